This design comes from an exercise in tuning for small area on the open sky130 flow, not from production work.
Function was checked by simulation only, so behaviour that the tests miss may differ from the original.
Order is by start time. A run may have started before the one above it ended, and the first run may already hold edits.
Some runs may be left out. An edit can pass the tests and still lose a function that they never use.
Power figures rest on the tool's default switching activity, not on a simulated workload.

**flow/constraint.sdc**
```tcl
create_clock -name core_clock -period 10.0 [get_ports {clk}]
set_input_delay 2.0000 -clock core_clock [delete_from_list [all_inputs] [get_ports {clk}]]
set_output_delay 2.0000 -clock core_clock [all_outputs]
set_load 0.01 [all_outputs]
```
**flow/config.mk**
```make
export PLATFORM = sky130hd
export DESIGN_NAME = icache_refill_top
export DESIGN_NICKNAME = icache_refill_top
export VERILOG_FILES = /design/flow/design.v
export SDC_FILE = /design/flow/constraint.sdc
export NUM_CORES = 4
export LEC_CHECK = 0
export CAP_MARGIN = 20
export CORE_MARGIN = 2
export CORE_UTILIZATION = 40
export SLEW_MARGIN = 20
```
**flow/design.v**
```verilog
package icache_pkg;
	localparam int BUNDLES = 4;
	localparam int BEAT_W = 2;
	localparam int SETS = 16;
	localparam int SET_W = 4;
	localparam int WAYS = 2;
	localparam int WAY_W = 1;
	localparam int SLOTS = 4;
	localparam int SLOT_W = 2;
	localparam int TAGQ_DEPTH = 16;
	localparam int TAGQ_W = 4;
	localparam int LFSR_W = 17;
	localparam logic [LFSR_W-1:0] LFSR_SEED = 17'h1ACE5;
	typedef logic [31:0] addr_t;
	typedef logic [31:0] word_t;
	typedef logic [BUNDLES*32-1:0] line_data_t;
	typedef logic [23:0] tag_t;
	typedef logic [27:0] line_addr_t;
endpackage
module icache_array (
	input  logic                   clk,
	input  logic                   rst,
	input  logic                   fetch_valid,
	input  icache_pkg::addr_t      fetch_addr,
	output logic                   fetch_ready,
	output logic                   resp_valid,
	output logic                   resp_hit,
	output icache_pkg::word_t      resp_data,
	output logic                   miss_valid,
	output icache_pkg::line_addr_t miss_line,
	input  logic                   wr_valid,
	input  logic [icache_pkg::SET_W-1:0] wr_set,
	input  logic [icache_pkg::WAY_W-1:0] wr_way,
	input  icache_pkg::tag_t       wr_tag,
	input  icache_pkg::line_data_t wr_data
);
	logic [icache_pkg::SETS-1:0] vld [icache_pkg::WAYS];
	icache_pkg::tag_t tag_mem [icache_pkg::WAYS*icache_pkg::SETS];
	icache_pkg::line_data_t data_mem [icache_pkg::WAYS*icache_pkg::SETS];
	icache_pkg::line_data_t lk_line;
	logic lk_valid;
	icache_pkg::addr_t lk_addr;
	logic [icache_pkg::SET_W-1:0] lk_set;
	icache_pkg::tag_t lk_tag;
	logic [icache_pkg::BEAT_W-1:0] lk_bundle;
	logic lk_hit;
	logic [icache_pkg::WAY_W-1:0] lk_way;
	assign fetch_ready = !wr_valid;
	always_ff @(posedge clk) begin
		if (rst) begin
			lk_valid <= 1'b0;
		end else begin
			lk_valid <= fetch_valid && fetch_ready;
		end
	end
	always_ff @(posedge clk) begin
		if (fetch_valid && fetch_ready) begin
			lk_addr <= fetch_addr;
		end
	end
	assign lk_set = lk_addr[icache_pkg::SET_W+3:4];
	assign lk_tag = lk_addr[31:icache_pkg::SET_W+4];
	assign lk_bundle = lk_addr[3:2];
	always_comb begin
		lk_hit = 1'b0;
		lk_way = '0;
		for (int w = 0; w < icache_pkg::WAYS; w++) begin
			if (vld[w][lk_set] && tag_mem[{w[icache_pkg::WAY_W-1:0], lk_set}] == lk_tag) begin
				lk_hit = 1'b1;
				lk_way = w[icache_pkg::WAY_W-1:0];
			end
		end
	end
	assign resp_valid = lk_valid;
	assign resp_hit = lk_hit;
	assign lk_line = data_mem[{lk_way, lk_set}];
	assign resp_data = lk_line[lk_bundle*32 +: 32];
	assign miss_valid = lk_valid && !lk_hit;
	assign miss_line = lk_addr[31:4];
	always_ff @(posedge clk) begin
		if (rst) begin
			for (int w = 0; w < icache_pkg::WAYS; w++) begin
				vld[w] <= '0;
			end
		end else if (wr_valid) begin
			vld[wr_way][wr_set] <= 1'b1;
		end
	end
	always_ff @(posedge clk) begin
		if (wr_valid) begin
			tag_mem[{wr_way, wr_set}] <= wr_tag;
			data_mem[{wr_way, wr_set}] <= wr_data;
		end
	end
endmodule
module refill_request (
	input  logic                          clk,
	input  logic                          rst,
	input  logic                          miss_valid,
	input  icache_pkg::line_addr_t        miss_line,
	input  logic                          slot_done,
	input  logic [icache_pkg::SLOT_W-1:0] slot_done_id,
	output icache_pkg::addr_t             araddr,
	output logic                          arvalid,
	input  logic                          arready,
	output logic                          tag_valid,
	output logic [icache_pkg::SLOT_W-1:0] tag_slot,
	output logic [icache_pkg::BEAT_W-1:0] tag_beat,
	output icache_pkg::line_addr_t        tag_line_addr,
	input  logic                          tag_pop
);
	logic [icache_pkg::SLOTS-1:0] busy;
	icache_pkg::line_addr_t slot_line [icache_pkg::SLOTS];
	logic dup_hit;
	logic free_any;
	logic [icache_pkg::SLOT_W-1:0] free_id;
	logic alloc;
	logic [icache_pkg::SLOT_W-1:0] pq_mem [icache_pkg::SLOTS];
	logic [icache_pkg::SLOT_W-1:0] pq_wr;
	logic [icache_pkg::SLOT_W-1:0] pq_rd;
	logic [icache_pkg::SLOT_W:0] pq_cnt;
	logic [icache_pkg::SLOT_W-1:0] ar_slot;
	logic [icache_pkg::BEAT_W-1:0] ar_beat;
	logic ar_fire;
	logic ar_last;
	logic [icache_pkg::SLOT_W-1:0] tq_slot [icache_pkg::TAGQ_DEPTH];
	logic [icache_pkg::BEAT_W-1:0] tq_beat [icache_pkg::TAGQ_DEPTH];
	icache_pkg::line_addr_t tq_line [icache_pkg::TAGQ_DEPTH];
	logic [icache_pkg::TAGQ_W-1:0] tq_wr;
	logic [icache_pkg::TAGQ_W-1:0] tq_rd;
	logic [icache_pkg::TAGQ_W:0] tq_cnt;
	logic tq_pop;
	always_comb begin
		dup_hit = 1'b0;
		free_any = 1'b0;
		free_id = '0;
		for (int s = icache_pkg::SLOTS - 1; s >= 0; s--) begin
			if (busy[s] && slot_line[s] == miss_line) begin
				dup_hit = 1'b1;
			end
			if (!busy[s]) begin
				free_any = 1'b1;
				free_id = s[icache_pkg::SLOT_W-1:0];
			end
		end
	end
	assign alloc = miss_valid && !dup_hit && free_any;
	always_ff @(posedge clk) begin
		if (rst) begin
			busy <= '0;
		end else begin
			if (slot_done) begin
				busy[slot_done_id] <= 1'b0;
			end
			if (alloc) begin
				busy[free_id] <= 1'b1;
			end
		end
	end
	always_ff @(posedge clk) begin
		if (alloc) begin
			slot_line[free_id] <= miss_line;
			pq_mem[pq_wr] <= free_id;
		end
	end
	assign ar_slot = pq_mem[pq_rd];
	assign arvalid = pq_cnt != '0;
	assign araddr = {slot_line[ar_slot], ar_beat, 2'b00};
	assign ar_fire = arvalid && arready;
	assign ar_last = ar_fire && ar_beat == 2'd3;
	always_ff @(posedge clk) begin
		if (rst) begin
			pq_wr <= '0;
			pq_rd <= '0;
			pq_cnt <= '0;
			ar_beat <= '0;
		end else begin
			if (alloc) begin
				pq_wr <= pq_wr + 1'b1;
			end
			if (ar_last) begin
				pq_rd <= pq_rd + 1'b1;
			end
			if (ar_fire) begin
				ar_beat <= ar_last ? '0 : ar_beat + 1'b1;
			end
			case ({alloc, ar_last})
				2'b10: pq_cnt <= pq_cnt + 1'b1;
				2'b01: pq_cnt <= pq_cnt - 1'b1;
				default: ;
			endcase
		end
	end
	always_ff @(posedge clk) begin
		if (ar_fire) begin
			tq_slot[tq_wr] <= ar_slot;
			tq_beat[tq_wr] <= ar_beat;
			tq_line[tq_wr] <= slot_line[ar_slot];
		end
	end
	assign tq_pop = tag_pop && tag_valid;
	always_ff @(posedge clk) begin
		if (rst) begin
			tq_wr <= '0;
			tq_rd <= '0;
			tq_cnt <= '0;
		end else begin
			if (ar_fire) begin
				tq_wr <= tq_wr + 1'b1;
			end
			if (tq_pop) begin
				tq_rd <= tq_rd + 1'b1;
			end
			case ({ar_fire, tq_pop})
				2'b10: tq_cnt <= tq_cnt + 1'b1;
				2'b01: tq_cnt <= tq_cnt - 1'b1;
				default: ;
			endcase
		end
	end
	assign tag_valid = tq_cnt != '0;
	assign tag_slot = tq_slot[tq_rd];
	assign tag_beat = tq_beat[tq_rd];
	assign tag_line_addr = tq_line[tq_rd];
endmodule
module fill_collector (
	input  logic                          clk,
	input  logic                          rst,
	input  icache_pkg::word_t             rdata,
	input  logic                          rvalid,
	input  logic                          tag_valid,
	input  logic [icache_pkg::SLOT_W-1:0] tag_slot,
	input  logic [icache_pkg::BEAT_W-1:0] tag_beat,
	input  icache_pkg::line_addr_t        tag_line_addr,
	output logic                          tag_pop,
	output logic                          wr_valid,
	output logic [icache_pkg::SET_W-1:0]  wr_set,
	output logic [icache_pkg::WAY_W-1:0]  wr_way,
	output icache_pkg::tag_t              wr_tag,
	output icache_pkg::line_data_t        wr_data,
	output logic                          slot_done,
	output logic [icache_pkg::SLOT_W-1:0] slot_done_id
);
	logic [icache_pkg::BUNDLES-1:0] beat_v [icache_pkg::SLOTS];
	icache_pkg::line_data_t slot_buf [icache_pkg::SLOTS];
	logic take;
	logic [icache_pkg::BUNDLES-1:0] beat_set;
	icache_pkg::line_data_t merged;
	logic complete;
	logic [icache_pkg::LFSR_W-1:0] lfsr;
	logic done_q;
	icache_pkg::line_addr_t out_line;
	icache_pkg::line_data_t out_data;
	logic [icache_pkg::WAY_W-1:0] out_way;
	logic [icache_pkg::SLOT_W-1:0] out_slot;
	assign take = rvalid && tag_valid;
	assign tag_pop = take;
	assign beat_set = beat_v[tag_slot] | (4'b0001 << tag_beat);
	assign complete = take && beat_set == '1;
	always_comb begin
		merged = slot_buf[tag_slot];
		merged[tag_beat*32 +: 32] = rdata;
	end
	always_ff @(posedge clk) begin
		if (rst) begin
			for (int s = 0; s < icache_pkg::SLOTS; s++) begin
				beat_v[s] <= '0;
			end
			done_q <= 1'b0;
			lfsr <= icache_pkg::LFSR_SEED;
		end else begin
			lfsr <= {lfsr[icache_pkg::LFSR_W-2:0], lfsr[icache_pkg::LFSR_W-1] ^ lfsr[icache_pkg::LFSR_W-4]};
			done_q <= complete;
			if (take) begin
				beat_v[tag_slot] <= complete ? '0 : beat_set;
			end
		end
	end
	always_ff @(posedge clk) begin
		if (take) begin
			slot_buf[tag_slot] <= merged;
		end
		if (complete) begin
			out_line <= tag_line_addr;
			out_data <= merged;
			out_way <= lfsr[icache_pkg::WAY_W-1:0];
			out_slot <= tag_slot;
		end
	end
	assign wr_valid = done_q;
	assign wr_set = out_line[icache_pkg::SET_W-1:0];
	assign wr_tag = out_line[27:icache_pkg::SET_W];
	assign wr_way = out_way;
	assign wr_data = out_data;
	assign slot_done = done_q;
	assign slot_done_id = out_slot;
endmodule
module icache_refill_top (
	input  logic              clk,
	input  logic              rst,
	input  logic              fetch_valid,
	input  icache_pkg::addr_t fetch_addr,
	output logic              fetch_ready,
	output logic              resp_valid,
	output logic              resp_hit,
	output icache_pkg::word_t resp_data,
	output icache_pkg::addr_t araddr,
	output logic [2:0]        arprot,
	output logic              arvalid,
	input  logic              arready,
	input  icache_pkg::word_t rdata,
	input  logic [1:0]        rresp,
	input  logic              rvalid,
	output logic              rready
);
	logic miss_valid;
	icache_pkg::line_addr_t miss_line;
	logic slot_done;
	logic [icache_pkg::SLOT_W-1:0] slot_done_id;
	logic tag_valid;
	logic [icache_pkg::SLOT_W-1:0] tag_slot;
	logic [icache_pkg::BEAT_W-1:0] tag_beat;
	icache_pkg::line_addr_t tag_line_addr;
	logic tag_pop;
	logic wr_valid;
	logic [icache_pkg::SET_W-1:0] wr_set;
	logic [icache_pkg::WAY_W-1:0] wr_way;
	icache_pkg::tag_t wr_tag;
	icache_pkg::line_data_t wr_data;
	assign arprot = 3'b100;
	assign rready = 1'b1;
	icache_array i_array (
		.clk         (clk),
		.rst         (rst),
		.fetch_valid (fetch_valid),
		.fetch_addr  (fetch_addr),
		.fetch_ready (fetch_ready),
		.resp_valid  (resp_valid),
		.resp_hit    (resp_hit),
		.resp_data   (resp_data),
		.miss_valid  (miss_valid),
		.miss_line   (miss_line),
		.wr_valid    (wr_valid),
		.wr_set      (wr_set),
		.wr_way      (wr_way),
		.wr_tag      (wr_tag),
		.wr_data     (wr_data)
	);
	refill_request i_request (
		.clk          (clk),
		.rst          (rst),
		.miss_valid   (miss_valid),
		.miss_line    (miss_line),
		.slot_done    (slot_done),
		.slot_done_id (slot_done_id),
		.araddr       (araddr),
		.arvalid      (arvalid),
		.arready      (arready),
		.tag_valid     (tag_valid),
		.tag_slot      (tag_slot),
		.tag_beat      (tag_beat),
		.tag_line_addr (tag_line_addr),
		.tag_pop       (tag_pop)
	);
	fill_collector i_collector (
		.clk          (clk),
		.rst          (rst),
		.rdata        (rdata),
		.rvalid       (rvalid),
		.tag_valid     (tag_valid),
		.tag_slot      (tag_slot),
		.tag_beat      (tag_beat),
		.tag_line_addr (tag_line_addr),
		.tag_pop       (tag_pop),
		.wr_valid      (wr_valid),
		.wr_set        (wr_set),
		.wr_way        (wr_way),
		.wr_tag        (wr_tag),
		.wr_data       (wr_data),
		.slot_done    (slot_done),
		.slot_done_id (slot_done_id)
	);
endmodule
```
**flow/run.sh**
```bash
#!/bin/bash
# synth_recipe.tcl (not shown) runs the flow's synth.tcl, then flattens the netlist and writes it again
# the make line also repeats each setting of config.mk as NAME=value (left out here)
make -C /OpenROAD-flow-scripts/flow DESIGN_CONFIG=/design/flow/config.mk WORK_HOME=/design/flow/orfs CLKGATE_MAP_FILE= SYNTH_SCRIPT=/design/flow/synth_recipe.tcl finish
```
==> out/results.txt, run 1 <==
Clock Skews -> 0.0743 ns
PD cells -> 207 mW/mm²
Synth-to-Final Area Change -> 13.5%
RSZ-0062 raised after global routing -> no
worst min-delay path category -> flop to flop
CTS Buf Count -> 627
initial antenna violation count -> 36
status -> timing/DRC/antenna clean
final instance area -> 0.273 mm²
synthesized flop and latch total -> 6300
vias in the first global route -> 115000
Post-DP Area -> 0.253 mm²
Max FO, Critical Path -> 49
post-place setup slack -> 1.86 ns
Leak Pwr -> 83.6 nW
syn_area_per_cell -> 24.2 µm²
Slew Limit Fails -> 0
post-route worst setup slack -> 0.711 ns
worst-margin pin slew -> 1.16 ns
endpoints failing setup -> 0
Max-slew headroom -> 0.229
maxcap violations -> 0
largest net degree at the start of global routing -> 145
commonest non-fill, non-tap cell in the layout -> edfxtp_1
worst setup path class -> flop to primary output
commonest cells after routing, fill and taps aside -> edfxtp_1 (6245), mux4_2 (1804), clkbuf_16 (633), buf_4 (230), clkbuf_1 (136)
total wire length -> 620000 µm
GPL Wtd Cong -> 0.792
DIE HEIGHT -> 780 µm
row count -> 285
final period utilization -> 0.929
post-layout net count -> 10500
overflow left after global routing -> 0
top-area cell type share of the netlist area -> 0.779
hold_buf cts -> 0
Simple-Gate Fraction of Synth Area -> 0.0125
drt first pass iters -> 6
Data arrival, critical path -> 7.29 ns
sequential area share after synthesis -> 0.783
post-synthesis compound-gate area fraction -> 0.0110
CTS tree -> built
WL/cell -> 32.7 µm
Synth area leader -> edfxtp_1
synth warn -> 3
core area -> 0.601 mm²
main combinational cell family by area after synthesis -> multiplexers
Post-Syn Area -> 0.241 mm²
CTS Root Cell -> clkbuf_16
Worst VDD drop -> 0.000192 V
Final min period -> 9.29 ns
Starting Density -> 0.401
share of cells above drive strength 1 -> 0.283
CTS max path bufs -> 4
post-detail-place hpwl -> 311000 µm
Clock Latency Late Sink -> 1.14 ns
die width -> 780 µm
Cell variety after synth -> 58
adder-cell share of the synthesized area -> 0.00121
largest cells by area after synthesis -> edfxtp_1 (78%), mux4_2 (17%), clkbuf_1 (0.52%), a22o_1 (0.47%), dfxtp_1 (0.46%)
Post-synth EDFFs -> 6245
Clk pin slew, worst setup/hold paths -> 0.06 ns
CP Launch Type -> flop
CTS-repair resized insts -> 0
IO Pins -> 143
Main synth FF type -> edfxtp_1
Layout Utilization -> 0.455
Hold Vio Cnt, Final -> 0
Die ar. -> 0.608 mm²
WP data required -> 8.00 ns
fmax -> 0.108 GHz
DRC violations left -> 0
port bufs -> 132
post-CTS setup buffers -> 0
post-route ant nets -> 0
vias per cell -> 5.88
post-synthesis mux area share -> 0.175
first-pass GRT wire length -> 869000 µm
crit end category -> primary output
via count -> 112000
Clock Sinks -> 6300
TNS Setup -> 0 ns
total track usage -> 0.199
initial DRC count -> 13200
Cells after Synth -> 9947
H-tree levels -> 6
XOR/XNOR Fraction of Synth Area -> 0.00702
ys async rst share -> 0
where the power goes:
part	total (mW)	leakage [nW]	internal (mW)	switching, mW
Sequential	29.9	56.7	29.6	0.332
Combinational	3.65	17.1	1.59	2.07
Clock	23.1	9.76	13.1	10.0
Total	56.7	83.6	44.3	12.4
area by class of cell:
| class | count | area (µm²) |
|---|---|---|
| fill | 49000 | 328000 |
| sequential | 6300 | 189000 |
| multi-input combinational | 3060 | 50200 |
| clock buffer | 771 | 16400 |
| tap | 8036 | 10100 |
| timing repair buffer | 418 | 4170 |
| clock inverter | 345 | 3730 |
| inverter | 27 | 101 |
| antenna | 22 | 55.1 |
flip-flops by register name, indices dropped and copies added, names as in the netlist, 5 cells and up, named ones only:
| signal | count |
|---|---|
| i_request.tq_slot | 32 |
| i_collector.slot_buf | 512 |
| i_collector.lfsr | 17 |
| i_array.tag_mem | 768 |
| i_request.tq_line | 448 |
| i_request.tq_cnt | 5 |
| i_collector.out_line | 28 |
| i_array.lk_addr | 30 |
| i_request.pq_mem | 8 |
| i_request.tq_beat | 32 |
| i_collector.out_data | 128 |
| i_collector.beat_v | 16 |
| i_array.data_mem | 4096 |
| i_array.vld | 32 |
| i_request.slot_line | 112 |
through the flow:
stage | power (mW) | instances | hold WS, ns
floorplan | 32.8 | 9951 | 0.389
global placement | 34.0 | 17800 | 0.394
detailed placement | 34.1 | 17800 | 0.399
CTS | 57.1 | 19000 | 0.411
global route | 58.3 | 19000 | 0.421
finish | 56.7 | 19000 | 0.407
worst paths after layout:
check                      start                  end  slack (ns)  depth (start not counted)
min reg2reg  i_collector.lfsr[6]  i_collector.lfsr[7]        0.41                          1
max                         flop         resp_data[8]        0.71                         14
min          i_collector.lfsr[6]  i_collector.lfsr[7]        0.41                          1
max reg2reg                 flop  i_request.pq_cnt[2]        3.47                         16
synth_stat cells, types with 16 or more instances:
library cell  number
a211oi_1          29
buf_4             23
edfxtp_1        6245
nand4_1           69
and2_1            19
xnor2_1           93
buf_1            124
nor4_1            24
ha_1              20
nand2b_1          49
inv_1             24
o21ai_0           18
mux2_2            24
or2_2             48
dfxtp_1           55
a22o_1           129
a32o_1            34
mux4_2          1805
nand3_1           17
o211ai_1          24
nor3_1            32
mux2i_1          102
clkbuf_1         335
nor2_1           111
mux2_1            16
a21oi_1           29
nand2_1           89
xor2_1           100
buf_2             76
nor2b_1           66
kinds of logic (layout without fill, tap and decap cells):
family	count (synthesis)	in the layout
and+or+nand+nor	562	562
buffers and inverters	591	1561
AOI/OAI and AO/OA	329	329
DFF	6300	6300
adders and majority gates	22	22
other	2	28
xor gates and xnor gates	193	193
muxes	1948	1948
critical path, cell delays in order, from the launching register on:
cell and delay, ns:
dfxtp_4 1.00, buf_4 0.49, nor2b_1 0.18, buf_4 0.27
a221oi_1 0.14, a22oi_1 0.20, o21ai_1 0.12, xor2_1 0.22
nor4_4 0.76, buf_4 0.78, buf_4 0.60, nand4_1 0.15
a31oi_1 0.23, a21o_1 0.30, clkdlybuf4s50_1 0.67
routing by layer:
layer,wire (µm),up-vias,part of all wire,GRT usage
met2,306000,4821,0.49,0.333
met4,15500,10,0.025,0.0480
met1,248000,62000,0.40,0.274
li1,-,43800,-,-
met3,51300,914,0.083,0.0363
met5,66,-,0.00011,0
==> run 2, diff against run 1 <==
==> flow/design.v (replaced) <==
package icache_pkg;
	localparam int BUNDLES = 4;
	localparam int BEAT_W = 2;
	localparam int SETS = 16;
	localparam int SET_W = 4;
	localparam int WAYS = 2;
	localparam int WAY_W = 1;
	localparam int SLOTS = 4;
	localparam int SLOT_W = 2;
	localparam int TAGQ_DEPTH = 16;
	localparam int TAGQ_W = 4;
	localparam int LFSR_W = 17;
	localparam logic [LFSR_W-1:0] LFSR_SEED = 17'h1ACE5;
	typedef logic [31:0] addr_t;
	typedef logic [31:0] word_t;
	typedef logic [BUNDLES*32-1:0] line_data_t;
	typedef logic [23:0] tag_t;
	typedef logic [27:0] line_addr_t;
endpackage
module icache_refill_top (
	input  logic              clk,
	input  logic              rst,
	input  logic              fetch_valid,
	input  icache_pkg::addr_t fetch_addr,
	output logic              fetch_ready,
	output logic              resp_valid,
	output logic              resp_hit,
	output icache_pkg::word_t resp_data,
	output icache_pkg::addr_t araddr,
	output logic [2:0]        arprot,
	output logic              arvalid,
	input  logic              arready,
	input  icache_pkg::word_t rdata,
	input  logic [1:0]        rresp,
	input  logic              rvalid,
	output logic              rready
);
	localparam int ROWS = icache_pkg::WAYS * icache_pkg::SETS;
	logic [ROWS-1:0] vld;
	icache_pkg::tag_t tag_mem [ROWS];
	icache_pkg::line_data_t data_mem [ROWS];
	logic lk_valid;
	logic [31:2] lk_addr;
	logic [3:0] lk_set;
	logic hit0, hit1, lk_hit;
	logic [icache_pkg::SETS-1:0] set_oh;
	icache_pkg::tag_t rtag0, rtag1;
	logic rvld0, rvld1;
	logic [icache_pkg::SETS*icache_pkg::BUNDLES-1:0] bsel0, bsel1;
	icache_pkg::line_addr_t fq_line [icache_pkg::SLOTS];
	logic [icache_pkg::SLOTS-1:0] busy;
	logic [2:0] wp;      
	logic [2:0] ap;      
	logic [1:0] ar_beat;
	logic [2:0] rp;      
	logic [1:0] r_beat;
	logic dup_hit, alloc;
	logic ar_fire, ar_last, take, complete;
	icache_pkg::word_t lb0, lb1, lb2, lb3;
	logic done_q;
	logic [1:0] wr_slot;
	icache_pkg::line_addr_t wr_line;
	logic [4:0] wr_row;
	logic [icache_pkg::LFSR_W-1:0] lfsr;
	assign arprot = 3'b100;
	assign rready = 1'b1;
	assign fetch_ready = !done_q;
	always_ff @(posedge clk) begin
		if (rst) begin
			lk_valid <= 1'b0;
		end else begin
			lk_valid <= fetch_valid && !done_q;
		end
	end
	always_ff @(posedge clk) begin
		lk_addr <= fetch_addr[31:2];
	end
	assign lk_set = lk_addr[7:4];
	always_comb begin
		for (int i = 0; i < icache_pkg::SETS; i++) begin
			set_oh[i] = lk_set == i[3:0];
		end
	end
	always_comb begin
		rtag0 = '0;
		rtag1 = '0;
		rvld0 = 1'b0;
		rvld1 = 1'b0;
		for (int i = 0; i < icache_pkg::SETS; i++) begin
			rtag0 = rtag0 | (tag_mem[i] & {24{set_oh[i]}});
			rtag1 = rtag1 | (tag_mem[icache_pkg::SETS + i] & {24{set_oh[i]}});
			rvld0 = rvld0 | (vld[i] & set_oh[i]);
			rvld1 = rvld1 | (vld[icache_pkg::SETS + i] & set_oh[i]);
		end
	end
	assign hit0 = rvld0 && rtag0 == lk_addr[31:8];
	assign hit1 = rvld1 && rtag1 == lk_addr[31:8];
	assign lk_hit = hit0 || hit1;
	always_comb begin
		for (int i = 0; i < icache_pkg::SETS * icache_pkg::BUNDLES; i++) begin
			bsel0[i] = !hit1 && lk_addr[7:2] == i[5:0];
			bsel1[i] = hit1 && lk_addr[7:2] == i[5:0];
		end
	end
	always_comb begin
		resp_data = '0;
		for (int i = 0; i < icache_pkg::SETS * icache_pkg::BUNDLES; i++) begin
			resp_data = resp_data
				| (data_mem[i / 4][(i % 4)*32 +: 32] & {32{bsel0[i]}})
				| (data_mem[icache_pkg::SETS + i / 4][(i % 4)*32 +: 32] & {32{bsel1[i]}});
		end
	end
	assign resp_valid = lk_valid;
	assign resp_hit = lk_hit;
	always_comb begin
		dup_hit = 1'b0;
		for (int s = 0; s < icache_pkg::SLOTS; s++) begin
			if (busy[s] && fq_line[s] == lk_addr[31:4]) begin
				dup_hit = 1'b1;
			end
		end
	end
	assign alloc = lk_valid && !lk_hit && !dup_hit && !(&busy);
	always_ff @(posedge clk) begin
		if (alloc) begin
			fq_line[wp[1:0]] <= lk_addr[31:4];
		end
	end
	assign arvalid = ap != wp;
	assign araddr = {fq_line[ap[1:0]], ar_beat, 2'b00};
	assign ar_fire = arvalid && arready;
	assign ar_last = ar_fire && ar_beat == 2'd3;
	assign take = rvalid && {ap, ar_beat} != {rp, r_beat};
	assign complete = take && r_beat == 2'd3;
	assign wr_slot = rp[1:0] - 2'd1;
	always_ff @(posedge clk) begin
		if (rst) begin
			busy <= '0;
			wp <= '0;
			ap <= '0;
			ar_beat <= '0;
			rp <= '0;
			r_beat <= '0;
			done_q <= 1'b0;
			lfsr <= icache_pkg::LFSR_SEED;
		end else begin
			lfsr <= {lfsr[icache_pkg::LFSR_W-2:0], lfsr[icache_pkg::LFSR_W-1] ^ lfsr[icache_pkg::LFSR_W-4]};
			if (done_q) begin
				busy[wr_slot] <= 1'b0;
			end
			if (alloc) begin
				busy[wp[1:0]] <= 1'b1;
				wp <= wp + 3'd1;
			end
			if (ar_fire) begin
				ar_beat <= ar_beat + 2'd1;
			end
			if (ar_last) begin
				ap <= ap + 3'd1;
			end
			if (take) begin
				r_beat <= r_beat + 2'd1;
			end
			if (complete) begin
				rp <= rp + 3'd1;
			end
			done_q <= complete;
		end
	end
	always_ff @(posedge clk) begin
		if (take && r_beat == 2'd0) lb0 <= rdata;
		if (take && r_beat == 2'd1) lb1 <= rdata;
		if (take && r_beat == 2'd2) lb2 <= rdata;
		lb3 <= rdata;
	end
	assign wr_line = fq_line[wr_slot];
	assign wr_row = {lfsr[1], wr_line[3:0]};
	always_ff @(posedge clk) begin
		if (rst) begin
			vld <= '0;
		end else if (done_q) begin
			vld[wr_row] <= 1'b1;
		end
	end
	always_ff @(posedge clk) begin
		if (done_q) begin
			tag_mem[wr_row] <= wr_line[27:4];
			data_mem[wr_row] <= {lb3, lb2, lb1, lb0};
		end
	end
endmodule
==> out/results.txt, run 2 <==
status -> timing/DRC/antenna clean
Slew Limit Fails -> 0
Worst VDD drop -> 0.000170 V
endpoints failing setup -> 0
post-route worst setup slack -> 0.531 ns
post-detail-place hpwl -> 375000 µm
CP Launch Type -> flop
vias in the first global route -> 111000
Post-synth EDFFs -> 5072
Starting Density -> 0.401
Synth-to-Final Area Change -> 15.1%
final period utilization -> 0.947
CTS Root Cell -> clkbuf_16
die width -> 693 µm
Main synth FF type -> edfxtp_1
XOR/XNOR Fraction of Synth Area -> 0.00742
worst-margin pin slew -> 1.28 ns
post-synthesis mux area share -> 0.0154
GPL Wtd Cong -> 0.877
Data arrival, critical path -> 7.47 ns
Max FO, Critical Path -> 46
Clk pin slew, worst setup/hold paths -> 0.06 ns
Post-DP Area -> 0.202 mm²
Cell variety after synth -> 93
Power Total -> 43.8 mW
sequential area share after synthesis -> 0.816
WL/cell -> 41.8 µm
initial DRC count -> 24100
port bufs -> 132
Simple-Gate Fraction of Synth Area -> 0.0407
Reg2Reg Setup Slack -> 3.06 ns
row count -> 253
WP data required -> 8.00 ns
IO Pins -> 143
Hold Path Origin -> lfsr[5]
Max-slew headroom -> 0.148
max reg flops -> 4096
vias per cell -> 6.82
initial antenna violation count -> 50
slowest cell on the critical path -> o31ai_1
reg2reg start -> lk_addr[6]
Final min period -> 9.47 ns
DIE HEIGHT -> 693 µm
main combinational cell family by area after synthesis -> compound AO/OA/AOI/OAI gates
total wire length -> 736000 µm
TNS Setup -> 0 ns
fmax -> 0.106 GHz
adder-cell share of the synthesized area -> 0.00138
largest net degree at the start of global routing -> 92
synth warn -> 1
CTS-repair resized insts -> 0
post-place setup slack -> 1.93 ns
post-CTS setup buffers -> 0
Leak Pwr -> 68.2 nW
largest cells by area after synthesis -> edfxtp_1 (80%), a22oi_1 (7.3%), dfxtp_1 (1.4%), nand2_1 (1.0%), mux4_2 (0.79%)
post-layout net count -> 11000
CTS tree -> built
Clock Skews -> 0.131 ns
Hold Slack -> 0.413 ns
Layout Utilization -> 0.461
ys async rst share -> 0
maxcap violations -> 0
commonest cells after routing, fill and taps aside -> edfxtp_1 (5072), a22oi_1 (1846), nand2_1 (526), clkbuf_16 (488), buf_4 (322)
via count -> 120000
Biggest register -> data_mem
Synth top cells by count -> edfxtp_1 (5072), a22oi_1 (1846), nand2_1 (527)
Hold Vio Cnt, Final -> 0
share of cells above drive strength 1 -> 0.130
overflow left after global routing -> 0
CTS Buf Count -> 484
Placed Cells incl. Taps -> 16600
synthesized flop and latch total -> 5204
post-route ant nets -> 0
post-synthesis compound-gate area fraction -> 0.105
crit end category -> primary output
crit-path max cell delay -> 0.84 ns
commonest non-fill, non-tap cell in the layout -> edfxtp_1
hold_buf cts -> 0
worst hold endpoint -> lfsr[6]
Non-Filler Instances -> 17600
drt first pass iters -> 12
Clock Sinks -> 5204
Worst R2R End -> fq_line[3][23]
Cells after Synth -> 10400
DRC violations left -> 0
Die ar. -> 0.480 mm²
Post-Syn Area -> 0.190 mm²
worst path cell trace -> buf_4 > mux4_2 > a22o_1 > a221oi_1 > xor2_1 > o2111ai_1 > nor4_1 > and4_4 > buf_12 > a211oi_1 > o31ai_1 > clkdlybuf4s50_1
first-pass GRT wire length -> 981000 µm
core area -> 0.474 mm²
syn_area_per_cell -> 18.2 µm²
CTS max path bufs -> 4
PD cells -> 200 mW/mm²
Worst Hold Depth -> 1
Synth area leader -> edfxtp_1
final instance area -> 0.219 mm²
Worst R2R Path Depth -> 13
RSZ-0062 raised after global routing -> no
Clock Latency Late Sink -> 1.13 ns
H-tree levels -> 5
top-area cell type share of the netlist area -> 0.802
worst setup path class -> flop to primary output
total track usage -> 0.297
most frequent cell after synthesis -> edfxtp_1
worst min-delay path category -> flop to flop
[run 2: cell count changes in the layout (fill, tap and decap cells not counted), moves of 145 or more]
cell,previous run,this run
clkbuf_16,633,488
nand4_1,69,223
mux4_2,1804,67
a22oi_1,7,1846
edfxtp_1,6245,5072
nand2_1,89,526
[run 2: worst max-delay path by stage]
stage / startpoint / to / slack, ns / depth (start not counted)
after floorplan: rp[0] / data_mem[13][0] / -0.37 / 11
after global placement: lk_addr[6] / resp_data[25] / 1.89 / 11
after detailed placement: lk_addr[6] / resp_data[11] / 1.93 / 12
after CTS: lk_addr[6] / resp_data[22] / 0.71 / 11
after global routing: lk_addr[6] / resp_data[25] / 0.53 / 12
final: lk_addr[6] / resp_data[22] / 0.53 / 12
[run 2: cell families (layout without fill, tap and decap cells)]
logic type,after synthesis,count (layout)
buffers and inverters,653,1549
XOR/XNOR,161,161
other,2,43
AO/OA/AOI/OAI,2627,2627
flip-flops,5204,5204
multiplexers,202,202
adder cells (fa/ha/maj),21,21
AND/OR/NAND/NOR,1542,1542
[run 2: critical path: cells and delay by family, from the launching register on]
kind	cells	cell delay, ns
AND/OR/NAND/NOR	2	1.00
XOR/XNOR	1	0.44
multiplexers	1	0.57
buffers and inverters	3	1.69
flip-flops	1	0.78
AO/OA/AOI/OAI	5	1.66
[run 2: where the power goes]
part | total [mW] | switching (mW) | internal (mW)
registers | 24.1 | 0.197 | 23.9
logic | 1.37 | 0.960 | 0.407
clock network | 18.4 | 8.28 | 10.1
total | 43.8 | 9.44 | 34.3
[run 2: final cells by class]
| class | count | area, µm² |
|---|---|---|
| Fill cell | 39200 | 255000 |
| Sequential cell | 5204 | 155000 |
| Multi-Input combinational cell | 4559 | 33200 |
| Clock buffer | 647 | 13100 |
| Tap cell | 6247 | 7820 |
| Timing Repair Buffer | 617 | 6720 |
| Clock inverter | 260 | 2500 |
| Inverter | 25 | 93.8 |
| Antenna cell | 37 | 92.6 |
[run 2: metal layers]
metal  track usage  part of all wire
met3        0.0819              0.16
met2         0.445              0.44
met1         0.400              0.34
met5             0           0.00030
met4         0.147             0.059
==> run 3, diff against run 2 <==
--- a/flow/design.v
+++ b/flow/design.v
@@ -35,18 +35,24 @@
 	input  logic              rvalid,
 	output logic              rready
 );
-	localparam int ROWS = icache_pkg::WAYS * icache_pkg::SETS;
-	logic [ROWS-1:0] vld;
-	icache_pkg::tag_t tag_mem [ROWS];
-	icache_pkg::line_data_t data_mem [ROWS];
+	localparam int SETS = icache_pkg::SETS;
+	localparam int ENT_W = 24 + icache_pkg::BUNDLES * 32;
+	logic [SETS-1:0] vld0, vld1;
+	logic [ENT_W-1:0] row0 [SETS];
+	logic [ENT_W-1:0] row1 [SETS];
+	logic [1:0] ph;
+	logic [SETS-1:0] ld, ld_n;
+	logic pol0, pol1, wpol;
+	logic [ENT_W-1:0] wr_ent;
 	logic lk_valid;
 	logic [31:2] lk_addr;
 	logic [3:0] lk_set;
+	logic [SETS-1:0] set_oh;
+	logic [23:0] rtag0, rtag1, x0, x1;
+	logic rvld0, rvld1;
 	logic hit0, hit1, lk_hit;
-	logic [icache_pkg::SETS-1:0] set_oh;
-	icache_pkg::tag_t rtag0, rtag1;
-	logic rvld0, rvld1;
-	logic [icache_pkg::SETS*icache_pkg::BUNDLES-1:0] bsel0, bsel1;
+	logic [SETS*icache_pkg::BUNDLES-1:0] bsel;
+	icache_pkg::word_t rd0, rd1;
 	icache_pkg::line_addr_t fq_line [icache_pkg::SLOTS];
 	logic [icache_pkg::SLOTS-1:0] busy;
 	logic [2:0] wp;      
@@ -56,11 +62,12 @@
 	logic [1:0] r_beat;
 	logic dup_hit, alloc;
 	logic ar_fire, ar_last, take, complete;
-	icache_pkg::word_t lb0, lb1, lb2, lb3;
+	icache_pkg::word_t lb0, lb1, lb2, lb3, lb0h;
 	logic done_q;
 	logic [1:0] wr_slot;
 	icache_pkg::line_addr_t wr_line;
-	logic [4:0] wr_row;
+	logic [3:0] cur_set;
+	logic ld_now, ld_next;
 	logic [icache_pkg::LFSR_W-1:0] lfsr;
 	assign arprot = 3'b100;
 	assign rready = 1'b1;
@@ -76,8 +83,10 @@
 		lk_addr <= fetch_addr[31:2];
 	end
 	assign lk_set = lk_addr[7:4];
-	always_comb begin
-		for (int i = 0; i < icache_pkg::SETS; i++) begin
+	assign pol0 = ph[1];
+	assign pol1 = !(ph[1] ^ ph[0]);
+	always_comb begin
+		for (int i = 0; i < SETS; i++) begin
 			set_oh[i] = lk_set == i[3:0];
 		end
 	end
@@ -86,32 +95,34 @@
 		rtag1 = '0;
 		rvld0 = 1'b0;
 		rvld1 = 1'b0;
-		for (int i = 0; i < icache_pkg::SETS; i++) begin
-			rtag0 = rtag0 | (tag_mem[i] & {24{set_oh[i]}});
-			rtag1 = rtag1 | (tag_mem[icache_pkg::SETS + i] & {24{set_oh[i]}});
-			rvld0 = rvld0 | (vld[i] & set_oh[i]);
-			rvld1 = rvld1 | (vld[icache_pkg::SETS + i] & set_oh[i]);
-		end
-	end
-	assign hit0 = rvld0 && rtag0 == lk_addr[31:8];
-	assign hit1 = rvld1 && rtag1 == lk_addr[31:8];
+		for (int i = 0; i < SETS; i++) begin
+			rtag0 = rtag0 | (row0[i][ENT_W-1 -: 24] & {24{set_oh[i]}});
+			rtag1 = rtag1 | (row1[i][ENT_W-1 -: 24] & {24{set_oh[i]}});
+			rvld0 = rvld0 | (vld0[i] & set_oh[i]);
+			rvld1 = rvld1 | (vld1[i] & set_oh[i]);
+		end
+	end
+	assign x0 = rtag0 ^ lk_addr[31:8];
+	assign x1 = rtag1 ^ lk_addr[31:8];
+	assign hit0 = rvld0 && (pol0 ? &x0 : !(|x0));
+	assign hit1 = rvld1 && (pol1 ? &x1 : !(|x1));
 	assign lk_hit = hit0 || hit1;
 	always_comb begin
-		for (int i = 0; i < icache_pkg::SETS * icache_pkg::BUNDLES; i++) begin
-			bsel0[i] = !hit1 && lk_addr[7:2] == i[5:0];
-			bsel1[i] = hit1 && lk_addr[7:2] == i[5:0];
-		end
-	end
-	always_comb begin
-		resp_data = '0;
-		for (int i = 0; i < icache_pkg::SETS * icache_pkg::BUNDLES; i++) begin
-			resp_data = resp_data
-				| (data_mem[i / 4][(i % 4)*32 +: 32] & {32{bsel0[i]}})
-				| (data_mem[icache_pkg::SETS + i / 4][(i % 4)*32 +: 32] & {32{bsel1[i]}});
+		for (int i = 0; i < SETS * icache_pkg::BUNDLES; i++) begin
+			bsel[i] = lk_addr[7:2] == i[5:0];
+		end
+	end
+	always_comb begin
+		rd0 = '0;
+		rd1 = '0;
+		for (int i = 0; i < SETS * icache_pkg::BUNDLES; i++) begin
+			rd0 = rd0 | (row0[i / 4][(i % 4)*32 +: 32] & {32{bsel[i]}});
+			rd1 = rd1 | (row1[i / 4][(i % 4)*32 +: 32] & {32{bsel[i]}});
 		end
 	end
 	assign resp_valid = lk_valid;
 	assign resp_hit = lk_hit;
+	assign resp_data = hit1 ? rd1 ^ {32{pol1}} : rd0 ^ {32{pol0}};
 	always_comb begin
 		dup_hit = 1'b0;
 		for (int s = 0; s < icache_pkg::SLOTS; s++) begin
@@ -171,21 +182,43 @@
 		if (take && r_beat == 2'd0) lb0 <= rdata;
 		if (take && r_beat == 2'd1) lb1 <= rdata;
 		if (take && r_beat == 2'd2) lb2 <= rdata;
-		lb3 <= rdata;
+		if (take && r_beat == 2'd3) lb3 <= rdata;
+		lb0h <= lb0;
 	end
 	assign wr_line = fq_line[wr_slot];
-	assign wr_row = {lfsr[1], wr_line[3:0]};
+	assign cur_set = fq_line[rp[1:0]][3:0];
+	assign ld_now = complete && lfsr[0] == ph[0];
+	assign ld_next = done_q && lfsr[1] == ph[0];
 	always_ff @(posedge clk) begin
 		if (rst) begin
-			vld <= '0;
-		end else if (done_q) begin
-			vld[wr_row] <= 1'b1;
-		end
-	end
-	always_ff @(posedge clk) begin
-		if (done_q) begin
-			tag_mem[wr_row] <= wr_line[27:4];
-			data_mem[wr_row] <= {lb3, lb2, lb1, lb0};
+			ph <= '0;
+			ld <= '0;
+			ld_n <= '1;
+		end else begin
+			ph <= ph + 2'd1;
+			for (int s = 0; s < SETS; s++) begin
+				ld[s] <= (ld_now && cur_set == s[3:0]) || (ld_next && wr_line[3:0] == s[3:0]);
+				ld_n[s] <= !((ld_now && cur_set == s[3:0]) || (ld_next && wr_line[3:0] == s[3:0]));
+			end
+		end
+	end
+	assign wpol = !(ph[1] ^ ph[0]);
+	assign wr_ent = {wr_line[27:4], lb3, lb2, lb1, lb0h} ^ {ENT_W{wpol}};
+	always_ff @(posedge clk) begin
+		for (int s = 0; s < SETS; s++) begin
+			if (rst) begin
+				vld0[s] <= 1'b0;
+				vld1[s] <= 1'b0;
+			end else begin
+				vld0[s] <= ld[s] || vld1[s];
+				vld1[s] <= vld0[s];
+			end
+		end
+	end
+	always_ff @(posedge clk) begin
+		for (int s = 0; s < SETS; s++) begin
+			row0[s] <= ~((row1[s] | {ENT_W{ld[s]}}) & (wr_ent | {ENT_W{ld_n[s]}}));
+			row1[s] <= row0[s];
 		end
 	end
 endmodule
--- a/flow/config.mk
+++ b/flow/config.mk
@@ -7,5 +7,8 @@
 export LEC_CHECK = 0
 export CAP_MARGIN = 20
 export CORE_MARGIN = 2
-export CORE_UTILIZATION = 40
+export CORE_UTILIZATION = 55
+export CTS_BUF_LIST = sky130_fd_sc_hd__clkbuf_16
+export CTS_CLUSTER_DIAMETER = 80
+export CTS_CLUSTER_SIZE = 24
 export SLEW_MARGIN = 20
==> out/results.txt, run 3 <==
Cell variety after synth -> 92
largest net degree at the start of global routing -> 104
global route hottest layer -> met2
drt first pass iters -> 19
commonest cells after routing, fill and taps aside -> dfxtp_1 (4992), o22ai_1 (2473), a221oi_1 (992), a22o_1 (979), buf_4 (465)
vias in the first global route -> 128000
synth warn -> 3
Filler Cell Count -> 23500
Slew Limit Fails -> 0
CTS max path bufs -> 4
Clock Latency Late Sink -> 1.01 ns
Hold Slack -> 0.322 ns
Power Total -> 35.5 mW
post-layout net count -> 12800
RSZ-0062 raised after global routing -> no
PD cells -> 202 mW/mm²
endpoints failing setup -> 0
post-route ant nets -> 0
Leak Pwr -> 64.3 nW
total wire length -> 741000 µm
syn_area_per_cell -> 12.4 µm²
maxcap violations -> 0
Clk pin slew, worst setup/hold paths -> 0.10 ns
port bufs -> 132
Synth area leader -> dfxtp_1
Die ar. -> 0.299 mm²
overflow left after global routing -> 0
DRC violations left -> 0
CP Launch Type -> flop
Post-Syn Area -> 0.162 mm²
Data arrival, critical path -> 7.91 ns
commonest non-fill, non-tap cell in the layout -> dfxtp_1
footprint of the multi-input gates -> 0.0495 mm²
vias per cell -> 7.98
GPL Wtd Cong -> 0.977
Clock Skews -> 0.0517 ns
WL/cell -> 44.3 µm
CTS Root Cell -> clkbuf_16
Synth top cells by count -> dfxtp_1 (5032), o22ai_1 (2473), clkbuf_1 (1069)
CTS Buf Count -> 244
post-CTS setup buffers -> 0
sequential area share after synthesis -> 0.665
Synth-to-Final Area Change -> 8.17%
core area -> 0.294 mm²
GR Layer Usage met3 -> 0.154
Reg2Reg Setup Slack -> 3.52 ns
Seq. cell area -> 0.108 mm²
H-tree levels -> 4
final period utilization -> 0.991
crit end category -> primary output
ys async rst share -> 0
Clock Sinks -> 5272
most frequent cell after synthesis -> dfxtp_1
first-pass GRT wire length -> 1010000 µm
initial antenna violation count -> 28
Post-synth EDFFs -> 240
CTS tree -> built
DIE HEIGHT -> 547 µm
IO Pins -> 143
Starting Density -> 0.552
status -> timing/DRC/antenna clean
grt met1 use -> 0.625
via count -> 134000
worst min-delay path category -> flop to flop
post-detail-place hpwl -> 406000 µm
WP data required -> 8.00 ns
GRT met2 Usage -> 0.679
fmax -> 0.101 GHz
Main synth FF type -> dfxtp_1
Max-slew headroom -> 0.157
Cells after Synth -> 13100
total track usage -> 0.475
share of cells above drive strength 1 -> 0.0864
Hold Vio Cnt, Final -> 0
Worst VDD drop -> 0.000169 V
initial DRC count -> 24900
die width -> 547 µm
hold_buf cts -> 0
Final min period -> 9.91 ns
largest cells by area after synthesis -> dfxtp_1 (62%), o22ai_1 (9.5%), a221oi_1 (5.4%), a22o_1 (5.3%), edfxtp_1 (4.4%)
worst setup path class -> flop to primary output
worst-margin pin slew -> 1.26 ns
CTS-repair resized insts -> 0
top-area cell type share of the netlist area -> 0.621
synthesized flop and latch total -> 5272
TNS Setup -> 0 ns
Max FO, Critical Path -> 50
row count -> 199
[run 3: cell types whose count changed after synthesis, moves of 77 or more]
cell / previous run / this run
xnor2_1: 65 / 255
nand2_1: 527 / 75
clkbuf_1: 376 / 1069
a221oi_1: 133 / 992
a22o_1: 149 / 979
nand4_1: 223 / 300
nor2_1: 233 / 105
a21oi_1: 112 / 34
edfxtp_1: 5072 / 240
dfxtp_1: 132 / 5032
a22oi_1: 1846 / 257
o22ai_1: 51 / 2473
nand3_1: 124 / 47
nor3_1: 130 / 51
[run 3: area by class of cell]
| cell class | count | share of cell area |
|---|---|---|
| Sequential cell | 5272 | 0.616 |
| Multi-Input combinational cell | 6494 | 0.282 |
| Timing Repair Buffer | 668 | 0.0357 |
| Clock buffer | 249 | 0.0355 |
| Tap cell | 3919 | 0.0279 |
| Clock inverter | 74 | 0.00230 |
| Inverter | 37 | 0.000805 |
| Antenna cell | 28 | 0.000399 |
[run 3: critical path: stages (launching register included)]
cell and delay (ns):
dfxtp_4 0.91, buf_4 0.38, nand2b_1 0.66, o22ai_1 0.19, o31ai_1 0.88, a222oi_1 0.16, and4_1 0.28, nand4_1 0.12
o31a_2 0.90, buf_4 0.69, mux2i_1 0.40, xor2_1 0.57, clkdlybuf4s50_1 0.68
[run 3: metal layers]
layer  vias up  part of all wire
li1      50400                 -
met1     66700              0.37
met2     13200              0.41
met3      3170              0.15
met4        18             0.074
met5         -           0.00017
[run 3: per-stage QoR]
stage	setup WS, ns	util	instance area (µm²)	instances
floorplan	4.57	-	162000	13100
global placement	1.58	0.574	169000	16400
detailed placement	1.62	0.575	169000	16400
CTS	0.545	0.597	175000	16700
global route	0.328	0.597	175000	16700
finish	0.0901	0.598	176000	16700
[run 3: kinds of logic (layout without fill, tap and decap cells)]
logic type	after synthesis	in the layout	share of synthesized area
xor+xnor	373	373	0.0201
buf+inv	1333	1028	0.0334
compound gates	4930	4930	0.224
other cells	2	34	0.0000463
flops	5272	5272	0.665
fa+ha+maj	17	17	0.00131
mux	256	256	0.0225
simple gates	912	912	0.0332
[run 3: path summary, 6_finish.rpt]
| path | start | to | depth (start not counted) |
|---|---|---|---|
| max | lk_addr[6] | resp_data[19] | 12 |
| max reg2reg | lk_addr[6] | fq_line[1][26] | 12 |
| min | row0[7][7] | row1[7][7] | 0 |
| min reg2reg | row0[7][7] | row1[7][7] | 0 |
[run 3: report_power, final]
part	leakage (nW)	switching [mW]	internal, mW	total, mW
Combinational	15.3	1.73	0.782	2.51
Sequential	45.6	0.235	21.4	21.7
Clock	3.47	6.77	4.52	11.3
==> run 4, diff against run 3 <==
--- a/flow/config.mk
+++ b/flow/config.mk
@@ -5,10 +5,10 @@
 export SDC_FILE = /design/flow/constraint.sdc
 export NUM_CORES = 4
 export LEC_CHECK = 0
-export CAP_MARGIN = 20
+export CAP_MARGIN = 10
 export CORE_MARGIN = 2
-export CORE_UTILIZATION = 55
+export CORE_UTILIZATION = 45
 export CTS_BUF_LIST = sky130_fd_sc_hd__clkbuf_16
 export CTS_CLUSTER_DIAMETER = 80
 export CTS_CLUSTER_SIZE = 24
-export SLEW_MARGIN = 20
+export SLEW_MARGIN = 10
==> out/results.txt, run 4 <==
GRT met2 Usage -> 0.557
most frequent cell after synthesis -> dfxtp_1
initial antenna violation count -> 30
Final min period -> 10.18 ns
initial DRC count -> 24900
hold_buf cts -> 0
top-area cell type share of the netlist area -> 0.621
CTS tree -> built
reg2reg start -> lk_addr[4]
drt first pass iters -> 10
post-detail-place hpwl -> 401000 µm
largest net degree at the start of global routing -> 112
synth warn -> 3
Post-synth EDFFs -> 240
fmax -> 0.0983 GHz
Power Total -> 35.4 mW
synthesized flop and latch total -> 5272
IO Pins -> 143
Synth top cells by count -> dfxtp_1 (5032), o22ai_1 (2473), clkbuf_1 (1069)
post-synthesis compound-gate area fraction -> 0.224
total track usage -> 0.387
ys async rst share -> 0
commonest cells after routing, fill and taps aside -> dfxtp_1 (4991), o22ai_1 (2473), a221oi_1 (992), a22o_1 (979), buf_4 (417)
final period utilization -> 1.02
Data arrival, critical path -> 8.18 ns
Hold Path Origin -> row0[10][103]
Simple-Gate Fraction of Synth Area -> 0.0332
Leak Pwr -> 64.1 nW
Synth area leader -> dfxtp_1
Fail Reasons -> setup timing
Max FO, Critical Path -> 40
post-route ant nets -> 0
post-layout net count -> 12800
worst path cell trace -> buf_4 > nand3b_1 > o2bb2ai_1 > or4_1 > o31ai_1 > a222oi_1 > and4_1 > nand4_1 > o31a_2 > buf_12 > mux2i_1 > xnor2_1 > clkdlybuf4s50_1
H-tree levels -> 4
Top Family by Delay on Critical Path -> compound AO/OA/AOI/OAI gates
post-route worst setup slack -> -0.176 ns
largest cells by area after synthesis -> dfxtp_1 (62%), o22ai_1 (9.5%), a221oi_1 (5.4%), a22o_1 (5.3%), edfxtp_1 (4.4%)
crit end category -> primary output
Clock Sinks -> 5272
die width -> 605 µm
RSZ-0062 raised after global routing -> no
post-synthesis mux area share -> 0.0225
CTS Root Cell -> clkbuf_16
port bufs -> 132
post-CTS setup buffers -> 0
Cells after Synth -> 13100
Worst VDD drop -> 0.000193 V
commonest non-fill, non-tap cell in the layout -> dfxtp_1
XOR/XNOR Fraction of Synth Area -> 0.0201
CP Launch Type -> flop
Max-slew headroom -> 0.0260
CP Launch Point -> lk_addr[5]
maxcap violations -> 0
worst setup path class -> flop to primary output
overflow left after global routing -> 0
vias in the first global route -> 128000
slowest cell on the critical path -> mux2i_1
PD cells -> 201 mW/mm²
DRC violations left -> 0
Post-Syn Area -> 0.162 mm²
GPL Wtd Cong -> 0.961
Clock Skews -> 0.107 ns
CTS Buf Count -> 244
endpoints failing setup -> 4
WL/cell -> 42.2 µm
sequential area share after synthesis -> 0.665
status -> finished with violations
Main synth FF type -> dfxtp_1
main combinational cell family by area after synthesis -> compound AO/OA/AOI/OAI gates
CTS max path bufs -> 4
adder-cell share of the synthesized area -> 0.00131
Cell variety after synth -> 92
global route hottest layer -> met2
Synth-to-Final Area Change -> 8.65%
first-pass GRT wire length -> 1010000 µm
WP buf/inv -> 3
vias per cell -> 7.60
share of cells above drive strength 1 -> 0.0842
worst min-delay path category -> flop to flop
Clock Latency Late Sink -> 1.05 ns
row count -> 220
post-place setup slack -> 1.43 ns
WP data required -> 8.00 ns
grt met1 use -> 0.499
Hold Vio Cnt, Final -> 0
Starting Density -> 0.452
crit-path max cell delay -> 1.00 ns
Die ar. -> 0.365 mm²
worst-margin pin slew -> 1.46 ns
core area -> 0.359 mm²
DIE HEIGHT -> 605 µm
via count -> 133000
GR Layer Usage met3 -> 0.124
CTS-repair resized insts -> 0
Clk pin slew, worst setup/hold paths -> 0.10 ns
Slew Limit Fails -> 0
total wire length -> 740000 µm
syn_area_per_cell -> 12.4 µm²
-- run 4: cell counts after synthesis --
Identical to the previous run, type by type.
-- run 4: power breakdown --
part           switching (mW)  internal (mW)  leakage [nW]
clock                    6.81           4.45          3.43
combinational            1.71          0.780          15.1
sequential              0.226           21.4          45.6
total                    8.75           26.7          64.1
-- run 4: cells by family (layout without fill, tap and decap cells) --
logic type | count (synthesis) | in the layout
adder cells (fa/ha/maj) | 17 | 17
AND/OR/NAND/NOR | 912 | 912
other | 2 | 30
XOR/XNOR | 373 | 373
AO/OA/AOI/OAI | 4930 | 4930
multiplexers | 256 | 256
flip-flops | 5272 | 5272
buffers and inverters | 1333 | 982
-- run 4: layout make-up --
type | count | area [µm²]
Fill cell | 31300 | 183000
Sequential cell | 5272 | 108000
Multi-Input combinational cell | 6494 | 49500
Tap cell | 4773 | 5970
Antenna cell | 24 | 60.1
Clock inverter | 76 | 480
Inverter | 37 | 141
Clock buffer | 244 | 6110
Timing Repair Buffer | 625 | 5980
-- run 4: per-stage QoR --
stage	area [µm²]	cells	hold WS (ns)	TNS (ns)	utilization
global route	176000	17500	0.326	0	0.491
global placement	170000	17200	0.324	0	0.473
floorplan	162000	13100	0.323	0	-
detailed placement	170000	17200	0.327	0	0.473
finish	176000	17500	0.302	-0.449	0.491
CTS	176000	17500	0.318	0	0.491
-- run 4: path summary, 6_finish.rpt --
check	end	slack, ns	depth (start not counted)
worst max-delay path	resp_data[12]	-0.18	13
worst min-delay path	row1[10][103]	0.30	0
worst max register to register	fq_line[2][21]	3.77	12
worst min register to register	row1[10][103]	0.30	0
-- run 4: metal layers --
metal | vias up | wire length, µm
li1 | 50400 | -
met1 | 66100 | 269000
met2 | 13500 | 302000
met3 | 3350 | 111000
met4 | 16 | 58900
met5 | - | 139
==> run 5, diff against run 4 <==
--- a/flow/design.v
+++ b/flow/design.v
@@ -81,15 +81,13 @@
 	end
 	always_ff @(posedge clk) begin
 		lk_addr <= fetch_addr[31:2];
+		for (int i = 0; i < SETS; i++) begin
+			set_oh[i] <= fetch_addr[7:4] == i[3:0];
+		end
 	end
 	assign lk_set = lk_addr[7:4];
 	assign pol0 = ph[1];
 	assign pol1 = !(ph[1] ^ ph[0]);
-	always_comb begin
-		for (int i = 0; i < SETS; i++) begin
-			set_oh[i] = lk_set == i[3:0];
-		end
-	end
 	always_comb begin
 		rtag0 = '0;
 		rtag1 = '0;
==> flow/config.mk (replaced) <==
export PLATFORM = sky130hd
export DESIGN_NAME = icache_refill_top
export DESIGN_NICKNAME = icache_refill_top
export VERILOG_FILES = /design/flow/design.v
export SDC_FILE = /design/flow/constraint.sdc
export NUM_CORES = 4
export LEC_CHECK = 0
export CAP_MARGIN = 20
export CORE_MARGIN = 2
export CORE_UTILIZATION = 55
export CTS_BUF_LIST = sky130_fd_sc_hd__clkbuf_16
export CTS_CLUSTER_DIAMETER = 90
export CTS_CLUSTER_SIZE = 27
export SLEW_MARGIN = 20
==> out/results.txt, run 5 <==
status -> timing/DRC/antenna clean
vias per cell -> 7.62
PD cells -> 205 mW/mm²
die width -> 546 µm
IO Pins -> 143
Clock Skews -> 0.0380 ns
Max-slew headroom -> 0.119
first-pass GRT wire length -> 974000 µm
synth warn -> 3
commonest cells after routing, fill and taps aside -> dfxtp_1 (4996), o22ai_1 (2440), a22oi_1 (2044), nand2_1 (693), buf_4 (411)
post-place setup slack -> 2.23 ns
CTS-repair resized insts -> 0
CTS tree -> built
initial DRC count -> 23600
via count -> 131000
post-detail-place hpwl -> 386000 µm
main combinational cell family by area after synthesis -> compound AO/OA/AOI/OAI gates
top-area cell type share of the netlist area -> 0.626
Post-Syn Area -> 0.161 mm²
CTS Root Cell -> clkbuf_16
Starting Density -> 0.554
sequential area share after synthesis -> 0.671
Main synth FF type -> dfxtp_1
RSZ-0062 raised after global routing -> no
Die ar. -> 0.298 mm²
drt first pass iters -> 17
port bufs -> 132
worst-margin pin slew -> 1.32 ns
TNS Setup -> 0 ns
total wire length -> 708000 µm
Placed Cells incl. Taps -> 16800
post-synthesis mux area share -> 0.0106
largest cells by area after synthesis -> dfxtp_1 (63%), a22oi_1 (9.5%), o22ai_1 (9.5%), edfxtp_1 (4.5%), clkbuf_1 (2.1%)
overflow left after global routing -> 0
most frequent cell after synthesis -> dfxtp_1
Post-synth EDFFs -> 240
post-CTS setup buffers -> 0
Clock Latency Late Sink -> 0.99 ns
Simple-Gate Fraction of Synth Area -> 0.0495
worst setup path class -> flop to primary output
crit end category -> primary output
WP data required -> 8.00 ns
Synth area leader -> dfxtp_1
Power Total -> 35.5 mW
Slew Limit Fails -> 0
Reg2Reg Setup Slack -> 5.27 ns
WL/cell -> 41.3 µm
Synth top cells by count -> dfxtp_1 (5048), o22ai_1 (2440), a22oi_1 (2044)
Clk pin slew, worst setup/hold paths -> 0.11 ns
Cells after Synth -> 13600
synthesized flop and latch total -> 5288
adder-cell share of the synthesized area -> 0.00132
Leak Pwr -> 64.3 nW
DIE HEIGHT -> 546 µm
row count -> 198
post-route ant nets -> 0
fmax -> 0.109 GHz
Non-Filler Instances -> 17200
Data arrival, critical path -> 7.19 ns
initial antenna violation count -> 23
worst min-delay path category -> flop to flop
H-tree levels -> 4
Worst VDD drop -> 0.000190 V
Final min period -> 9.19 ns
Synth-to-Final Area Change -> 7.19%
vias in the first global route -> 126000
Max FO, Critical Path -> 30
CTS max path bufs -> 4
maxcap violations -> 0
share of cells above drive strength 1 -> 0.0694
syn_area_per_cell -> 11.9 µm²
final period utilization -> 0.919
XOR/XNOR Fraction of Synth Area -> 0.0214
post-layout net count -> 13200
hold_buf cts -> 0
DRC violations left -> 0
Hold Slack -> 0.332 ns
Clock Sinks -> 5288
Hold Vio Cnt, Final -> 0
largest net degree at the start of global routing -> 106
GPL Wtd Cong -> 0.939
post-synthesis compound-gate area fraction -> 0.213
post-route worst setup slack -> 0.815 ns
commonest non-fill, non-tap cell in the layout -> dfxtp_1
CP Launch Type -> flop
CTS Buf Count -> 219
core area -> 0.292 mm²
ys async rst share -> 0
Cell variety after synth -> 59
endpoints failing setup -> 0
total track usage -> 0.454
## run 5: cell count changes in the layout (fill, tap and decap cells not counted), sizes merged, moves of 28 or more
cell    previous run  this run
o22ai           2473      2440
a221oi           992       200
nor3              60       158
a21oi             34         6
mux2              56         2
nand2             76       694
nor4             102       147
buf              494       453
o21ai             31         0
a22o             979       200
nor2             107       152
mux2i            120        33
a22oi            257      2044
## run 5: cell families after synthesis
family                     count (synthesis)
AOI/OAI and AO/OA                       4910
xor gates and xnor gates                 395
adders and majority gates                 17
buffers and inverters                   1294
DFF                                     5288
muxes                                     95
other                                      2
and+or+nand+nor                         1609
## run 5: final cells by class
| type | instances | area [µm²] |
|---|---|---|
| clock inverter | 67 | 360 |
| antenna | 27 | 67.6 |
| multi-input combinational | 7032 | 48300 |
| inverter | 27 | 104 |
| sequential | 5288 | 108000 |
| timing repair buffer | 584 | 5260 |
| clock buffer | 226 | 5660 |
| fill | 24000 | 119000 |
| tap | 3900 | 4880 |
## run 5: worst max-delay path: stages (launching register included)
cell             delay, ns
dfxtp_1               1.06
nand2b_2              0.68
buf_4                 0.42
nor2_4                0.74
buf_4                 0.90
a22oi_1               0.15
nand2_1               0.16
nor3_1                0.06
nand3_1               0.08
xnor2_1               0.07
mux2i_1               0.93
xnor2_1               0.27
clkdlybuf4s50_1       0.62
## run 5: worst paths after layout
kind	endpoint	startpoint	depth (start not counted)
max	resp_data[5]	lk_addr[7]	12
min	row1[8][145]	row0[8][145]	0
max reg2reg	fq_line[2][3]	set_oh[10]	11
min reg2reg	row1[8][145]	row0[8][145]	0
## run 5: metrics by stage
| step | util | instance area (µm²) |
|---|---|---|
| finish | 0.593 | 173000 |
| global route | 0.593 | 173000 |
| CTS | 0.593 | 173000 |
| detailed placement | 0.572 | 167000 |
| global placement | 0.572 | 167000 |
| floorplan | - | 161000 |
## run 5: per-layer routing
layer / share of wire / GRT usage / routed length [µm] / up-vias
met5: 0.00012 / 0.000641 / 86 / -
met4: 0.072 / 0.273 / 51300 / 12
met3: 0.14 / 0.137 / 102000 / 2662
met2: 0.41 / 0.653 / 292000 / 11800
met1: 0.37 / 0.602 / 263000 / 65300
li1: - / - / - / 50900
## run 5: power by group
part	internal (mW)	switching, mW	total [mW]	leakage (nW)
sequential	22.0	0.474	22.4	45.7
combinational	0.725	1.61	2.33	15.5
clock	4.14	6.64	10.8	3.16
total	26.8	8.72	35.5	64.3
==> run 6, diff against run 5 <==
--- a/flow/config.mk
+++ b/flow/config.mk
@@ -9,6 +9,6 @@
 export CORE_MARGIN = 2
 export CORE_UTILIZATION = 55
 export CTS_BUF_LIST = sky130_fd_sc_hd__clkbuf_16
-export CTS_CLUSTER_DIAMETER = 90
-export CTS_CLUSTER_SIZE = 27
+export CTS_CLUSTER_DIAMETER = 80
+export CTS_CLUSTER_SIZE = 24
 export SLEW_MARGIN = 20
==> out/results.txt, run 6 <==
Slew Limit Fails -> 0
Hold Slack -> 0.318 ns
worst setup path class -> flop to primary output
die width -> 546 µm
final period utilization -> 0.928
Clock Power Share -> 0.311
most frequent cell after synthesis -> dfxtp_1
Worst Hold Depth -> 0
via count -> 131000
Data arrival, critical path -> 7.28 ns
Die ar. -> 0.298 mm²
share of cells above drive strength 1 -> 0.0711
Max FO, Critical Path -> 30
GPL Wtd Cong -> 0.939
vias in the first global route -> 126000
TNS Setup -> 0 ns
initial DRC count -> 23300
row count -> 198
Synth area leader -> dfxtp_1
Clock Skews -> 0.0514 ns
CP Launch Type -> flop
worst path cell trace -> nand2b_2 > buf_4 > nor2_4 > buf_4 > a22oi_1 > nand2_1 > nor3_1 > nand3_1 > xnor2_1 > mux2i_1 > xnor2_1 > clkdlybuf4s50_1
slowest cell on the critical path -> dfxtp_1
core area -> 0.292 mm²
net switching power -> 8.82 mW
worst hold endpoint -> row1[11][119]
DRC violations left -> 0
Hold Vio Cnt, Final -> 0
Leak Pwr -> 64.6 nW
Main synth FF type -> dfxtp_1
H-tree levels -> 4
crit-path max cell delay -> 1.06 ns
vias per cell -> 7.60
commonest non-fill, non-tap cell in the layout -> dfxtp_1
post-detail-place hpwl -> 386000 µm
worst min-delay path category -> flop to flop
worst-margin pin slew -> 1.30 ns
crit end category -> primary output
Flop pwr share -> 0.624
port bufs -> 132
ys async rst share -> 0
Reg2Reg Setup Slack -> 5.31 ns
Cell variety after synth -> 59
DIE HEIGHT -> 546 µm
sequential area share after synthesis -> 0.671
overflow left after global routing -> 0
Clock Latency Late Sink -> 1.00 ns
post-route ant nets -> 0
top-area cell type share of the netlist area -> 0.626
initial antenna violation count -> 27
Clk pin slew, worst setup/hold paths -> 0.10 ns
CTS max path bufs -> 4
status -> timing/DRC/antenna clean
largest net degree at the start of global routing -> 106
PD cells -> 207 mW/mm²
Starting Density -> 0.554
WL/cell -> 41.2 µm
Worst R2R End -> fq_line[2][11]
Worst R2R Path Depth -> 11
WP data required -> 8.00 ns
synth warn -> 3
IO Pins -> 143
Post-synth EDFFs -> 240
CTS-repair resized insts -> 0
RSZ-0062 raised after global routing -> no
fmax -> 0.108 GHz
endpoints failing setup -> 0
CTS Buf Count -> 244
hold_buf cts -> 0
post-layout net count -> 13300
CTS Root Cell -> clkbuf_16
total track usage -> 0.454
Worst VDD drop -> 0.000179 V
syn_area_per_cell -> 11.9 µm²
drt first pass iters -> 9
CP Launch Point -> lk_addr[7]
synthesized flop and latch total -> 5288
Comb pwr share -> 0.065
maxcap violations -> 0
Internal Power -> 27.1 mW
Final min period -> 9.28 ns
Synth-to-Final Area Change -> 7.52%
largest cells by area after synthesis -> dfxtp_1 (63%), a22oi_1 (9.5%), o22ai_1 (9.5%), edfxtp_1 (4.5%), clkbuf_1 (2.1%)
Cells after Synth -> 13600
commonest cells after routing, fill and taps aside -> dfxtp_1 (4996), o22ai_1 (2440), a22oi_1 (2044), nand2_1 (693), buf_4 (411)
post-CTS setup buffers -> 0
Post-Syn Area -> 0.161 mm²
reg2reg start -> set_oh[10]
Switching Share -> 0.245
total wire length -> 708000 µm
Max-slew headroom -> 0.135
Synth top cells by count -> dfxtp_1 (5048), o22ai_1 (2440), a22oi_1 (2044)
first-pass GRT wire length -> 974000 µm
Hold Path Origin -> row0[11][119]
Clock Sinks -> 5288
CTS tree -> built
-- run 6: changes by cell type in the layout (fill, tap and decap cells not counted) --
cell / delta
buf_16: +1
bufinv_16: -1
bufinv_8: -1
clkbuf_16: +20
clkinv_8: +1
diode_2: -7
inv_1: +5
inv_16: -1
inv_4: +1
inv_6: +4
inv_8: +1
-- run 6: critical path: cells and delay by family, from the launching register on --
family                    cells  cell delay (ns)
buffers and inverters         3             1.95
and+or+nand+nor               5             1.74
DFF                           1             1.06
muxes                         1             0.98
xor gates and xnor gates      2             0.33
AOI/OAI and AO/OA             1             0.15
-- run 6: cell families after synthesis --
logic type	synth area share
mux	0.0106
xor+xnor	0.0214
simple gates	0.0495
compound gates	0.213
buf+inv	0.0334
fa+ha+maj	0.00132
other cells	0.0000465
flops	0.671
-- run 6: layout make-up --
class                           instances  area [µm²]
Antenna cell                           20        50.0
Clock buffer                          246        6160
Inverter                               27         104
Timing Repair Buffer                  585        5290
Sequential cell                      5288      108000
Fill cell                           24000      118000
Clock inverter                         76         380
Tap cell                             3900        4880
Multi-Input combinational cell       7032       48300
-- run 6: per-stage QoR --
stage / utilization / instances / setup slack [ns] / total power, mW / instance area (µm²)
6_report: 0.595 / 17200 / 0.723 / 35.9 / 174000
5_1_grt: 0.595 / 17200 / 0.819 / 36.7 / 174000
4_1_cts: 0.595 / 17200 / 1.17 / 35.7 / 173000
3_5_place_dp: 0.572 / 16800 / 2.23 / 25.1 / 167000
3_3_place_gp: 0.572 / 16800 / 2.24 / 25.1 / 167000
2_1_floorplan: - / 13600 / 5.34 / 23.9 / 161000
-- run 6: worst max path at each step --
stage | to | slack (ns) | cells past startpoint
floorplan | resp_data[10] | 5.34 | 11
global placement | resp_data[5] | 2.24 | 12
detailed placement | resp_data[5] | 2.23 | 12
global route | resp_data[5] | 0.82 | 12
CTS | resp_data[5] | 1.17 | 12
finish | resp_data[5] | 0.72 | 12
-- run 6: metal layers --
metal / global-route usage / share of wire
met5: 0 / 0.00012
met4: 0.273 / 0.073
met3: 0.136 / 0.14
met2: 0.654 / 0.41
met1: 0.601 / 0.37
-- run 6: power by group through the flow --
stage	sequential, mW	combinational [mW]	clock, mW
floorplan	22.7	1.21	0
CTS	22.4	2.24	11.1
global placement	22.8	2.23	0
detailed placement	22.9	2.23	0
global route	22.5	2.36	11.8
finish	22.4	2.33	11.2
==> run 7, diff against run 6 <==
==> flow/config.mk (replaced) <==
export PLATFORM = sky130hd
export DESIGN_NAME = icache_refill_top
export DESIGN_NICKNAME = icache_refill_top
export VERILOG_FILES = /design/flow/design.v
export SDC_FILE = /design/flow/constraint.sdc
export NUM_CORES = 4
export LEC_CHECK = 0
export CAP_MARGIN = 10
export CORE_MARGIN = 2
export CORE_UTILIZATION = 45
export CTS_BUF_LIST = sky130_fd_sc_hd__clkbuf_16
export CTS_CLUSTER_DIAMETER = 90
export CTS_CLUSTER_SIZE = 27
export SLEW_MARGIN = 10
==> out/results.txt, run 7 <==
Hold Vio Cnt, Final -> 0
drt first pass iters -> 9
share of cells above drive strength 1 -> 0.0712
Switching Share -> 0.248
IO Pins -> 143
CTS Root Cell -> clkbuf_16
vias in the first global route -> 127000
Clock Skews -> 0.0884 ns
Post-synth EDFFs -> 240
initial antenna violation count -> 25
Clock Sinks -> 5288
CP Launch Type -> flop
Clk pin slew, worst setup/hold paths -> 0.11 ns
most frequent cell after synthesis -> dfxtp_1
Final min period -> 9.44 ns
CTS Buf Count -> 223
CTS max path bufs -> 4
Data arrival, critical path -> 7.44 ns
port bufs -> 132
commonest non-fill, non-tap cell in the layout -> dfxtp_1
largest cells by area after synthesis -> dfxtp_1 (63%), a22oi_1 (9.5%), o22ai_1 (9.5%), edfxtp_1 (4.5%), clkbuf_1 (2.1%)
net switching power -> 8.85 mW
die width -> 603 µm
Non-Filler Instances -> 18000
Die ar. -> 0.363 mm²
row count -> 219
overflow left after global routing -> 0
Max FO, Critical Path -> 32
Internal Power -> 26.8 mW
post-place setup slack -> 1.93 ns
Post-Syn Area -> 0.161 mm²
post-detail-place hpwl -> 400000 µm
syn_area_per_cell -> 11.9 µm²
Reg2Reg Setup Slack -> 4.65 ns
Cell variety after synth -> 59
DIE HEIGHT -> 603 µm
Worst VDD drop -> 0.000182 V
Flop pwr share -> 0.630
vias per cell -> 7.26
WL/cell -> 39.5 µm
Starting Density -> 0.453
Slew Limit Fails -> 0
first-pass GRT wire length -> 979000 µm
Main synth FF type -> dfxtp_1
DRC violations left -> 0
Leak Pwr -> 64.3 nW
Layout Utilization -> 0.488
largest net degree at the start of global routing -> 98
via count -> 131000
commonest cells after routing, fill and taps aside -> dfxtp_1 (4996), o22ai_1 (2440), a22oi_1 (2044), nand2_1 (693), buf_4 (426)
worst setup path class -> flop to primary output
status -> timing/DRC/antenna clean
TNS Setup -> 0 ns
hold_buf cts -> 0
total track usage -> 0.373
RSZ-0062 raised after global routing -> no
CTS-repair resized insts -> 0
WP data required -> 8.00 ns
H-tree levels -> 4
Clock Latency Late Sink -> 1.06 ns
synthesized flop and latch total -> 5288
post-layout net count -> 13300
crit end category -> primary output
sequential area share after synthesis -> 0.671
PD cells -> 205 mW/mm²
footprint of the multi-input gates -> 0.0483 mm²
post-route ant nets -> 0
core area -> 0.356 mm²
GPL Wtd Cong -> 0.942
worst-margin pin slew -> 1.38 ns
Seq. cell area -> 0.108 mm²
synth warn -> 3
post-route worst setup slack -> 0.564 ns
Max-slew headroom -> 0.0748
Cells after Synth -> 13600
Synth top cells by count -> dfxtp_1 (5048), o22ai_1 (2440), a22oi_1 (2044)
worst min-delay path category -> flop to flop
Synth-to-Final Area Change -> 7.85%
Placed Cells incl. Taps -> 17700
Filler Cell Count -> 31300
final period utilization -> 0.944
post-CTS setup buffers -> 0
top-area cell type share of the netlist area -> 0.626
ys async rst share -> 0
CTS tree -> built
fmax -> 0.106 GHz
maxcap violations -> 0
initial DRC count -> 23000
Clock Power Share -> 0.306
total wire length -> 712000 µm
Hold Slack -> 0.275 ns
Comb pwr share -> 0.065
Synth area leader -> dfxtp_1
endpoints failing setup -> 0
run 7: changes by cell type in the layout (fill, tap and decap cells not counted), sizes merged:
cell and change:
clkbuf -22, buf +6, diode +6, inv -5, clkinv +4
run 7: cell type report:
cell class | instances | area share
Antenna cell | 26 | 0.000374
Clock buffer | 224 | 0.0322
Tap cell | 4751 | 0.0341
Timing Repair Buffer | 591 | 0.0297
Multi-Input combinational cell | 7032 | 0.277
Clock inverter | 75 | 0.00275
Sequential cell | 5288 | 0.623
Inverter | 27 | 0.000597
run 7: worst paths after layout:
kind	depth (start not counted)	end	start
setup / recovery	11	resp_data[2]	lk_addr[4]
hold / removal	0	row1[15][81]	row0[15][81]
setup reg to reg	11	wp[2]	set_oh[5]
hold reg to reg	0	row1[15][81]	row0[15][81]
run 7: worst max-delay path, stage by stage, from the launching register on:
cell	delay, ns
dfxtp_1	1.00
nand4_1	0.73
nor2_4	1.03
buf_4	0.93
buf_4	0.54
a22oi_1	0.18
nand4_1	0.20
nor3_1	0.08
nand4_1	0.08
mux2i_1	0.12
xnor2_1	0.80
clkdlybuf4s50_1	0.70
run 7: cells by family after synthesis:
family,share of synthesized area
adders and majority gates,0.00132
DFF,0.671
buffers and inverters,0.0334
xor gates and xnor gates,0.0214
muxes,0.0106
and+or+nand+nor,0.0495
other,0.0000465
AOI/OAI and AO/OA,0.213
run 7: metrics by stage:
step | instance area [µm²] | power [mW]
3_3_place_gp | 168000 | 25.1
3_5_place_dp | 168000 | 25.1
6_report | 174000 | 35.6
5_1_grt | 174000 | 36.3
4_1_cts | 174000 | 35.4
2_1_floorplan | 161000 | 23.9
run 7: layer usage:
layer	routed length (µm)	GRT usage	vias to the layer above	part of all wire
li1	-	-	51000	-
met1	265000	0.486	65500	0.37
met2	297000	0.546	11700	0.42
met3	99500	0.112	2675	0.14
met4	50100	0.223	12	0.070
met5	203	0.00251	-	0.00029
run 7: power groups by stage:
stage	Sequential (mW)	Clock [mW]	Combinational [mW]
3_5_place_dp	22.9	0	2.22
3_3_place_gp	22.8	0	2.22
2_1_floorplan	22.7	0	1.21
5_1_grt	22.5	11.5	2.34
6_report	22.4	10.9	2.30
4_1_cts	22.4	10.8	2.23
==> run 8, diff against run 7 <==
--- a/flow/config.mk
+++ b/flow/config.mk
@@ -5,10 +5,10 @@
 export SDC_FILE = /design/flow/constraint.sdc
 export NUM_CORES = 4
 export LEC_CHECK = 0
-export CAP_MARGIN = 10
+export CAP_MARGIN = 5
 export CORE_MARGIN = 2
-export CORE_UTILIZATION = 45
+export CORE_UTILIZATION = 40
 export CTS_BUF_LIST = sky130_fd_sc_hd__clkbuf_16
 export CTS_CLUSTER_DIAMETER = 90
 export CTS_CLUSTER_SIZE = 27
-export SLEW_MARGIN = 10
+export SLEW_MARGIN = 5
==> out/results.txt, run 8 <==
worst min-delay path category -> flop to flop
footprint of the multi-input gates -> 0.0483 mm²
CTS Root Cell -> clkbuf_16
Top Family by Delay on Critical Path -> buffers and inverters
Power Total -> 35.7 mW
largest net degree at the start of global routing -> 98
Clock Latency Late Sink -> 1.03 ns
final period utilization -> 0.921
synthesized flop and latch total -> 5288
sequential area share after synthesis -> 0.671
Clock Skews -> 0.116 ns
Starting Density -> 0.401
Final min period -> 9.21 ns
Die ar. -> 0.409 mm²
Synth top cells by count -> dfxtp_1 (5048), o22ai_1 (2440), a22oi_1 (2044)
post-place setup slack -> 2.09 ns
drt first pass iters -> 7
CTS Buf Count -> 222
RSZ-0062 raised after global routing -> no
ys async rst share -> 0
Synth area leader -> dfxtp_1
total track usage -> 0.327
Max FO, Critical Path -> 34
vias in the first global route -> 121000
post-detail-place hpwl -> 388000 µm
crit end category -> primary output
Post-Syn Area -> 0.161 mm²
TNS Setup -> 0 ns
commonest non-fill, non-tap cell in the layout -> dfxtp_1
share of cells above drive strength 1 -> 0.0704
CTS tree -> built
synth warn -> 3
Max-slew headroom -> -0.00248
top-area cell type share of the netlist area -> 0.626
WP data required -> 8.00 ns
via count -> 128000
Leak Pwr -> 64.4 nW
Slew Limit Fails -> 1
fmax -> 0.109 GHz
initial DRC count -> 21600
CTS max path bufs -> 4
Post-synth EDFFs -> 240
post-route worst setup slack -> 0.788 ns
die width -> 639 µm
endpoints failing setup -> 0
row count -> 233
crit-path max cell delay -> 1.13 ns
Main synth FF type -> dfxtp_1
Hold Slack -> 0.276 ns
most frequent cell after synthesis -> dfxtp_1
worst-margin pin slew -> 1.47 ns
Data arrival, critical path -> 7.21 ns
WL/cell -> 37.7 µm
Clock Sinks -> 5288
post-layout net count -> 13200
slowest cell on the critical path -> nor2_4
WP buf/inv -> 3
post-route ant nets -> 0
Hold Vio Cnt, Final -> 0
post-CTS setup buffers -> 0
Clk pin slew, worst setup/hold paths -> 0.11 ns
Worst VDD drop -> 0.000167 V
CP Launch Type -> flop
largest cells by area after synthesis -> dfxtp_1 (63%), a22oi_1 (9.5%), o22ai_1 (9.5%), edfxtp_1 (4.5%), clkbuf_1 (2.1%)
IO Pins -> 143
total wire length -> 699000 µm
Cell variety after synth -> 59
DRC violations left -> 0
Placed Cells incl. Taps -> 18200
vias per cell -> 6.91
Synth-to-Final Area Change -> 8.35%
worst path cell trace -> buf_4 > nand4b_1 > nor2_4 > buf_4 > a22oi_1 > nand4_1 > nor3_1 > nand4_1 > xnor2_1 > mux2i_1 > xnor2_1 > clkdlybuf4s50_1
commonest cells after routing, fill and taps aside -> dfxtp_1 (4996), o22ai_1 (2440), a22oi_1 (2044), nand2_1 (693), buf_4 (404)
worst setup path class -> flop to primary output
H-tree levels -> 4
core area -> 0.402 mm²
Fail Reasons -> capacitance limit, slew limit
Seq. cell area -> 0.108 mm²
CTS-repair resized insts -> 0
overflow left after global routing -> 0
Non-Filler Instances -> 18500
maxcap violations -> 1
status -> finished with violations
GPL Wtd Cong -> 0.895
hold_buf cts -> 0
syn_area_per_cell -> 11.9 µm²
DIE HEIGHT -> 639 µm
port bufs -> 132
Cells after Synth -> 13600
initial antenna violation count -> 24
first-pass GRT wire length -> 965000 µm
Filler Cell Count -> 37600
PD cells -> 204 mW/mm²
-- run 8: cell families after synthesis --
family,Yosys count,synth area share
other,2,0.0000465
and+or+nand+nor,1609,0.0495
DFF,5288,0.671
muxes,95,0.0106
AOI/OAI and AO/OA,4910,0.213
adders and majority gates,17,0.00132
xor gates and xnor gates,395,0.0214
buffers and inverters,1294,0.0334
-- run 8: where the power goes --
part           switching [mW]  leakage, nW  internal (mW)
Clock                    6.81         3.20           4.17
Combinational            1.59         15.5          0.719
Sequential              0.460         45.7           22.0
-- run 8: metal layers --
layer	global-route usage	vias up	share of wire
li1	-	51000	-
met1	0.441	64600	0.39
met2	0.484	10400	0.42
met3	0.0833	2123	0.13
met4	0.169	10	0.062
met5	0	-	0.000083
-- run 8: path summary, 6_finish.rpt --
kind                              startpoint              to  slack [ns]  cells after the start
worst min-delay path            row0[12][91]    row1[12][91]        0.28                      0
worst max-delay path              lk_addr[5]    resp_data[0]        0.79                     12
worst min register to register  row0[12][91]    row1[12][91]        0.28                      0
worst max register to register    set_oh[13]  fq_line[2][10]        4.85                     12
-- run 8: stage by stage --
stage	cell area (µm²)	utilization
finish	175000	0.435
global route	175000	0.435
detailed placement	169000	0.419
global placement	169000	0.419
floorplan	161000	-
CTS	175000	0.435
-- run 8: cell type report --
class                      instances  area share
sequential                      5288       0.620
timing repair buffer             579      0.0298
inverter                          27    0.000594
antenna                           25    0.000358
multi-input combinational       7032       0.276
clock inverter                    73     0.00292
clock buffer                     226      0.0323
tap                             5287      0.0378

[static timing again, ports no longer ideal]
In the flow no input, the clock included, has a driving cell. The finished layouts below were timed again as built, in two steps.
Step 1 (the two cells are an assumption about what drives the block):
set clk [get_ports {clk}]
set_driving_cell -lib_cell sky130_fd_sc_hd__clkbuf_16 $clk
set_driving_cell -lib_cell sky130_fd_sc_hd__buf_2 [delete_from_list [all_inputs] $clk]
Step 2 also shifts input and output timing later by t, the mid clock arrival at the registers, as if the neighbouring blocks saw the same clock.
Slacks: no drivers / after step 1 / after step 2; pairs: no drivers / after step 1.
run | t (ns) | setup slack, ns | hold WS [ns] | latest minus earliest clock arrival (ns)
run 1 | 1.225 | 0.711 / 0.578 / 1.803 | 0.407 / 0.407 / 0.407 | 0.094 / 0.094
run 2 | 1.170 | 0.531 / 0.412 / 1.582 | 0.413 / 0.413 / 0.413 | 0.162 / 0.162
run 3 | 1.100 | 0.090 / -0.021 / 1.079 | 0.322 / 0.322 / 0.322 | 0.062 / 0.062
run 4 | 1.100 | -0.176 / -0.287 / 0.813 | 0.302 / 0.302 / 0.302 | 0.115 / 0.114
run 5 | 1.082 | 0.815 / 0.704 / 1.786 | 0.332 / 0.332 / 0.332 | 0.042 / 0.042
run 6 | 1.100 | 0.723 / 0.603 / 1.703 | 0.318 / 0.318 / 0.318 | 0.059 / 0.058
run 7 | 1.129 | 0.564 / 0.447 / 1.576 | 0.275 / 0.275 / 0.275 | 0.097 / 0.097
run 8 | 1.105 | 0.788 / 0.665 / 1.770 | 0.276 / 0.276 / 0.276 | 0.153 / 0.152
